What follows belongs to an exercise in optimizing a design on an open flow for small area; a production flow would make more cautious choices.
RTL that was checked went through simulation tests only; none was proved equivalent to the original.
The runs stand in the order in which they began. Some may have run side by side, so a run need not build on the results above it, and the first need not be the original design.
Some runs may be left out. An edit can pass the tests and still lose a function that they never use.
Only the layout flow was run in run 8; the RTL was not checked for function there.
No activity file was given, so power comes from the tool's default toggle rates.

File: design/flow/config.mk
export PLATFORM = sky130hd
export DESIGN_NAME = residual_add_pack
export DESIGN_NICKNAME = residual_add_pack
export VERILOG_FILES = /design/flow/design.v
export SDC_FILE = /design/flow/constraint.sdc
export NUM_CORES = 4
export LEC_CHECK = 0
export CAP_MARGIN = 20
export CORE_AREA = 5 5 375 375
export DIE_AREA = 0 0 380 380
export SLEW_MARGIN = 20
File: design/flow/constraint.sdc
create_clock -name core_clock -period 4.0 [get_ports {clk}]
set_input_delay 0.8000 -clock core_clock [delete_from_list [all_inputs] [get_ports {clk}]]
set_output_delay 0.8000 -clock core_clock [all_outputs]
set_load 0.01 [all_outputs]
File: design/flow/design.v
module residual_add_pack #(
    parameter int DATA_WIDTH = 16,
    parameter int SEQ_LEN    = 8,
    parameter int EMB_DIM    = 8
) (
    input  logic                                      clk,
    input  logic                                      rst_n,
    input  logic                                      in_valid,
    output logic                                      in_ready,
    input  logic [DATA_WIDTH-1:0]                     in_a,
    input  logic [DATA_WIDTH-1:0]                     in_b,
    input  logic                                      in_last,
    output logic [DATA_WIDTH*SEQ_LEN*EMB_DIM-1:0]     x_out,
    output logic                                      ln_start,
    input  logic                                      ln_done,
    output logic                                      frame_err,
    output logic [$clog2(SEQ_LEN*EMB_DIM):0]          ovf_cnt
);
    localparam int N     = SEQ_LEN * EMB_DIM;
    localparam int IDX_W = $clog2(N);
    localparam int CNT_W = $clog2(N) + 1;
    localparam logic [IDX_W-1:0]      LAST_IDX = IDX_W'(N - 1);
    localparam logic [CNT_W-1:0]      OVF_MAX  = CNT_W'(N);
    localparam logic [DATA_WIDTH-1:0] MAX_VAL  = {1'b0, {(DATA_WIDTH-1){1'b1}}};
    localparam logic [DATA_WIDTH-1:0] MIN_VAL  = {1'b1, {(DATA_WIDTH-1){1'b0}}};
    typedef enum logic [1:0] {
        S_FILL,
        S_LAUNCH,
        S_WAIT
    } state_t;
    state_t                        state;
    logic [IDX_W-1:0]              idx;
    logic [DATA_WIDTH*N-1:0]       frame_buf;
    logic [DATA_WIDTH:0]           sum_ext;
    logic                          overflow;
    logic [DATA_WIDTH-1:0]         store_val;
    logic                          accept;
    logic                          is_last;
    always_comb begin
        sum_ext   = {in_a[DATA_WIDTH-1], in_a} + {in_b[DATA_WIDTH-1], in_b};
        overflow  = sum_ext[DATA_WIDTH] ^ sum_ext[DATA_WIDTH-1];
        store_val = overflow ? (sum_ext[DATA_WIDTH] ? MIN_VAL : MAX_VAL)
                             : sum_ext[DATA_WIDTH-1:0];
    end
    assign in_ready = (state == S_FILL);
    assign accept   = in_valid && in_ready;
    assign is_last  = (idx == LAST_IDX);
    assign x_out    = frame_buf;
    always_ff @(posedge clk or negedge rst_n) begin
        if (!rst_n) begin
            state     <= S_FILL;
            idx       <= '0;
            frame_buf <= '0;
            ln_start  <= 1'b0;
            frame_err <= 1'b0;
            ovf_cnt   <= '0;
        end else begin
            ln_start  <= 1'b0;
            frame_err <= 1'b0;
            case (state)
                S_FILL: begin
                    if (accept) begin
                        frame_buf[int'(idx)*DATA_WIDTH +: DATA_WIDTH] <= store_val;
                        frame_err <= (in_last != is_last);
                        if (overflow && (ovf_cnt != OVF_MAX)) begin
                            ovf_cnt <= ovf_cnt + 1'b1;
                        end
                        if (is_last) begin
                            idx      <= '0;
                            state    <= S_LAUNCH;
                            ln_start <= 1'b1;
                        end else begin
                            idx <= idx + 1'b1;
                        end
                    end
                end
                S_LAUNCH: begin
                    state <= S_WAIT;
                end
                S_WAIT: begin
                    if (ln_done) begin
                        state   <= S_FILL;
                        ovf_cnt <= '0;
                    end
                end
                default: begin
                    state <= S_FILL;
                end
            endcase
        end
    end
endmodule
File: design/flow/run.sh
#!/bin/bash
# synth_recipe.tcl (not shown) runs the flow's synth.tcl, then flattens the netlist and writes it again
# the make line also repeats each setting of config.mk as NAME=value (left out here)
make -C /OpenROAD-flow-scripts/flow DESIGN_CONFIG=/design/flow/config.mk WORK_HOME=/design/flow/orfs CLKGATE_MAP_FILE= SYNTH_SCRIPT=/design/flow/synth_recipe.tcl finish
==> flow_summary.toml, run 1 <==
[run_status]
outcome = "timing/DRC/antenna clean"

[critical_path]
cp.required_ns = 4.60
r2r-start = "idx[0]"
arrival_ns = 4.17
critical_path.max_stage_delay_ns = 0.49
critical_path.cell_chain = "clkdlybuf4s50_1, ha_1, a211oi_1, nor3b_1, o21bai_2, nand3_1, and3_1, buf_4, or2_1, buf_4, maj3_4, buf_12, o21ai_0"
slowest_stage = "clkdlybuf4s50_1"
critPathKind = "in2reg"
cp-end-kind = "register"
cpMostUsedCell = "buf_4"
startpoint_type = "input pin"
setup.worst_path.start = "in_a[1]"
worstPathMaxFanout = 34

[timing]
tightest_slew_ns = 0.847
period_minus_slack_ns = 3.57
max_slew_margin_pct = 43.5
final.setup.tns_ns = 0
fmaxAchievable_mhz = 280
rsz0062_at_grt = "no"
hold_violations = 0
holdWs_ns = 0.0789
setup_viol = 0
drv_slew = 0
period_share_pct = 89.3
clock-skew-final_ns = 0.0282

[placed_design]
routabilityCongestion = 0.849
post_dp_cell_area_sq_mm = 0.0517
hpwlAfterDp_mm = 108
io_buffers = 1070
dp.cells = 6406

[cells_and_area]
drive_gt1_share_pct = 7.47
fin_util_pct = 40.8
area_delta_synth_final_pct = 45.5
layout_commonest_cell = "nand2_1"
final_cell_mix = "nand2_1, clkdlybuf4s50_1, dfrtp_1, o21ai_0, buf_4"
fin_cells = 6602
n_fill_cell = 13351
final_area_sq_mm = 0.0554
layout.nets = 4800

[power_and_ir_drop]
seqPwrFrac_pct = 37.6
p_switching_mw = 15.2
p_per_area_mw_per_mm2 = 783
internal_power_mw = 28.1
p_comb_share_pct = 38.9
p_leak_nw = 24.4
ir_worst_vdd_uv = 451
pwr-share-clk_pct = 23.6
swShare_pct = 35.1

[grt]
grt_pass1_wl_mm = 219
grt_max_degree = 112
grt_overflow = 0
antenna_found_initial = 6
grt.total_usage_pct = 20.3
grt_pass1_vias = 30458

[yosys]
synthDistinctLibCells = 50
synth_fp_nets = 3742
synth-main-ff-cell = "dfrtp_1"
syn_inst = 3683
ys_warn_count = 1
synth-edff-count = 0
synth_area_sq_mm = 0.0381
synth-seq-cells = 1041
ys_seq_area_share_pct = 68.4
synthArstFlopShare_pct = 100
syn_avg_cell_area_sq_um = 10.3

[hold_path]
hp-class = "in2async"

[detailed_routing]
drtAntennaViolNets = 0
viasPerCell = 4.62
first_pass_iters = 4
wire_per_inst_microns = 22.8
drt_iter0_drc = 1736
drc = 0
wirelength_mm = 150
num_vias = 30472

[clocking]
htreeDepth = 3
clk_pin_slew_ns = 0.06
cts_setup_buffers = 0
cts_tree = "done"
clk_path_buf_depth = 3
cts_resized = 0
worstSkewPairLatency_ns = 0.71
root_buffer = "clkbuf_16"
hold_buffers = 0
cts_made_buffers = 112
cts.sinks = 1041

[die]
die-width_microns = 380
initial_core_util_pct = 28.0
design.portCount = 1071
rows = 135
dieArea_sq_mm = 0.144
die_height_microns = 380
coreArea_sq_mm = 0.136

[flow_run]
drv_cap = 0
## cells in the mapped netlist, types with 7 or more instances
| cell | n | area, sq um |
|---|---|---|
| nor3_1 | 13 | 65.1 |
| a21o_1 | 7 | 52.6 |
| o21ai_1 | 23 | 115 |
| o21ai_0 | 1014 | 5070 |
| clkbuf_2 | 70 | 350 |
| dfrtp_1 | 1041 | 26000 |
| xnor2_1 | 10 | 87.6 |
| clkbuf_1 | 224 | 841 |
| nor2_1 | 33 | 124 |
| ha_1 | 21 | 263 |
| xor2_1 | 9 | 78.8 |
| nand2_1 | 1107 | 4160 |
| a21oi_1 | 12 | 60.1 |
| o21a_1 | 7 | 52.6 |
| a21oi_2 | 11 | 96.3 |
| nand3_1 | 10 | 50.1 |
| inv_1 | 9 | 33.8 |
## flip-flops by register name (all words and copies together) (netlist names)
register and count:
ovf_cnt 7, ln_start 1, frame_err 1, idx 6, state 2, frame_buf 1024
## layout make-up
class                           count  area (sq um)  area share, %
Clock buffer                      170          3310           5.98
Antenna cell                        2          5.00        0.00904
Multi-Input combinational cell   2333         10900           19.6
Inverter                            9          33.8         0.0610
Timing Repair Buffer             1244         12600           22.7
Sequential cell                  1041         26100           47.1
Tap cell                         1781          2230           4.03
Clock inverter                     22           302          0.545
## layer usage
layer / global-route usage [%] / wire, microns
met1: 23.7 / 58400
met2: 35.1 / 73900
met3: 6.13 / 10700
met4: 8.34 / 7390
met5: 0 / 0
## power by group through the flow
stage | combinational [mW] | sequential [mW] | clock, mW
6_report | 16.8 | 16.3 | 10.2
5_1_grt | 18.0 | 16.8 | 10.9
4_1_cts | 17.1 | 16.3 | 10.5
3_5_place_dp | 17.1 | 16.4 | 0
3_3_place_gp | 16.9 | 16.3 | 0
2_1_floorplan | 3.81 | 18.0 | 0
## worst max-delay path: cells and delay by family
kind	cells	cell delay, ns
adder cells (fa/ha/maj)	2	0.70
AND/OR/NAND/NOR	4	0.80
AO/OA/AOI/OAI	3	0.76
buffers and inverters	4	1.00
## cell families (layout without fill, tap and decap cells)
kind of cell	after synthesis	count (layout)	synth area share, %
adder cells (fa/ha/maj)	26	26	0.861
AO/OA/AOI/OAI	1094	1094	14.8
buffers and inverters	309	1445	3.34
multiplexers	2	2	0.0526
AND/OR/NAND/NOR	1192	1192	12.1
flip-flops	1041	1041	68.4
XOR/XNOR	19	19	0.437
other	0	2	0
## path summary, 6_finish.rpt
kind / endpoint / slack, ns / depth (start not counted)
max in group asynchronous: frame_buf[9] / 2.62 / 2
worst min register to register: frame_buf[645] / 0.48 / 2
worst max-delay path: frame_buf[275] / 0.43 / 13
worst max register to register: frame_buf[295] / 0.67 / 10
min in group core_clock: frame_buf[645] / 0.48 / 2
worst min-delay path: frame_buf[51] / 0.08 / 1
## per-stage QoR
step / total power, mW / setup slack (ns)
finish: 43.3 / 0.430
global route: 45.7 / 0.303
CTS: 43.8 / 0.269
detailed placement: 33.5 / -0.500
global placement: 33.1 / -0.484
floorplan: 21.8 / 0.663
==> run 2: changes to the inputs <==
==> design/flow/design.v (replaced) <==
module residual_add_pack #(
    parameter int DATA_WIDTH = 16,
    parameter int SEQ_LEN    = 8,
    parameter int EMB_DIM    = 8
) (
    input  logic                                      clk,
    input  logic                                      rst_n,
    input  logic                                      in_valid,
    output logic                                      in_ready,
    input  logic [DATA_WIDTH-1:0]                     in_a,
    input  logic [DATA_WIDTH-1:0]                     in_b,
    input  logic                                      in_last,
    output logic [DATA_WIDTH*SEQ_LEN*EMB_DIM-1:0]     x_out,
    output logic                                      ln_start,
    input  logic                                      ln_done,
    output logic                                      frame_err,
    output logic [$clog2(SEQ_LEN*EMB_DIM):0]          ovf_cnt
);
    localparam int N     = SEQ_LEN * EMB_DIM;
    localparam int IDX_W = $clog2(N);
    localparam int CNT_W = $clog2(N) + 1;
    localparam logic [IDX_W-1:0]      LAST_IDX = IDX_W'(N - 1);
    localparam logic [DATA_WIDTH-1:0] MAX_VAL  = {1'b0, {(DATA_WIDTH-1){1'b1}}};
    localparam logic [DATA_WIDTH-1:0] MIN_VAL  = {1'b1, {(DATA_WIDTH-1){1'b0}}};
    logic                          ready;     
    logic                          launch;    
    logic [IDX_W-1:0]              idx;
    logic [DATA_WIDTH*N-1:0]       frame_buf;
    logic [DATA_WIDTH:0]           sum_ext;
    logic                          overflow;
    logic [DATA_WIDTH-1:0]         store_val;
    logic                          accept;
    logic                          is_last;
    always_comb begin
        sum_ext   = {in_a[DATA_WIDTH-1], in_a} + {in_b[DATA_WIDTH-1], in_b};
        overflow  = sum_ext[DATA_WIDTH] ^ sum_ext[DATA_WIDTH-1];
        store_val = overflow ? (sum_ext[DATA_WIDTH] ? MIN_VAL : MAX_VAL)
                             : sum_ext[DATA_WIDTH-1:0];
    end
    assign in_ready = ready;
    assign ln_start = launch;
    assign accept   = in_valid && ready;
    assign is_last  = (idx == LAST_IDX);
    assign x_out    = frame_buf;
    always_ff @(posedge clk) begin
        if (accept) begin
            frame_buf <= {store_val, frame_buf[DATA_WIDTH*N-1:DATA_WIDTH]};
        end
    end
    always_ff @(posedge clk or negedge rst_n) begin
        if (!rst_n) begin
            ready     <= 1'b1;
            launch    <= 1'b0;
            idx       <= '0;
            frame_err <= 1'b0;
            ovf_cnt   <= '0;
        end else begin
            frame_err <= 1'b0;
            launch    <= 1'b0;
            if (accept) begin
                frame_err <= (in_last != is_last);
                if (overflow) begin
                    ovf_cnt <= ovf_cnt + 1'b1;
                end
                idx <= idx + 1'b1;
                if (is_last) begin
                    ready  <= 1'b0;
                    launch <= 1'b1;
                end
            end else if (!ready && !launch && ln_done) begin
                ready   <= 1'b1;
                ovf_cnt <= '0;
            end
        end
    end
endmodule
==> run 2 against run 1 <==
Net effect: worst setup slack improved by 0.49 ns; still clean on timing, DRC and antenna; clock-buffer cell count down 35; sequential power is 19% lower; largest cell class unchanged; power shrank 42%; via count shrank 44%; sequential cell count decreased by 1; clock power shrank 6%; combinational power is 87% lower; utilization shrank 4.6 points.
==> flow_summary.toml, run 2 <==
[timing]
fmaxAchievable_mhz = 324
final.setup.tns_ns = 0
period_share_pct = 77.1
setup_viol = 0
holdWs_ns = 0.418
rsz0062_at_grt = "no"
tightest_slew_ns = 1.05
hold_violations = 0
max_slew_margin_pct = 30.1
period_minus_slack_ns = 3.08
drv_slew = 0
clock-skew-final_ns = 0.0315

[run_status]
outcome = "timing/DRC/antenna clean"

[die]
dieArea_sq_mm = 0.144
design.portCount = 1071
die-width_microns = 380
rows = 135
coreArea_sq_mm = 0.136
initial_core_util_pct = 23.9
die_height_microns = 380

[yosys]
yosysTopAreaCellShare_pct = 94.7
synth_common_cells = "edfxtp_1, a21oi_1, nand2_1"
synth-edff-count = 1024
syn_inst = 1227
ys_seq_area_share_pct = 95.9
synthArstFlopShare_pct = 1.54
synthDistinctLibCells = 49
yosys.area.top_type = "edfxtp_1"
netlist_top_cells_area = "edfxtp_1, dfrtp_1, ha_1, a21oi_1, xnor2_1"
synth-seq-cells = 1040
yosysMostFrequentCell = "edfxtp_1"
synth-main-ff-cell = "edfxtp_1"
syn_avg_cell_area_sq_um = 26.5
ys_warn_count = 1
synth_area_sq_mm = 0.0325
synth_fp_nets = 1283

[detailed_routing]
num_vias = 17062
first_pass_iters = 5
drc = 0
viasPerCell = 3.97
wirelength_mm = 99.0
drtAntennaViolNets = 0
drt_iter0_drc = 1111
wire_per_inst_microns = 23.0

[clocking]
cts.sinks = 1040
htreeDepth = 3
cts_made_buffers = 108
root_buffer = "clkbuf_16"
cts_setup_buffers = 0
clk_path_buf_depth = 3
cts_resized = 0
hold_buffers = 0
worstSkewPairLatency_ns = 0.70
cts_tree = "done"
clk_pin_slew_ns = 0.06

[critical_path]
startpoint_type = "input pin"
slowest_stage = "clkdlybuf4s50_1"
cp.required_ns = 4.57
critPathKind = "in2reg"
arrival_ns = 3.66
cp-end-kind = "register"
critical_path.cell_chain = "clkdlybuf4s50_1, ha_1, inv_1, fa_1, nor2b_1, o2111ai_1, a21oi_1, buf_4, o211a_1, nor3_1, or2_1, a221o_1"
worstPathMaxFanout = 6
critical_path.max_stage_delay_ns = 0.57

[grt]
grt_max_degree = 173
grt_overflow = 0
grt_pass1_wl_mm = 136
antenna_found_initial = 5
grt.total_usage_pct = 12.9
grt_pass1_vias = 17621

[power_and_ir_drop]
p_leak_nw = 16.2
ir_worst_vdd_uv = 416
finalPower_mw = 25.0
p_per_area_mw_per_mm2 = 509

[flow_run]
drv_cap = 0

[cells_and_area]
fin_cells = 4301
drive_gt1_share_pct = 7.31
top_regs = "frame_buf x1024, ovf_cnt x7, idx x6"
layout.nets = 2487
final-seq-area_sq_mm = 0.0312
final_cell_mix = "clkdlybuf4s50_1, edfxtp_1, clkbuf_16, clkbuf_1, clkinv_1"
layout_commonest_cell = "clkdlybuf4s50_1"
n_fill_cell = 12589
top_register = "frame_buf"
largest_reg_flops = 1024
area_delta_synth_final_pct = 51.1
multi_input_area_sq_mm = 0.00129

[hold_path]
hp-class = "reg2reg"

[placed_design]
io_buffers = 1070
hpwlAfterDp_mm = 74.9
routabilityCongestion = 0.837
dp.cells = 4102
==> run 2: cell type report <==
type / instances / share of cell area (%)
repair buffers: 1095 / 22.3
diodes: 2 / 0.0102
clock buffers: 135 / 5.71
multi-input cells: 177 / 2.63
flip-flops and latches: 1040 / 63.5
inverters: 9 / 0.122
clock inverters: 62 / 1.17
well taps: 1781 / 4.54
==> run 2: final timing paths <==
| kind | endpoint | cells after the start | slack (ns) | startpoint |
|---|---|---|---|---|
| worst max-delay path | ovf_cnt[2] | 12 | 0.92 | in_a[0] |
| worst min-delay path | frame_buf[322] | 0 | 0.42 | frame_buf[338] |
| worst max register to register | frame_buf[440] | 3 | 1.56 | ready |
| worst min register to register | frame_buf[322] | 0 | 0.42 | frame_buf[338] |
| max in group asynchronous | ovf_cnt[4] | 1 | 2.99 | rst_n |
| min in group asynchronous | ovf_cnt[3] | 1 | 0.54 | rst_n |
==> run 2: metrics by stage <==
step	area, sq um	setup WS, ns	utilization (%)
3_5_place_dp	45700	0.151	33.6
6_report	49100	0.915	36.1
2_1_floorplan	32500	0.0808	-
4_1_cts	49100	0.958	36.1
5_1_grt	49100	0.766	36.1
3_3_place_gp	45700	0.186	33.6
==> run 2: cell families after synthesis <==
| kind of cell | Yosys count | share of synthesized area, % |
|---|---|---|
| XOR/XNOR | 19 | 0.536 |
| buffers and inverters | 10 | 0.116 |
| AND/OR/NAND/NOR | 65 | 1.02 |
| flip-flops | 1040 | 95.9 |
| multiplexers | 4 | 0.127 |
| AO/OA/AOI/OAI | 65 | 1.38 |
| adder cells (fa/ha/maj) | 24 | 0.909 |
==> run 2: worst max-delay path, delay by kind of cell <==
family / cells / cell delay, ns
buffers and inverters: 3 / 0.80
and+or+nand+nor: 3 / 0.52
adders and majority gates: 2 / 0.65
AOI/OAI and AO/OA: 4 / 0.90
==> run 2: metal layers <==
| metal | vias to the layer above | wire length, microns | track usage [%] | part of all wire [%] |
|---|---|---|---|---|
| met5 | - | 0 | 0 | 0 |
| met4 | 0 | 3400 | 4.48 | 3.4 |
| met3 | 156 | 9880 | 5.87 | 10 |
| met2 | 810 | 52900 | 24.1 | 53 |
| met1 | 8699 | 32800 | 12.6 | 33 |
| li1 | 7397 | - | - | - |
==> run 2: power by group <==
group | switching (mW) | internal, mW
Clock | 4.17 | 5.44
Combinational | 1.09 | 1.09
Sequential | 0.440 | 12.7
Total | 5.70 | 19.3
==> run 3: changes to the inputs <==
==> design/flow/flow/run.sh (new file) <==
#!/bin/bash
# Standard ORFS layout, with the port buffers made from the smallest buffer cell and a
# clock tree built from small clock buffers. Each tool's log stays under orfs/logs.
set -euo pipefail
export BUFFER_PORTS_ARGS="-buffer_cell sky130_fd_sc_hd__buf_1"
export CTS_ARGS="-sink_clustering_enable -repair_clock_nets -dont_use_dummy_load -buf_list {sky130_fd_sc_hd__clkbuf_4 sky130_fd_sc_hd__clkbuf_8} -sink_clustering_size 24 -sink_clustering_max_diameter 60"
bash standard.sh > make.log 2>&1
==> design/flow/standard.sh (new file) <==
#!/bin/bash
# synth_recipe.tcl (not shown) runs the flow's synth.tcl, then flattens the netlist and writes it again
# the make line also repeats each setting of config.mk as NAME=value (left out here)
make -C /OpenROAD-flow-scripts/flow DESIGN_CONFIG=/design/flow/config.mk WORK_HOME=/design/flow/orfs CLKGATE_MAP_FILE= SYNTH_SCRIPT=/design/flow/synth_recipe.tcl "${@:-finish}"
--- a/design/flow/config.mk
+++ b/design/flow/config.mk
@@ -6,6 +6,7 @@
 export NUM_CORES = 4
 export LEC_CHECK = 0
 export CAP_MARGIN = 20
-export CORE_AREA = 5 5 375 375
-export DIE_AREA = 0 0 380 380
+export CORE_AREA = 5 5 255 255
+export DIE_AREA = 0 0 260 260
+export PLACE_DENSITY = 0.7
 export SLEW_MARGIN = 20
removed: design/flow/run.sh
==> run 3 against run 2 <==
Net effect: synthesized cell count unchanged; synthesized area is the same; the run now fails in I/O pin placement (3_2_place_iop).
==> flow_summary.toml, run 3 <==
[run_status]
outcome = "aborted with a tool error"
stop_stage = "I/O pin placement (3_2_place_iop)"
firstError = "[ERROR PPL-0024] Number of IO pins (1071) exceeds maximum number of available positions (936). Increase the die perimeter from 1040.00um to 1456.56um."

[yosys]
syn_avg_cell_area_sq_um = 26.5
synth-seq-cells = 1040
synthSimpleGateAreaFrac_pct = 1.02
yosys.area.top_type = "edfxtp_1"
yosysTopAreaCellShare_pct = 94.7
synth_xor_area_share_pct = 0.536
synth_common_cells = "edfxtp_1, a21oi_1, nand2_1"
synth_mux_area_share_pct = 0.127
syn_inst = 1227
synth-adder-area-share_pct = 0.909
synthArstFlopShare_pct = 1.54
synthDistinctLibCells = 49
synth-main-ff-cell = "edfxtp_1"
ys_seq_area_share_pct = 95.9
ys_warn_count = 1
netlist_top_cells_area = "edfxtp_1, dfrtp_1, ha_1, a21oi_1, xnor2_1"
synth_comb_area_leader = "compound AO/OA/AOI/OAI gates"
synth_fp_nets = 1283
yosysMostFrequentCell = "edfxtp_1"
synth_area_sq_mm = 0.0325
synth-edff-count = 1024
synth-compound-area-share_pct = 1.38

[die]
die_height_microns = 260
die-width_microns = 260
rows = 91
initial_core_util_pct = 52.5
run 3: kinds of logic after synthesis:
logic type	count (synthesis)
AO/OA/AOI/OAI	65
XOR/XNOR	19
adder cells (fa/ha/maj)	24
buffers and inverters	10
flip-flops	1040
multiplexers	4
AND/OR/NAND/NOR	65
==> run 4: changes to the inputs <==
--- a/design/flow/config.mk
+++ b/design/flow/config.mk
@@ -6,7 +6,7 @@
 export NUM_CORES = 4
 export LEC_CHECK = 0
 export CAP_MARGIN = 20
-export CORE_AREA = 5 5 255 255
-export DIE_AREA = 0 0 260 260
-export PLACE_DENSITY = 0.7
+export CORE_AREA = 5 5 225 225
+export DIE_AREA = 0 0 230 230
+export PLACE_DENSITY = 0.8
 export SLEW_MARGIN = 20
==> run 4 against run 3 <==
Net effect: the flow again stops in I/O pin placement (3_2_place_iop); synthesized area is the same; synthesized cell count unchanged.
==> flow_summary.toml, run 4 <==
[yosys]
synthDistinctLibCells = 49
netlist_top_cells_area = "edfxtp_1, dfrtp_1, ha_1, a21oi_1, xnor2_1"
synth-seq-cells = 1040
synthArstFlopShare_pct = 1.54
yosys.area.top_type = "edfxtp_1"
syn_avg_cell_area_sq_um = 26.5
synth_common_cells = "edfxtp_1, a21oi_1, nand2_1"
syn_inst = 1227
synth-main-ff-cell = "edfxtp_1"
synth_fp_nets = 1283
synth_area_sq_mm = 0.0325
yosysMostFrequentCell = "edfxtp_1"
synth-edff-count = 1024
ys_warn_count = 1
ys_seq_area_share_pct = 95.9
yosysTopAreaCellShare_pct = 94.7

[die]
rows = 80
initial_core_util_pct = 67.9
die_height_microns = 230
die-width_microns = 230

[run_status]
stop_stage = "I/O pin placement (3_2_place_iop)"
outcome = "aborted with a tool error"
firstError = "[ERROR PPL-0024] Number of IO pins (1071) exceeds maximum number of available positions (826). Increase the die perimeter from 920.00um to 1456.56um."
-- run 4: cell counts after synthesis --
No cell type changed its count.
-- run 4: cells by family after synthesis --
logic type	Yosys count	synth area share, %
AO/OA/AOI/OAI	65	1.38
multiplexers	4	0.127
adder cells (fa/ha/maj)	24	0.909
flip-flops	1040	95.9
buffers and inverters	10	0.116
XOR/XNOR	19	0.536
AND/OR/NAND/NOR	65	1.02
==> run 5: changes to the inputs <==
==> design/flow/flow/run.sh (replaced) <==
#!/bin/bash
# Standard ORFS layout, with the port buffers made from the smallest buffer cell and a
# clock tree built from small clock buffers. Each tool's log stays under orfs/logs.
set -euo pipefail
export BUFFER_PORTS_ARGS="-buffer_cell sky130_fd_sc_hd__buf_1"
export PLACE_PINS_ARGS="-min_distance 1 -min_distance_in_tracks"
export CTS_ARGS="-sink_clustering_enable -repair_clock_nets -dont_use_dummy_load -buf_list {sky130_fd_sc_hd__clkbuf_4 sky130_fd_sc_hd__clkbuf_8} -sink_clustering_size 18 -sink_clustering_max_diameter 60"
bash standard.sh > make.log 2>&1
==> run 5 against run 4 <==
Net effect: synthesized area is the same; synthesized cell count unchanged; the run now finishes clean.
==> flow_summary.toml, run 5 <==
[placed_design]
post_dp_cell_area_sq_mm = 0.0375
routabilityCongestion = 0.981
hpwlAfterDp_mm = 71.0
io_buffers = 1070
pre_cts_ws_ns = 0.224
dp.cells = 2924

[die]
die-width_microns = 230
dieArea_sq_mm = 0.0529
design.portCount = 1071
die_height_microns = 230
coreArea_sq_mm = 0.0478
initial_core_util_pct = 67.9
rows = 80

[power_and_ir_drop]
ir_worst_vdd_uv = 381
p_leak_nw = 12.0
p_per_area_mw_per_mm2 = 500

[yosys]
synth_common_cells = "edfxtp_1, a21oi_1, nand2_1"
synthArstFlopShare_pct = 1.54
ys_seq_area_share_pct = 95.9
yosys.area.top_type = "edfxtp_1"
synth-main-ff-cell = "edfxtp_1"
synth-edff-count = 1024
syn_inst = 1227
synth-seq-cells = 1040
synth_area_sq_mm = 0.0325
syn_avg_cell_area_sq_um = 26.5
yosysTopAreaCellShare_pct = 94.7
synthDistinctLibCells = 49
netlist_top_cells_area = "edfxtp_1, dfrtp_1, ha_1, a21oi_1, xnor2_1"
ys_warn_count = 1
synth_fp_nets = 1283
yosysMostFrequentCell = "edfxtp_1"

[grt]
grt_pass1_vias = 17062
grt_overflow = 0
grt_pass1_wl_mm = 127
antenna_found_initial = 2
grt.total_usage_pct = 33.9
grt_max_degree = 140

[critical_path]
crit_family = "compound AO/OA/AOI/OAI gates"
critPathKind = "in2reg"
cp-end-kind = "register"
startpoint_type = "input pin"
arrival_ns = 3.64
critical_path.cell_chain = "buf_1, ha_1, inv_1, fa_1, nor2b_1, o2111ai_1, a21oi_1, o21ai_0, a21oi_2, nand2_2, a21oi_1"
cp_num_buf_inv = 2
cp.required_ns = 4.51
worstPathMaxFanout = 10
slowest_stage = "a21oi_1"
cpMostUsedCell = "a21oi_1"
critical_path.max_stage_delay_ns = 0.52

[clocking]
clk_path_buf_depth = 3
cts_resized = 0
worstSkewPairLatency_ns = 0.66
htreeDepth = 3
root_buffer = "clkbuf_8"
cts_made_buffers = 68
cts_setup_buffers = 0
cts.sinks = 1040
hold_buffers = 0
clk_pin_slew_ns = 0.12
cts_tree = "done"

[cells_and_area]
largest_reg_flops = 1024
diodes = 0
layout_commonest_cell = "buf_1"
top_register = "frame_buf"
final_cell_mix = "buf_1, edfxtp_1, clkbuf_8, a21oi_1, nand2_1"
final_area_sq_mm = 0.0384
fin_cells = 2992
layout.nets = 2435
top_regs = "frame_buf x1024, ovf_cnt x7, idx x6"
drive_gt1_share_pct = 4.04
area_delta_synth_final_pct = 18.4

[flow_run]
drv_cap = 0

[detailed_routing]
drtAntennaViolNets = 0
drt_iter0_drc = 1668
drc = 0
wire_per_inst_microns = 30.8
viasPerCell = 5.95
num_vias = 17812
first_pass_iters = 7
wirelength_mm = 92.1

[timing]
rsz0062_at_grt = "no"
period_minus_slack_ns = 3.13
worst_slack_ns = 0.872
drv_slew = 0
period_share_pct = 78.2
final.setup.tns_ns = 0
max_slew_margin_pct = 38.7
clock-skew-final_ns = 0.0437
hold_violations = 0
setup_viol = 0
tightest_slew_ns = 0.919
fmaxAchievable_mhz = 320

[run_status]
outcome = "timing/DRC/antenna clean"

[hold_path]
hp-class = "in2async"
## run 5: worst paths after layout
path	slack (ns)	cells past startpoint	to	start
worst max-delay path	0.87	11	frame_buf[1013]	in_a[0]
worst min-delay path	0.23	1	ovf_cnt[6]	rst_n
worst max register to register	1.53	3	frame_buf[378]	ready
worst min register to register	0.42	0	frame_buf[896]	frame_buf[912]
max in group asynchronous	3.19	1	launch	rst_n
min in group core_clock	0.42	3	ready	ln_done
## run 5: kinds of logic (layout without fill, tap and decap cells)
family                     Yosys count  count (layout)  synth area share [%]
xor gates and xnor gates            19              19                 0.536
adders and majority gates           24              24                 0.909
muxes                                4               4                 0.127
AOI/OAI and AO/OA                   65              65                  1.38
DFF                               1040            1040                  95.9
buffers and inverters               10            1160                 0.116
and+or+nand+nor                     65              65                  1.02
## run 5: metal layers
layer / GRT usage (%) / vias up / part of all wire [%]
met3: 22.0 / 334 / 19
met1: 39.9 / 8750 / 31
met2: 47.2 / 1560 / 42
met4: 20.0 / 4 / 7.6
li1: - / 7164 / -
met5: 0.184 / - / 0.029
## run 5: layout make-up
| cell class | count | area, sq um |
|---|---|---|
| Multi-Input combinational cell | 177 | 1290 |
| Sequential cell | 1040 | 31200 |
| Inverter | 9 | 60.1 |
| Fill cell | 2339 | 9400 |
| Timing Repair Buffer | 1083 | 4240 |
| Clock buffer | 68 | 936 |
| Tap cell | 615 | 769 |
## run 5: power by group
| part | switching [mW] | total (mW) | internal, mW |
|---|---|---|---|
| clock network | 2.93 | 4.47 | 1.54 |
| registers | 0.415 | 13.1 | 12.7 |
| logic | 1.22 | 1.62 | 0.401 |
| total | 4.56 | 19.2 | 14.7 |
## run 5: through the flow
step,util (%),hold slack [ns],power [mW]
global placement,78.4,0.427,14.9
CTS,80.4,0.206,19.2
detailed placement,78.4,0.430,14.9
floorplan,-,0.435,14.0
finish,80.4,0.230,19.2
global route,80.4,0.260,19.9
## run 5: worst reg2reg max path, delay by kind of cell, from the launching register on
kind                   cells  cell delay (ns)
buffers and inverters      2             1.04
AND/OR/NAND/NOR            1             0.42
flip-flops                 1             0.57
==> run 6: changes to the inputs <==
==> design/flow/flow/run.sh (replaced) <==
#!/bin/bash
# Standard ORFS layout, with the port buffers made from the smallest buffer cell and a
# clock tree built from small clock buffers. Each tool's log stays under orfs/logs.
set -euo pipefail
export BUFFER_PORTS_ARGS="-buffer_cell sky130_fd_sc_hd__buf_1"
export PLACE_PINS_ARGS="-min_distance 1 -min_distance_in_tracks"
export CTS_ARGS="-sink_clustering_enable -repair_clock_nets -dont_use_dummy_load -buf_list {sky130_fd_sc_hd__clkbuf_16} -sink_clustering_size 32 -sink_clustering_max_diameter 80 -sink_clustering_max_diameter 60"
bash standard.sh > make.log 2>&1
==> run 6 against run 5 <==
Net effect: synthesized area is the same; via count up 0.61%; global-route usage rose by 0.20 points; design area up 0.70%; fmax down 2.3%; first-iteration DRC count up 6.7%; clock-buffer cell count decreased by 20; critical path depth unchanged; critical path type unchanged; highest routed layer unchanged.
==> flow_summary.toml, run 6 <==
[yosys]
syn_avg_cell_area_sq_um = 26.5
synth_fp_nets = 1283
synth-edff-count = 1024
yosysMostFrequentCell = "edfxtp_1"
synth_comb_area_leader = "compound AO/OA/AOI/OAI gates"
synthDistinctLibCells = 49
ys_warn_count = 1
synth-seq-cells = 1040
synthSimpleGateAreaFrac_pct = 1.02
syn_inst = 1227
synth-main-ff-cell = "edfxtp_1"
synth_xor_area_share_pct = 0.536
synth-adder-area-share_pct = 0.909
ys_seq_area_share_pct = 95.9
synth-compound-area-share_pct = 1.38
synthArstFlopShare_pct = 1.54
synth_common_cells = "edfxtp_1, a21oi_1, nand2_1"
synth_area_sq_mm = 0.0325
netlist_top_cells_area = "edfxtp_1, dfrtp_1, ha_1, a21oi_1, xnor2_1"
yosysTopAreaCellShare_pct = 94.7
yosys.area.top_type = "edfxtp_1"
synth_mux_area_share_pct = 0.127

[critical_path]
setup.worst_path.start = "in_a[0]"
worstPathMaxFanout = 10
critPathKind = "in2reg"
r2r-start = "ready"
r2r-end = "frame_buf[698]"
rr_worst_depth = 3
cp-end-kind = "register"
startpoint_type = "input pin"
r2r_setup_slack_ns = 1.50
arrival_ns = 3.64
endpoint = "frame_buf[1013]"
cp.required_ns = 4.44

[timing]
final.setup.tns_ns = 0
hold_violations = 0
clock-skew-final_ns = 0.0728
max_slew_margin_pct = 39.2
holdWs_ns = 0.259
setup_viol = 0
drv_slew = 0
fmaxAchievable_mhz = 312
rsz0062_at_grt = "no"
tightest_slew_ns = 0.913
period_minus_slack_ns = 3.20
period_share_pct = 80.1

[placed_design]
routabilityCongestion = 0.981
io_buffers = 1070
hpwlAfterDp_mm = 71.0

[cells_and_area]
area_delta_synth_final_pct = 19.2
final_cell_mix = "buf_1, edfxtp_1, clkbuf_16, a21oi_1, nand2_1"
layout_commonest_cell = "buf_1"
largest_reg_flops = 1024
top_register = "frame_buf"
final-seq-area_sq_mm = 0.0312
layout.nets = 2415
multi_input_area_sq_mm = 0.00129
drive_gt1_share_pct = 3.22
n_fill_cell = 2337
top_regs = "frame_buf x1024, ovf_cnt x7, idx x6"
fin_util_pct = 80.9

[clocking]
htreeDepth = 2
root_buffer = "clkbuf_16"
cts_resized = 0
cts.sinks = 1040
cts_tree = "done"
hold_buffers = 0
clk_path_buf_depth = 3
worstSkewPairLatency_ns = 0.64
cts_made_buffers = 48
cts_setup_buffers = 0
clk_pin_slew_ns = 0.11

[power_and_ir_drop]
p_comb_share_pct = 8.2
finalPower_mw = 19.9
ir_worst_vdd_uv = 404
p_switching_mw = 4.62
p_per_area_mw_per_mm2 = 514
seqPwrFrac_pct = 66.0
pwr-share-clk_pct = 25.8
p_leak_nw = 12.1
internal_power_mw = 15.3
swShare_pct = 23.2

[detailed_routing]
viasPerCell = 6.03
first_pass_iters = 5
num_vias = 17920
wire_per_inst_microns = 31.4
drtAntennaViolNets = 0
wirelength_mm = 93.4
drt_iter0_drc = 1780
drc = 0

[grt]
grt.total_usage_pct = 34.1
antenna_found_initial = 3
grt_pass1_wl_mm = 128
grt_overflow = 0
grt_max_degree = 140
grt_pass1_vias = 16958

[run_status]
outcome = "timing/DRC/antenna clean"

[die]
initial_core_util_pct = 67.9
dieArea_sq_mm = 0.0529
die_height_microns = 230
design.portCount = 1071
die-width_microns = 230
rows = 80
coreArea_sq_mm = 0.0478

[hold_path]
hp-class = "in2async"

[flow_run]
drv_cap = 0
==> run 6: cell counts after synthesis <==
No cell type changed its count.
==> run 6: routing by layer <==
layer | vias up | wire length, microns | track usage [%]
li1 | 7134 | - | -
met1 | 8857 | 29300 | 40.9
met2 | 1596 | 39800 | 48.2
met3 | 327 | 17400 | 20.3
met4 | 6 | 6850 | 19.9
met5 | - | 46 | 0
==> run 6: critical path: stages <==
cell,delay (ns)
buf_1,0.09
ha_1,0.21
inv_1,0.07
fa_1,0.41
nor2b_1,0.17
o2111ai_1,0.20
a21oi_1,0.53
o21ai_0,0.21
a21oi_2,0.49
nand2_2,0.24
a21oi_1,0.21
==> run 6: how the worst min path moves through the flow <==
stage,from,endpoint,slack [ns],depth (start not counted)
after floorplan,idx[5],idx[5],0.43,1
after global placement,frame_buf[931],frame_buf[915],0.43,0
after detailed placement,frame_buf[540],frame_buf[524],0.43,0
after CTS,rst_n,ovf_cnt[4],0.26,1
after global routing,rst_n,ovf_cnt[4],0.33,1
final,rst_n,ovf_cnt[4],0.26,1
==> run 6: logic make-up after synthesis <==
| kind of cell | count (synthesis) |
|---|---|
| buf+inv | 10 |
| fa+ha+maj | 24 |
| mux | 4 |
| compound gates | 65 |
| flops | 1040 |
| xor+xnor | 19 |
| simple gates | 65 |
==> run 6: power groups by stage <==
| stage | Clock, mW | Combinational (mW) | Sequential [mW] |
|---|---|---|---|
| after global routing | 5.66 | 1.68 | 13.2 |
| after floorplan | 0 | 0.445 | 13.6 |
| after global placement | 0 | 1.54 | 13.3 |
| final | 5.13 | 1.62 | 13.1 |
| after CTS | 5.19 | 1.56 | 13.1 |
| after detailed placement | 0 | 1.56 | 13.4 |
==> run 6: layout make-up <==
cell class                      count  share of cell area [%]
Antenna cell                        1                 0.00646
Clock buffer                       48                    3.10
Inverter                            9                   0.155
Multi-Input combinational cell    177                    3.33
Sequential cell                  1040                    80.5
Tap cell                          615                    1.99
Timing Repair Buffer             1083                    11.0
==> run 6: metrics by stage <==
step	cells	setup WS, ns	area (sq um)
2_1_floorplan	1227	0.0808	32500
3_3_place_gp	2924	0.407	37500
4_1_cts	2972	0.867	38700
6_report	2973	0.798	38700
5_1_grt	2972	0.583	38700
3_5_place_dp	2924	0.224	37500
==> run 7: changes to the inputs <==
==> design/flow/flow/run.sh (replaced) <==
#!/bin/bash
# Standard ORFS layout, with the port buffers made from the smallest buffer cell and a
# clock tree built from small clock buffers. Each tool's log stays under orfs/logs.
set -euo pipefail
export BUFFER_PORTS_ARGS="-buffer_cell sky130_fd_sc_hd__buf_1"
export PLACE_PINS_ARGS="-min_distance 1 -min_distance_in_tracks"
export CTS_ARGS="-sink_clustering_enable -repair_clock_nets -dont_use_dummy_load -buf_list {sky130_fd_sc_hd__clkbuf_4 sky130_fd_sc_hd__clkbuf_8} -sink_clustering_size 18 -sink_clustering_max_diameter 60"
bash standard.sh > make.log 2>&1
--- a/design/flow/config.mk
+++ b/design/flow/config.mk
@@ -5,8 +5,8 @@
 export SDC_FILE = /design/flow/constraint.sdc
 export NUM_CORES = 4
 export LEC_CHECK = 0
-export CAP_MARGIN = 20
+export CAP_MARGIN = 5
 export CORE_AREA = 5 5 225 225
 export DIE_AREA = 0 0 230 230
 export PLACE_DENSITY = 0.8
-export SLEW_MARGIN = 20
+export SLEW_MARGIN = 5
==> run 7 against run 6 <==
Net effect: design area decreased by 0.69%; critical path type unchanged; fmax increased by 2.4%; still clean; sequential share of layout area increased by 0.56 points; final cell count increased by 0.64%; first-iteration DRC count decreased by 6.3%; non-clock buffer count unchanged; critical path depth unchanged; clock-buffer cell count increased by 20; wire length decreased by 1.4%; worst hold slack got worse by 0.030 ns; power decreased by 3.4%.
==> flow_summary.toml, run 7 <==
[grt]
gr-usage-met2_pct = 47.2
grt_pass1_vias = 17062
antenna_found_initial = 2
grt_use_met3_pct = 22.0
met1_usage_pct = 39.9
grt_max_degree = 140
grt.total_usage_pct = 33.9
busiest_layer = "met2"
grt_pass1_wl_mm = 127
grt_overflow = 0

[die]
initial_core_util_pct = 67.9
coreArea_sq_mm = 0.0478
design.portCount = 1071
die_height_microns = 230
dieArea_sq_mm = 0.0529
rows = 80
die-width_microns = 230

[flow_run]
drv_cap = 0

[cells_and_area]
drive_gt1_share_pct = 4.04
diodes = 0
largest_reg_flops = 1024
top_regs = "frame_buf x1024, ovf_cnt x7, idx x6"
layout_commonest_cell = "buf_1"
multi_input_area_sq_mm = 0.00129
final_area_sq_mm = 0.0384
area_delta_synth_final_pct = 18.4
final-seq-area_sq_mm = 0.0312
final_cell_mix = "buf_1, edfxtp_1, clkbuf_8, a21oi_1, nand2_1"
top_register = "frame_buf"
layout.nets = 2435
n_fill_cell = 2339

[power_and_ir_drop]
internal_power_mw = 14.7
p_leak_nw = 12.0
p_per_area_mw_per_mm2 = 500
ir_worst_vdd_uv = 381
seqPwrFrac_pct = 68.3
p_comb_share_pct = 8.4
pwr-share-clk_pct = 23.2
swShare_pct = 23.7
p_switching_mw = 4.56

[timing]
max_slew_margin_pct = 38.7
final.setup.tns_ns = 0
clock-skew-final_ns = 0.0437
hold_violations = 0
holdWs_ns = 0.230
tightest_slew_ns = 0.919
drv_slew = 0
fmaxAchievable_mhz = 320
worst_slack_ns = 0.872
period_minus_slack_ns = 3.13
rsz0062_at_grt = "no"
period_share_pct = 78.2
setup_viol = 0

[clocking]
cts_resized = 0
cts_made_buffers = 68
hold_buffers = 0
clk_path_buf_depth = 3
worstSkewPairLatency_ns = 0.66
cts_setup_buffers = 0
htreeDepth = 3
cts_tree = "done"
root_buffer = "clkbuf_8"
clk_pin_slew_ns = 0.12
cts.sinks = 1040

[run_status]
outcome = "timing/DRC/antenna clean"

[yosys]
synth-edff-count = 1024
synth-main-ff-cell = "edfxtp_1"
yosysTopAreaCellShare_pct = 94.7
netlist_top_cells_area = "edfxtp_1, dfrtp_1, ha_1, a21oi_1, xnor2_1"
ys_warn_count = 1
synth-seq-cells = 1040
yosys.area.top_type = "edfxtp_1"
syn_avg_cell_area_sq_um = 26.5
yosysMostFrequentCell = "edfxtp_1"
syn_inst = 1227
synth_common_cells = "edfxtp_1, a21oi_1, nand2_1"
synthDistinctLibCells = 49
ys_seq_area_share_pct = 95.9
synth_fp_nets = 1283
synth_area_sq_mm = 0.0325
synthArstFlopShare_pct = 1.54

[hold_path]
hp-class = "in2async"

[critical_path]
r2r-end = "frame_buf[378]"
r2r_setup_slack_ns = 1.53
cpMostUsedCell = "a21oi_1"
critical_path.cell_chain = "buf_1, ha_1, inv_1, fa_1, nor2b_1, o2111ai_1, a21oi_1, o21ai_0, a21oi_2, nand2_2, a21oi_1"
slowest_stage = "a21oi_1"
cp.required_ns = 4.51
critPathKind = "in2reg"
critical_path.max_stage_delay_ns = 0.52
r2r-start = "ready"
rr_worst_depth = 3
worstPathMaxFanout = 10
startpoint_type = "input pin"
cp-end-kind = "register"
arrival_ns = 3.64

[detailed_routing]
drc = 0
drtAntennaViolNets = 0
num_vias = 17812
wire_per_inst_microns = 30.8
drt_iter0_drc = 1668
wirelength_mm = 92.1
viasPerCell = 5.95
first_pass_iters = 7

[placed_design]
hpwlAfterDp_mm = 71.0
post_dp_cell_area_sq_mm = 0.0375
routabilityCongestion = 0.981
pre_cts_ws_ns = 0.224
io_buffers = 1070
==> run 7: layout make-up <==
cell class              instances  share of cell area [%]
inverters                       9                   0.156
clock buffers                  68                    2.43
flip-flops and latches       1040                    81.0
multi-input cells             177                    3.35
well taps                     615                    2.00
repair buffers               1083                    11.0
==> run 7: worst max-delay path by stage <==
stage,to,slack (ns),depth (start not counted),startpoint
CTS,frame_buf[1013],0.98,11,in_a[0]
finish,frame_buf[1013],0.87,11,in_a[0]
detailed placement,frame_buf[1013],0.22,11,in_a[0]
floorplan,ovf_cnt[0],0.08,5,in_valid
global placement,frame_buf[1020],0.41,11,in_a[0]
global route,frame_buf[1020],0.70,11,in_a[0]
==> run 7: logic make-up after synthesis <==
| group | after synthesis | share of synthesized area, % |
|---|---|---|
| and+or+nand+nor | 65 | 1.02 |
| DFF | 1040 | 95.9 |
| AOI/OAI and AO/OA | 65 | 1.38 |
| adders and majority gates | 24 | 0.909 |
| buffers and inverters | 10 | 0.116 |
| xor gates and xnor gates | 19 | 0.536 |
| muxes | 4 | 0.127 |
==> run 7: through the flow <==
step           instances  util (%)  power, mW
2_1_floorplan       1227         -       14.0
5_1_grt             2992      80.4       19.9
3_5_place_dp        2924      78.4       14.9
6_report            2992      80.4       19.2
3_3_place_gp        2924      78.4       14.9
4_1_cts             2992      80.4       19.2
==> run 7: layer usage <==
| metal | wire [microns] | vias to the layer above |
|---|---|---|
| met2 | 38800 | 1560 |
| li1 | - | 7164 |
| met4 | 7020 | 4 |
| met3 | 17300 | 334 |
| met5 | 27 | - |
| met1 | 29000 | 8750 |
==> run 7: critical path: cells and delay by family <==
kind                       cells  cell delay, ns
AOI/OAI and AO/OA              5            1.65
adders and majority gates      2            0.62
buffers and inverters          2            0.16
and+or+nand+nor                2            0.41
==> run 7: power groups by stage <==
stage | sequential, mW | combinational (mW) | clock [mW]
floorplan | 13.6 | 0.445 | 0
global placement | 13.3 | 1.54 | 0
detailed placement | 13.4 | 1.56 | 0
CTS | 13.1 | 1.56 | 4.54
global route | 13.2 | 1.68 | 5.04
finish | 13.1 | 1.62 | 4.47
==> run 8: changes to the inputs <==
--- a/design/flow/design.v
+++ b/design/flow/design.v
@@ -31,9 +31,15 @@
     logic [DATA_WIDTH-1:0]         store_val;
     logic                          accept;
     logic                          is_last;
+    logic [DATA_WIDTH:0]           carry;
     always_comb begin
-        sum_ext   = {in_a[DATA_WIDTH-1], in_a} + {in_b[DATA_WIDTH-1], in_b};
-        overflow  = sum_ext[DATA_WIDTH] ^ sum_ext[DATA_WIDTH-1];
+        carry[0] = 1'b0;
+        for (int i = 0; i < DATA_WIDTH; i++) begin
+            sum_ext[i]   = in_a[i] ^ in_b[i] ^ carry[i];
+            carry[i+1]   = (in_a[i] & in_b[i]) | (in_a[i] & carry[i]) | (in_b[i] & carry[i]);
+        end
+        overflow = carry[DATA_WIDTH] ^ carry[DATA_WIDTH-1];
+        sum_ext[DATA_WIDTH] = overflow ^ sum_ext[DATA_WIDTH-1];
         store_val = overflow ? (sum_ext[DATA_WIDTH] ? MIN_VAL : MAX_VAL)
                              : sum_ext[DATA_WIDTH-1:0];
     end
==> design/flow/flow/run.sh (replaced) <==
#!/bin/bash
# Standard ORFS layout, with the port buffers made from the smallest buffer cell and a
# clock tree built from small clock buffers. Each tool's log stays under orfs/logs.
set -euo pipefail
export BUFFER_PORTS_ARGS="-buffer_cell sky130_fd_sc_hd__buf_1"
export PLACE_PINS_ARGS="-min_distance 1 -min_distance_in_tracks"
export CTS_ARGS="-sink_clustering_enable -repair_clock_nets -dont_use_dummy_load -buf_list {sky130_fd_sc_hd__clkbuf_4} -sink_clustering_size 10 -sink_clustering_max_diameter 60"
bash standard.sh > make.log 2>&1
--- a/design/flow/config.mk
+++ b/design/flow/config.mk
@@ -5,8 +5,8 @@
 export SDC_FILE = /design/flow/constraint.sdc
 export NUM_CORES = 4
 export LEC_CHECK = 0
-export CAP_MARGIN = 5
+export CAP_MARGIN = 20
 export CORE_AREA = 5 5 225 225
 export DIE_AREA = 0 0 230 230
 export PLACE_DENSITY = 0.8
-export SLEW_MARGIN = 5
+export SLEW_MARGIN = 20
==> run 8 against run 7 <==
Net effect: now fails the layout checks on setup timing; design area shrank 0.83%; power shrank 1.7%; sequential cell count is the same; critical path depth grew 10; critical path type unchanged; critical endpoint is now ovf_cnt[5]; largest power group unchanged; highest routed layer unchanged.
==> flow_summary.toml, run 8 <==
[grt]
antenna_found_initial = 3
grt_overflow = 0
grt_pass1_wl_mm = 122
grt.total_usage_pct = 32.2
grt_max_degree = 159
grt_pass1_vias = 17117

[yosys]
syn_avg_cell_area_sq_um = 27.8
synth-main-ff-cell = "edfxtp_1"
yosysTopAreaCellShare_pct = 96.1
syn_inst = 1151
yosys.area.top_type = "edfxtp_1"
synth-seq-cells = 1040
synthArstFlopShare_pct = 1.54
yosysMostFrequentCell = "edfxtp_1"
synth_fp_nets = 1207
synth-edff-count = 1024
synth_area_sq_mm = 0.0320
synth_common_cells = "edfxtp_1, nand2_1, fa_1"
ys_warn_count = 1
ys_seq_area_share_pct = 97.4
synthDistinctLibCells = 29
netlist_top_cells_area = "edfxtp_1, dfrtp_1, fa_1, nand2_1, xnor2_1"

[placed_design]
io_buffers = 1070
routabilityCongestion = 0.991
dp.cells = 2854
post_dp_cell_area_sq_mm = 0.0372
hpwlAfterDp_mm = 65.7

[timing]
period_minus_slack_ns = 6.54
clock-skew-final_ns = 0.0457
final.setup.tns_ns = -55.33
fmaxAchievable_mhz = 153
rsz0062_at_grt = "yes"
worst_slack_ns = -2.54
period_share_pct = 163
max_slew_margin_pct = 36.7
tightest_slew_ns = 0.947
setup_viol = 23
drv_slew = 0
hold_violations = 0

[cells_and_area]
layout_commonest_cell = "buf_1"
drive_gt1_share_pct = 7.05
fin_util_pct = 79.7
area_delta_synth_final_pct = 19.2
layout.nets = 2414
top_register = "frame_buf"
final_area_sq_mm = 0.0381
n_fill_cell = 2352
largest_reg_flops = 1024
final_cell_mix = "buf_1, edfxtp_1, clkbuf_4, nand2_1, fa_2"
fin_cells = 2973
top_regs = "frame_buf x1024, ovf_cnt x7, idx x6"

[detailed_routing]
first_pass_iters = 7
viasPerCell = 5.88
drtAntennaViolNets = 0
num_vias = 17484
drc = 0
wirelength_mm = 88.0
wire_per_inst_microns = 29.6
drt_iter0_drc = 1527

[critical_path]
critical_path.max_stage_delay_ns = 0.43
startpoint_type = "input pin"
slowest_stage = "fa_2"
r2r-end = "frame_buf[934]"
critPathKind = "in2reg"
cpMostUsedCell = "fa_2"
rr_worst_depth = 3
setup.worst_path.start = "in_a[0]"
cp-end-kind = "register"
worstPathMaxFanout = 5
cp.required_ns = 4.75
endpoint = "ovf_cnt[5]"
r2r_setup_slack_ns = 1.20
arrival_ns = 7.29
r2r-start = "ready"
critical_path.cell_chain = "buf_8, ha_4, fa_2, fa_2, fa_2, fa_2, fa_2, fa_2, fa_2, fa_2, fa_2, fa_2, fa_2, fa_2, fa_2, fa_2, fa_2, xnor2_4, buf_4, nor4_4, mux2i_1"

[clocking]
clk_pin_slew_ns = 0.12
cts.sinks = 1040
worstSkewPairLatency_ns = 0.88
cts_made_buffers = 113
cts_tree = "done"
clk_path_buf_depth = 3
root_buffer = "clkbuf_4"
htreeDepth = 3

[die]
coreArea_sq_mm = 0.0478
die-width_microns = 230
dieArea_sq_mm = 0.0529
initial_core_util_pct = 66.9
die_height_microns = 230
design.portCount = 1071
rows = 80

[power_and_ir_drop]
p_per_area_mw_per_mm2 = 495
p_leak_nw = 11.9
ir_worst_vdd_uv = 335

[run_status]
so_faults = "setup timing"
outcome = "complete, but fails checks"

[hold_path]
hp-class = "in2reg"

[flow_run]
drv_cap = 0
-- run 8: changes by cell type after synthesis, moves of 4 or more --
cell	previous run	this run
a21oi_1	25	2
nand2_1	23	44
fa_1	1	16
ha_1	18	3
nor2_1	10	1
o21ai_0	10	3
a21o_1	6	0
xnor2_1	11	5
xor2_1	7	1
maj3_1	5	0
buf_2	0	4
inv_1	8	4
nor3_1	6	2
-- run 8: layout make-up --
type	count	area (sq um)	area share [%]
multi-input combinational	101	912	2.39
timing repair buffer	1097	4390	11.5
antenna	2	5.00	0.0131
inverter	5	45.0	0.118
tap	615	769	2.02
clock buffer	113	848	2.23
sequential	1040	31200	81.7
-- run 8: worst max-delay path, delay by kind of cell --
kind,cells,cell delay (ns)
XOR/XNOR,1,0.20
adder cells (fa/ha/maj),16,5.60
buffers and inverters,2,0.27
multiplexers,1,0.26
AND/OR/NAND/NOR,1,0.18
-- run 8: logic make-up (layout without fill, tap and decap cells) --
group,count (synthesis),after routing,share of synthesized area (%)
flip-flops,1040,1040,97.4
buffers and inverters,10,1215,0.145
adder cells (fa/ha/maj),19,19,1.12
other,0,2,0
multiplexers,3,3,0.0939
XOR/XNOR,7,7,0.215
AO/OA/AOI/OAI,10,10,0.231
AND/OR/NAND/NOR,62,62,0.841
-- run 8: per-stage QoR --
step	total power [mW]	hold slack, ns	worst slack [ns]
final	18.9	0.187	-2.54
after global routing	19.7	0.152	-2.59
after CTS	18.9	0.0935	-2.33
after detailed placement	14.7	0.430	-3.46
after global placement	14.6	0.429	-3.31
after floorplan	13.9	0.445	-3.01
-- run 8: how the worst min path moves through the flow --
stage / startpoint / end / slack (ns) / cells after the start
floorplan: idx[5] / idx[5] / 0.45 / 1
global placement: frame_buf[439] / frame_buf[423] / 0.43 / 0
detailed placement: frame_buf[257] / frame_buf[241] / 0.43 / 0
CTS: in_last / frame_err / 0.09 / 3
global route: in_last / frame_err / 0.15 / 3
finish: in_last / frame_err / 0.19 / 3
-- run 8: report_power, final --
part           leakage, nW  switching (mW)  internal (mW)
Combinational         1.83            1.11          0.376
Clock                0.520            3.00           1.29
Sequential            9.54           0.400           12.7
-- run 8: timing repair --
item                                    CTS  global route
endpoints found under the setup margin   23            23
endpoints found under the hold margin    15             0
setup buffers                             1             2
pin swaps                                 2             1
hold buffers                              1             0
resized for setup                        11             4
-- run 8: per-layer routing --
layer / vias up / share of wire [%] / GRT usage [%]
met5: - / 0.094 / 0.919
met4: 4 / 7.8 / 22.1
met3: 361 / 18 / 19.8
met2: 1626 / 43 / 45.1
met1: 8503 / 30 / 36.8
li1: 6990 / - / -
==> run 9: changes to the inputs <==
--- a/design/flow/design.v
+++ b/design/flow/design.v
@@ -31,15 +31,9 @@
     logic [DATA_WIDTH-1:0]         store_val;
     logic                          accept;
     logic                          is_last;
-    logic [DATA_WIDTH:0]           carry;
     always_comb begin
-        carry[0] = 1'b0;
-        for (int i = 0; i < DATA_WIDTH; i++) begin
-            sum_ext[i]   = in_a[i] ^ in_b[i] ^ carry[i];
-            carry[i+1]   = (in_a[i] & in_b[i]) | (in_a[i] & carry[i]) | (in_b[i] & carry[i]);
-        end
-        overflow = carry[DATA_WIDTH] ^ carry[DATA_WIDTH-1];
-        sum_ext[DATA_WIDTH] = overflow ^ sum_ext[DATA_WIDTH-1];
+        sum_ext   = {in_a[DATA_WIDTH-1], in_a} + {in_b[DATA_WIDTH-1], in_b};
+        overflow  = sum_ext[DATA_WIDTH] ^ sum_ext[DATA_WIDTH-1];
         store_val = overflow ? (sum_ext[DATA_WIDTH] ? MIN_VAL : MAX_VAL)
                              : sum_ext[DATA_WIDTH-1:0];
     end
==> run 9 against run 8 <==
Net effect: die area did not move; clock power barely moved; worst hold slack improved by 0.021 ns; the run now finishes clean; largest power group unchanged; critical path depth fell by 10; utilization grew 0.55 points; global-route usage up 2.0 points; non-clock buffer count is 13 lower; clock-buffer cell count increased by 1; sequential power about the same; fmax up 120%; power up 0.88%.
==> flow_summary.toml, run 9 <==
[yosys]
synthArstFlopShare_pct = 1.54
netlist_top_cells_area = "edfxtp_1, dfrtp_1, ha_1, a21oi_1, xnor2_1"
synth_mux_area_share_pct = 0.127
yosysMostFrequentCell = "edfxtp_1"
synth_comb_area_leader = "compound AO/OA/AOI/OAI gates"
synthSimpleGateAreaFrac_pct = 1.02
synth_fp_nets = 1283
synth-compound-area-share_pct = 1.38
synth-adder-area-share_pct = 0.909
synth-edff-count = 1024
ys_warn_count = 1
yosysTopAreaCellShare_pct = 94.7
synth-seq-cells = 1040
syn_avg_cell_area_sq_um = 26.5
synth_xor_area_share_pct = 0.536
syn_inst = 1227
yosys.area.top_type = "edfxtp_1"
synthDistinctLibCells = 49
synth-main-ff-cell = "edfxtp_1"
synth_area_sq_mm = 0.0325
synth_common_cells = "edfxtp_1, a21oi_1, nand2_1"
ys_seq_area_share_pct = 95.9

[cells_and_area]
fin_util_pct = 80.2
largest_reg_flops = 1024
top_regs = "frame_buf x1024, ovf_cnt x7, idx x6"
area_delta_synth_final_pct = 18.2
top_register = "frame_buf"
final_cell_mix = "buf_1, edfxtp_1, clkbuf_4, a21oi_1, nand2_1"
layout.nets = 2482
drive_gt1_share_pct = 5.86
layout_commonest_cell = "buf_1"

[clocking]
cts_tree = "done"
worstSkewPairLatency_ns = 0.90
cts_setup_buffers = 0
clk_path_buf_depth = 3
htreeDepth = 3
root_buffer = "clkbuf_4"
cts_made_buffers = 114
clk_pin_slew_ns = 0.11
cts.sinks = 1040
cts_resized = 0

[critical_path]
cp.required_ns = 4.71
arrival_ns = 3.63
cpMostUsedCell = "a21oi_1"
critical_path.cell_chain = "buf_1, ha_1, inv_1, fa_1, nor2b_1, o2111ai_1, a21oi_1, o21ai_0, a21oi_2, nand2_2, a21oi_1"
worstPathMaxFanout = 10
cp-end-kind = "register"
critPathKind = "in2reg"
slowest_stage = "a21oi_1"
startpoint_type = "input pin"
critical_path.max_stage_delay_ns = 0.51

[timing]
drv_slew = 0
worst_slack_ns = 1.08
rsz0062_at_grt = "no"
fmaxAchievable_mhz = 342
period_minus_slack_ns = 2.92
period_share_pct = 73.0
clock-skew-final_ns = 0.0757
holdWs_ns = 0.208
max_slew_margin_pct = 37.7
hold_violations = 0
final.setup.tns_ns = 0
setup_viol = 0
tightest_slew_ns = 0.935

[grt]
grt_max_degree = 140
grt_pass1_wl_mm = 129
grt.total_usage_pct = 34.1
grt_overflow = 0
grt_pass1_vias = 17543
antenna_found_initial = 5

[detailed_routing]
drt_iter0_drc = 1546
first_pass_iters = 5
viasPerCell = 6.00
wirelength_mm = 93.1
wire_per_inst_microns = 30.6
drc = 0
num_vias = 18264
drtAntennaViolNets = 0

[die]
initial_core_util_pct = 67.9
design.portCount = 1071
rows = 80
coreArea_sq_mm = 0.0478
die-width_microns = 230
dieArea_sq_mm = 0.0529
die_height_microns = 230

[run_status]
outcome = "timing/DRC/antenna clean"

[power_and_ir_drop]
ir_worst_vdd_uv = 343
p_comb_share_pct = 8.5
p_per_area_mw_per_mm2 = 496
internal_power_mw = 14.4
swShare_pct = 24.3
pwr-share-clk_pct = 22.6
p_switching_mw = 4.63
p_leak_nw = 12.0
seqPwrFrac_pct = 68.9

[placed_design]
io_buffers = 1070
pre_cts_ws_ns = 0.224
routabilityCongestion = 0.981
hpwlAfterDp_mm = 71.0

[hold_path]
hp-class = "in2reg"

[flow_run]
drv_cap = 0
run 9: changes by cell type in the layout (fill, tap and decap cells not counted), moves of 4 or more:
cell / change
a21oi_1: +23
nand2_1: -21
fa_2: -16
ha_1: +16
buf_4: -10
nor2_1: +9
o21ai_0: +9
xor2_1: +7
a21o_1: +6
xnor2_1: +6
maj3_1: +5
nor3_1: +5
inv_1: +4
run 9: worst paths after layout:
path | slack [ns] | to | start | cells past startpoint
max | 1.08 | frame_buf[1017] | in_a[0] | 11
min | 0.21 | ready | ln_done | 3
max reg2reg | 1.42 | frame_buf[804] | ready | 3
min reg2reg | 0.41 | frame_buf[500] | frame_buf[516] | 0
max in group asynchronous | 2.76 | ovf_cnt[5] | rst_n | 2
min in group asynchronous | 0.60 | ovf_cnt[3] | rst_n | 2
run 9: critical path: cells and delay by family:
kind / cells / cell delay (ns)
AND/OR/NAND/NOR: 2 / 0.42
AO/OA/AOI/OAI: 5 / 1.63
adder cells (fa/ha/maj): 2 / 0.62
buffers and inverters: 2 / 0.16
run 9: final cells by class:
cell class | instances | area (sq um)
sequential | 1040 | 31200
inverter | 9 | 60.1
multi-input combinational | 177 | 1290
tap | 615 | 769
clock buffer | 114 | 856
timing repair buffer | 1084 | 4250
antenna | 5 | 12.5
fill | 2416 | 9460
run 9: repair_timing:
| action | 4_1_cts | 5_1_grt |
|---|---|---|
| hold buffers | 1 | 0 |
| setup endpoints to repair | 0 | 0 |
| endpoints found under the hold margin | 13 | 0 |
run 9: cell families after synthesis:
family,after synthesis
adder cells (fa/ha/maj),24
XOR/XNOR,19
multiplexers,4
flip-flops,1040
AND/OR/NAND/NOR,65
buffers and inverters,10
AO/OA/AOI/OAI,65
run 9: layer usage:
| layer | share of wire [%] | GRT usage [%] |
|---|---|---|
| met3 | 19 | 22.3 |
| met1 | 32 | 40.4 |
| met5 | 0.023 | 0 |
| met2 | 42 | 47.0 |
| met4 | 7.3 | 20.7 |
run 9: per-stage QoR:
step / area, sq um / power [mW] / instances
global route: 38400 / 19.8 / 3044
global placement: 37500 / 14.9 / 2924
detailed placement: 37500 / 14.9 / 2924
floorplan: 32500 / 14.0 / 1227
finish: 38400 / 19.1 / 3044
CTS: 38400 / 19.1 / 3039
run 9: power groups by stage:
stage | registers, mW | clock network (mW) | logic, mW
after floorplan | 13.6 | 0 | 0.445
after global placement | 13.3 | 0 | 1.54
after detailed placement | 13.4 | 0 | 1.56
after CTS | 13.1 | 4.41 | 1.56
after global routing | 13.2 | 4.94 | 1.68
final | 13.1 | 4.30 | 1.62
==> run 10: changes to the inputs <==
--- a/design/flow/design.v
+++ b/design/flow/design.v
@@ -42,14 +42,17 @@
     assign accept   = in_valid && ready;
     assign is_last  = (idx == LAST_IDX);
     assign x_out    = frame_buf;
+    logic [DATA_WIDTH*N-1:0] shift_in;
+    logic                    hold_n;
+    assign shift_in = {store_val, frame_buf[DATA_WIDTH*N-1:DATA_WIDTH]};
     always_ff @(posedge clk) begin
-        if (accept) begin
-            frame_buf <= {store_val, frame_buf[DATA_WIDTH*N-1:DATA_WIDTH]};
-        end
+        frame_buf <= (shift_in & {(DATA_WIDTH*N){accept}})
+                   | (frame_buf & {(DATA_WIDTH*N){~in_valid | hold_n}});
     end
     always_ff @(posedge clk or negedge rst_n) begin
         if (!rst_n) begin
             ready     <= 1'b1;
+            hold_n    <= 1'b0;
             launch    <= 1'b0;
             idx       <= '0;
             frame_err <= 1'b0;
@@ -65,10 +68,12 @@
                 idx <= idx + 1'b1;
                 if (is_last) begin
                     ready  <= 1'b0;
+                    hold_n <= 1'b1;
                     launch <= 1'b1;
                 end
             end else if (!ready && !launch && ln_done) begin
                 ready   <= 1'b1;
+                hold_n  <= 1'b0;
                 ovf_cnt <= '0;
             end
         end
==> run 10 against run 9 <==
Net effect: worst hold slack better by 0.033 ns; critical endpoint is now ovf_cnt[4]; clock power grew 2%; still clean; worst setup slack better by 0.16 ns; sequential power fell by 5%; largest power group unchanged.
==> flow_summary.toml, run 10 <==
[run_status]
outcome = "timing/DRC/antenna clean"

[detailed_routing]
first_pass_iters = 8
drt_iter0_drc = 2833
wirelength_mm = 113
drtAntennaViolNets = 0
wire_per_inst_microns = 27.6
num_vias = 26857
drc = 0
viasPerCell = 6.53

[placed_design]
pre_cts_ws_ns = 0.451
io_buffers = 1070
hpwlAfterDp_mm = 81.7
routabilityCongestion = 1.03

[grt]
grt.total_usage_pct = 40.1
antenna_found_initial = 5
grt_pass1_wl_mm = 164
grt_pass1_vias = 24936
grt_overflow = 0
grt_max_degree = 156

[clocking]
clk_path_buf_depth = 3
worstSkewPairLatency_ns = 0.97
cts_tree = "done"
htreeDepth = 3
clk_pin_slew_ns = 0.12
cts.sinks = 1041
hold_buffers = 1
cts_made_buffers = 114
cts_setup_buffers = 0
cts_resized = 0
root_buffer = "clkbuf_4"

[die]
die-width_microns = 230
coreArea_sq_mm = 0.0478
rows = 80
initial_core_util_pct = 67.5
dieArea_sq_mm = 0.0529
design.portCount = 1071
die_height_microns = 230

[yosys]
synthArstFlopShare_pct = 1.63
synth_fp_nets = 2579
syn_inst = 2523
synthDistinctLibCells = 59
synth_area_sq_mm = 0.0323
netlist_top_cells_area = "dfxtp_1, a22o_1, clkbuf_1, dfrtp_1, ha_1"
syn_avg_cell_area_sq_um = 12.8
ys_seq_area_share_pct = 64.8
yosysMostFrequentCell = "dfxtp_1"
synth_common_cells = "dfxtp_1, a22o_1, clkbuf_1"
synth-edff-count = 0
ys_warn_count = 1
yosysTopAreaCellShare_pct = 63.5
synth-main-ff-cell = "dfxtp_1"
synth-seq-cells = 1041
yosys.area.top_type = "dfxtp_1"

[timing]
drv_slew = 0
holdWs_ns = 0.241
worst_slack_ns = 1.24
tightest_slew_ns = 0.912
rsz0062_at_grt = "no"
period_share_pct = 69.1
fmaxAchievable_mhz = 362
max_slew_margin_pct = 39.2
clock-skew-final_ns = 0.123
setup_viol = 0
hold_violations = 0
final.setup.tns_ns = 0
period_minus_slack_ns = 2.76

[cells_and_area]
layout_commonest_cell = "buf_1"
layout.nets = 3551
top_regs = "frame_buf x1024, ovf_cnt x7, idx x6"
drive_gt1_share_pct = 4.18
largest_reg_flops = 1024
fin_util_pct = 78.2
area_delta_synth_final_pct = 15.8
final_cell_mix = "buf_1, dfxtp_1, a22o_1, clkbuf_4, nand2_1"
top_register = "frame_buf"

[power_and_ir_drop]
p_per_area_mw_per_mm2 = 543
p_leak_nw = 14.5
finalPower_mw = 20.3
internal_power_mw = 14.0
ir_worst_vdd_uv = 459
p_switching_mw = 6.32
p_comb_share_pct = 17.2
swShare_pct = 31.1
pwr-share-clk_pct = 21.6
seqPwrFrac_pct = 61.3

[flow_run]
drv_cap = 0

[hold_path]
hp-class = "in2reg"

[critical_path]
arrival_ns = 3.52
cp-end-kind = "register"
cp.required_ns = 4.76
critPathKind = "in2reg"
startpoint_type = "input pin"
worstPathMaxFanout = 10
==> run 10: cell types whose count changed after synthesis, moves of 5 or more <==
cell	change
nand2_1	+12
nand3_1	+16
dfxtp_1	+1024
a22o_1	+1010
nor2_1	+8
a211oi_1	+5
buf_1	+11
edfxtp_1	-1024
a21oi_1	-10
clkbuf_1	+218
o21ai_1	+9
==> run 10: final timing paths <==
path / cells after the start / end / slack [ns] / startpoint
min: 3 / frame_err / 0.24 / in_last
max in group asynchronous: 2 / hold_n / 2.78 / rst_n
min reg2reg: 1 / frame_buf[989] / 0.42 / frame_buf[1005]
max reg2reg: 3 / frame_buf[481] / 1.84 / ready
max: 10 / ovf_cnt[4] / 1.24 / in_a[0]
min in group asynchronous: 2 / idx[3] / 0.59 / rst_n
==> run 10: area by class of cell <==
type                       count  area (sq um)
sequential                  1041         20900
fill                        3072         10500
multi-input combinational   1241         10400
timing repair buffer        1091          4360
clock buffer                 114           856
tap                          615           769
inverter                       6          22.5
antenna                        4          10.0
==> run 10: kinds of logic (layout without fill, tap and decap cells) <==
logic type	Yosys count	after routing	share of synthesized area, %
adders and majority gates	23	23	0.884
AOI/OAI and AO/OA	1091	1091	29.2
muxes	2	2	0.0620
DFF	1041	1041	64.8
xor gates and xnor gates	19	19	0.539
other	0	4	0
and+or+nand+nor	106	106	1.59
buffers and inverters	241	1211	2.87
==> run 10: power by group through the flow <==
stage | registers, mW | logic (mW) | clock network [mW]
after floorplan | 12.8 | 1.56 | 0
after global placement | 12.6 | 3.28 | 0
after detailed placement | 12.6 | 3.37 | 0
after CTS | 12.4 | 3.37 | 4.43
after global routing | 12.5 | 3.67 | 4.87
final | 12.4 | 3.49 | 4.38
==> run 10: per-stage QoR <==
step,cell area (sq um),std cells
after floorplan,32300,2523
after global placement,36500,3993
after detailed placement,36500,3993
after CTS,37400,4108
after global routing,37400,4112
final,37400,4112
==> run 10: worst max-delay path: stages <==
cell	delay, ns
buf_1	0.08
ha_1	0.24
fa_1	0.44
a211oi_1	0.36
o211ai_2	0.14
a21boi_4	0.18
a31o_1	0.38
xnor2_2	0.34
a21oi_1	0.19
a211o_1	0.35
==> run 10: metal layers <==
metal	vias up	wire [microns]	GRT usage, %
met5	-	74	1.19
met4	4	10300	29.6
met3	469	16200	20.6
met2	1702	47400	57.0
met1	12994	39500	46.0
li1	11688	-	-
==> run 11: changes to the inputs <==
--- a/design/flow/design.v
+++ b/design/flow/design.v
@@ -31,9 +31,52 @@
     logic [DATA_WIDTH-1:0]         store_val;
     logic                          accept;
     logic                          is_last;
+    logic [DATA_WIDTH:0]           c, c0, c1;
+    logic [DATA_WIDTH-1:0]         s, s0, s1;
     always_comb begin
-        sum_ext   = {in_a[DATA_WIDTH-1], in_a} + {in_b[DATA_WIDTH-1], in_b};
-        overflow  = sum_ext[DATA_WIDTH] ^ sum_ext[DATA_WIDTH-1];
+        c  = '0;
+        c0 = '0;
+        c1 = '0;
+        s  = '0;
+        s0 = '0;
+        s1 = '0;
+        c[0] = 1'b0;
+        for (int i = 0; i < 4; i++) begin
+            s[i]   = in_a[i] ^ in_b[i] ^ c[i];
+            c[i+1] = (in_a[i] & in_b[i]) | (in_a[i] & c[i]) | (in_b[i] & c[i]);
+        end
+        c0[4] = 1'b0;
+        c1[4] = 1'b1;
+        for (int i = 4; i < 8; i++) begin
+            s0[i]   = in_a[i] ^ in_b[i] ^ c0[i];
+            s1[i]   = in_a[i] ^ in_b[i] ^ c1[i];
+            c0[i+1] = (in_a[i] & in_b[i]) | (in_a[i] & c0[i]) | (in_b[i] & c0[i]);
+            c1[i+1] = (in_a[i] & in_b[i]) | (in_a[i] & c1[i]) | (in_b[i] & c1[i]);
+            s[i]    = c[4] ? s1[i] : s0[i];
+            c[i+1]  = c[4] ? c1[i+1] : c0[i+1];
+        end
+        c0[8] = 1'b0;
+        c1[8] = 1'b1;
+        for (int i = 8; i < 12; i++) begin
+            s0[i]   = in_a[i] ^ in_b[i] ^ c0[i];
+            s1[i]   = in_a[i] ^ in_b[i] ^ c1[i];
+            c0[i+1] = (in_a[i] & in_b[i]) | (in_a[i] & c0[i]) | (in_b[i] & c0[i]);
+            c1[i+1] = (in_a[i] & in_b[i]) | (in_a[i] & c1[i]) | (in_b[i] & c1[i]);
+            s[i]    = c[8] ? s1[i] : s0[i];
+            c[i+1]  = c[8] ? c1[i+1] : c0[i+1];
+        end
+        c0[12] = 1'b0;
+        c1[12] = 1'b1;
+        for (int i = 12; i < 16; i++) begin
+            s0[i]   = in_a[i] ^ in_b[i] ^ c0[i];
+            s1[i]   = in_a[i] ^ in_b[i] ^ c1[i];
+            c0[i+1] = (in_a[i] & in_b[i]) | (in_a[i] & c0[i]) | (in_b[i] & c0[i]);
+            c1[i+1] = (in_a[i] & in_b[i]) | (in_a[i] & c1[i]) | (in_b[i] & c1[i]);
+            s[i]    = c[12] ? s1[i] : s0[i];
+            c[i+1]  = c[12] ? c1[i+1] : c0[i+1];
+        end
+        overflow  = c[DATA_WIDTH] ^ c[DATA_WIDTH-1];
+        sum_ext   = {overflow ^ s[DATA_WIDTH-1], s};
         store_val = overflow ? (sum_ext[DATA_WIDTH] ? MIN_VAL : MAX_VAL)
                              : sum_ext[DATA_WIDTH-1:0];
     end
==> run 11 against run 10 <==
Net effect: clock skew is 0.041 ns lower; register-to-register slack improved by 0.02 ns; utilization is 0.35 points lower; still clean; via count down 0.51%; largest cell class unchanged; clock power is essentially flat; highest routed layer is now met4; worst hold slack worse by 0.10 ns; critical path type unchanged; clock-buffer cell count did not move; largest power group unchanged.
==> flow_summary.toml, run 11 <==
[power_and_ir_drop]
seqPwrFrac_pct = 61.7
pwr-share-clk_pct = 21.9
p_comb_share_pct = 16.4
p_per_area_mw_per_mm2 = 536
p_leak_nw = 14.5
p_switching_mw = 6.09
swShare_pct = 30.6
ir_worst_vdd_uv = 390
internal_power_mw = 13.8

[yosys]
ys_warn_count = 1
syn_avg_cell_area_sq_um = 13.0
yosys.area.top_type = "dfxtp_1"
yosysMostFrequentCell = "dfxtp_1"
syn_inst = 2469
synth-seq-cells = 1041
synth_area_sq_mm = 0.0320
synth_common_cells = "dfxtp_1, a22o_1, clkbuf_1"
yosysTopAreaCellShare_pct = 64.0
synth-main-ff-cell = "dfxtp_1"
synth_fp_nets = 2527
synthDistinctLibCells = 52
ys_seq_area_share_pct = 65.4
synthArstFlopShare_pct = 1.63
netlist_top_cells_area = "dfxtp_1, a22o_1, clkbuf_1, dfrtp_1, ha_1"
synth-edff-count = 0

[detailed_routing]
wirelength_mm = 112
first_pass_iters = 6
drt_iter0_drc = 2583
num_vias = 26720
drtAntennaViolNets = 0
drc = 0
wire_per_inst_microns = 27.6
viasPerCell = 6.56

[cells_and_area]
top_regs = "frame_buf x1024, ovf_cnt x7, idx x6"
final_cell_mix = "buf_1, dfxtp_1, a22o_1, clkbuf_4, nand2_1"
layout_commonest_cell = "buf_1"
drive_gt1_share_pct = 4.95
top_register = "frame_buf"
final_area_sq_mm = 0.0372
largest_reg_flops = 1024
area_delta_synth_final_pct = 16.3
n_fill_cell = 3208
layout.nets = 3514

[clocking]
worstSkewPairLatency_ns = 0.92
cts_tree = "done"
clk_pin_slew_ns = 0.10
cts.sinks = 1041
clk_path_buf_depth = 3
cts_setup_buffers = 0
hold_buffers = 1
cts_made_buffers = 114
root_buffer = "clkbuf_4"
htreeDepth = 3
cts_resized = 0

[grt]
grt_overflow = 0
grt_pass1_vias = 24838
grt_pass1_wl_mm = 163
antenna_found_initial = 5
grt.total_usage_pct = 39.9
grt_max_degree = 199

[timing]
final.setup.tns_ns = 0
period_share_pct = 90.1
period_minus_slack_ns = 3.60
rsz0062_at_grt = "no"
holdWs_ns = 0.140
tightest_slew_ns = 1.06
max_slew_margin_pct = 29.2
drv_slew = 0
fmaxAchievable_mhz = 277
setup_viol = 0
clock-skew-final_ns = 0.0825
hold_violations = 0

[die]
coreArea_sq_mm = 0.0478
dieArea_sq_mm = 0.0529
rows = 80
die-width_microns = 230
die_height_microns = 230
design.portCount = 1071
initial_core_util_pct = 66.9

[hold_path]
hold_start = "in_last"
worstHoldEndpoint = "frame_err"
hold_depth = 3
hp-class = "in2reg"

[critical_path]
cp.required_ns = 4.77
cp-end-kind = "register"
r2r-end = "frame_buf[659]"
startpoint_type = "input pin"
worstPathMaxFanout = 7
critPathKind = "in2reg"
r2r_setup_slack_ns = 1.86
r2r-start = "hold_n"
rr_worst_depth = 3
arrival_ns = 4.37

[run_status]
outcome = "timing/DRC/antenna clean"

[placed_design]
routabilityCongestion = 1.05
post_dp_cell_area_sq_mm = 0.0363
hpwlAfterDp_mm = 80.8
io_buffers = 1070

[flow_run]
drv_cap = 0
run 11: cell types whose count changed after synthesis, sizes merged, moves of 8 or more:
cell   before   now
a21oi      16     8
a22o     1010  1023
buf        16     7
inv         6    16
nand3      20     8
o21ai      16     4
run 11: cell type report:
class	count	area, sq um	area share, %
multi-input combinational	1181	10200	27.3
sequential	1041	20900	56.2
inverter	16	60.1	0.161
antenna	5	12.5	0.0336
tap	615	769	2.07
timing repair buffer	1102	4420	11.9
clock buffer	114	856	2.30
run 11: power groups by stage:
stage / sequential [mW] / clock, mW / combinational [mW]
finish: 12.3 / 4.37 / 3.27
global route: 12.4 / 4.87 / 3.45
CTS: 12.2 / 4.42 / 3.17
detailed placement: 12.5 / 0 / 3.17
global placement: 12.4 / 0 / 3.10
floorplan: 12.6 / 0 / 1.42
run 11: worst max-delay path, stage by stage:
cell and delay (ns):
buf_1 0.13, ha_4 0.14, inv_2 0.03, fa_2 0.33, fa_2 0.35, fa_2 0.43
nor2b_4 0.17, o311ai_4 0.26, a21oi_2 0.12, o32a_4 0.34, a221oi_4 0.33, mux2i_2 0.13
buf_4 0.20, or4_1 0.49, o211ai_1 0.10
run 11: cells by family after synthesis:
| group | Yosys count | share of synthesized area [%] |
|---|---|---|
| multiplexers | 5 | 0.156 |
| flip-flops | 1041 | 65.4 |
| adder cells (fa/ha/maj) | 21 | 0.891 |
| XOR/XNOR | 17 | 0.465 |
| buffers and inverters | 247 | 2.94 |
| AND/OR/NAND/NOR | 82 | 1.27 |
| AO/OA/AOI/OAI | 1056 | 28.9 |
run 11: per-stage QoR:
stage	worst slack [ns]	instances	total power, mW	utilization (%)
finish	0.395	4074	19.9	77.8
global route	0.340	4074	20.7	77.8
detailed placement	-0.431	3954	15.6	76.0
CTS	0.488	4069	19.8	77.8
global placement	-0.370	3954	15.5	76.0
floorplan	-0.121	2469	14.1	-
run 11: how the worst max path moves through the flow:
stage / from / endpoint / slack (ns) / cells after the start
floorplan: in_a[0] / frame_buf[1015] / -0.12 / 15
global placement: in_b[0] / frame_buf[1008] / -0.37 / 15
detailed placement: in_b[0] / frame_buf[1012] / -0.43 / 15
CTS: in_b[0] / ovf_cnt[5] / 0.49 / 15
global route: in_a[0] / frame_buf[1009] / 0.34 / 15
finish: in_b[0] / ovf_cnt[5] / 0.40 / 15
run 11: per-layer routing:
metal / vias up / track usage [%] / part of all wire (%)
met1: 13047 / 46.3 / 35
met3: 427 / 22.5 / 15
met4: 0 / 26.7 / 8.2
li1: 11447 / - / -
met5: - / 0.919 / 0
met2: 1799 / 56.2 / 41
==> run 12: changes to the inputs <==
--- a/design/flow/design.v
+++ b/design/flow/design.v
@@ -41,39 +41,29 @@
         s0 = '0;
         s1 = '0;
         c[0] = 1'b0;
-        for (int i = 0; i < 4; i++) begin
+        for (int i = 0; i < 5; i++) begin
             s[i]   = in_a[i] ^ in_b[i] ^ c[i];
             c[i+1] = (in_a[i] & in_b[i]) | (in_a[i] & c[i]) | (in_b[i] & c[i]);
         end
-        c0[4] = 1'b0;
-        c1[4] = 1'b1;
-        for (int i = 4; i < 8; i++) begin
+        c0[5] = 1'b0;
+        c1[5] = 1'b1;
+        for (int i = 5; i < 10; i++) begin
             s0[i]   = in_a[i] ^ in_b[i] ^ c0[i];
             s1[i]   = in_a[i] ^ in_b[i] ^ c1[i];
             c0[i+1] = (in_a[i] & in_b[i]) | (in_a[i] & c0[i]) | (in_b[i] & c0[i]);
             c1[i+1] = (in_a[i] & in_b[i]) | (in_a[i] & c1[i]) | (in_b[i] & c1[i]);
-            s[i]    = c[4] ? s1[i] : s0[i];
-            c[i+1]  = c[4] ? c1[i+1] : c0[i+1];
+            s[i]    = c[5] ? s1[i] : s0[i];
+            c[i+1]  = c[5] ? c1[i+1] : c0[i+1];
         end
-        c0[8] = 1'b0;
-        c1[8] = 1'b1;
-        for (int i = 8; i < 12; i++) begin
+        c0[10] = 1'b0;
+        c1[10] = 1'b1;
+        for (int i = 10; i < 16; i++) begin
             s0[i]   = in_a[i] ^ in_b[i] ^ c0[i];
             s1[i]   = in_a[i] ^ in_b[i] ^ c1[i];
             c0[i+1] = (in_a[i] & in_b[i]) | (in_a[i] & c0[i]) | (in_b[i] & c0[i]);
             c1[i+1] = (in_a[i] & in_b[i]) | (in_a[i] & c1[i]) | (in_b[i] & c1[i]);
-            s[i]    = c[8] ? s1[i] : s0[i];
-            c[i+1]  = c[8] ? c1[i+1] : c0[i+1];
-        end
-        c0[12] = 1'b0;
-        c1[12] = 1'b1;
-        for (int i = 12; i < 16; i++) begin
-            s0[i]   = in_a[i] ^ in_b[i] ^ c0[i];
-            s1[i]   = in_a[i] ^ in_b[i] ^ c1[i];
-            c0[i+1] = (in_a[i] & in_b[i]) | (in_a[i] & c0[i]) | (in_b[i] & c0[i]);
-            c1[i+1] = (in_a[i] & in_b[i]) | (in_a[i] & c1[i]) | (in_b[i] & c1[i]);
-            s[i]    = c[12] ? s1[i] : s0[i];
-            c[i+1]  = c[12] ? c1[i+1] : c0[i+1];
+            s[i]    = c[10] ? s1[i] : s0[i];
+            c[i+1]  = c[10] ? c1[i+1] : c0[i+1];
         end
         overflow  = c[DATA_WIDTH] ^ c[DATA_WIDTH-1];
         sum_ext   = {overflow ^ s[DATA_WIDTH-1], s};
==> run 12 against run 11 <==
Net effect: still clean; clock-buffer cell count did not move; critical endpoint is now frame_buf[1011]; global-route usage fell by 1.3 points; synthesized cell count decreased by 0.20%.
==> flow_summary.toml, run 12 <==
[run_status]
outcome = "timing/DRC/antenna clean"

[yosys]
synthSimpleGateAreaFrac_pct = 1.11
netlist_top_cells_area = "dfxtp_1, a22o_1, clkbuf_1, dfrtp_1, ha_1"
ys_warn_count = 1
synth-adder-area-share_pct = 0.878
synth_fp_nets = 2521
synth_mux_area_share_pct = 0.321
synth-seq-cells = 1041
syn_inst = 2464
synth_area_sq_mm = 0.0319
synth-edff-count = 0
synthDistinctLibCells = 51
synth-compound-area-share_pct = 28.7
synth_xor_area_share_pct = 0.467
synth_comb_area_leader = "compound AO/OA/AOI/OAI gates"
ys_seq_area_share_pct = 65.6
synthArstFlopShare_pct = 1.63
synth_common_cells = "dfxtp_1, a22o_1, clkbuf_1"
yosysTopAreaCellShare_pct = 64.2
yosys.area.top_type = "dfxtp_1"
yosysMostFrequentCell = "dfxtp_1"
synth-main-ff-cell = "dfxtp_1"
syn_avg_cell_area_sq_um = 13.0

[detailed_routing]
wire_per_inst_microns = 26.8
first_pass_iters = 6
viasPerCell = 6.48
wirelength_mm = 109
drtAntennaViolNets = 0
num_vias = 26383
drt_iter0_drc = 2478
drc = 0

[flow_run]
drv_cap = 0

[clocking]
htreeDepth = 3
clk_path_buf_depth = 3
cts_resized = 0
cts.sinks = 1041
cts_tree = "done"
worstSkewPairLatency_ns = 0.87
clk_pin_slew_ns = 0.11
cts_made_buffers = 114
root_buffer = "clkbuf_4"

[placed_design]
hpwlAfterDp_mm = 78.8
io_buffers = 1070
routabilityCongestion = 1.03

[grt]
antenna_found_initial = 9
busiest_layer = "met2"
grt_overflow = 0
grt_pass1_wl_mm = 159
grt_use_met3_pct = 21.9
grt_pass1_vias = 24630
grt_max_degree = 229
grt.total_usage_pct = 38.6
met1_usage_pct = 46.2
gr-usage-met2_pct = 53.2

[die]
design.portCount = 1071
die-width_microns = 230
dieArea_sq_mm = 0.0529
initial_core_util_pct = 66.7
rows = 80
die_height_microns = 230
coreArea_sq_mm = 0.0478

[timing]
drv_slew = 0
hold_violations = 0
period_share_pct = 93.7
max_slew_margin_pct = 37.7
clock-skew-final_ns = 0.0588
holdWs_ns = 0.158
final.setup.tns_ns = 0
fmaxAchievable_mhz = 267
setup_viol = 0
tightest_slew_ns = 0.934
rsz0062_at_grt = "no"
period_minus_slack_ns = 3.75

[critical_path]
cp.required_ns = 4.77
arrival_ns = 4.51
cp-end-kind = "register"
cpMostUsedCell = "fa_2"
startpoint_type = "input pin"
critical_path.cell_chain = "buf_1, ha_4, inv_2, fa_2, fa_2, fa_2, fa_2, and2b_1, o311ai_4, a31o_1, mux2i_4, mux2i_2, buf_4, and2_0, o21ai_0"
critPathKind = "in2reg"
cp_num_buf_inv = 3
critical_path.max_stage_delay_ns = 0.40
crit_family = "adder cells"
worstPathMaxFanout = 5
slowest_stage = "fa_2"

[power_and_ir_drop]
p_comb_share_pct = 16.8
p_per_area_mw_per_mm2 = 544
seqPwrFrac_pct = 61.5
finalPower_mw = 20.2
swShare_pct = 30.9
pwr-share-clk_pct = 21.7
p_switching_mw = 6.23
ir_worst_vdd_uv = 382
internal_power_mw = 14.0
p_leak_nw = 14.5

[cells_and_area]
layout.nets = 3504
largest_reg_flops = 1024
area_delta_synth_final_pct = 16.3
final_cell_mix = "buf_1, dfxtp_1, a22o_1, clkbuf_4, nand2_1"
top_register = "frame_buf"
top_regs = "frame_buf x1024, ovf_cnt x7, idx x6"
layout_commonest_cell = "buf_1"
drive_gt1_share_pct = 4.62

[hold_path]
hp-class = "in2reg"
==> run 12: final cells by class <==
type / instances / area, sq um
tap: 615 / 769
multi-input combinational: 1176 / 10100
clock buffer: 114 / 856
antenna: 9 / 22.5
sequential: 1041 / 20900
timing repair buffer: 1097 / 4410
fill: 3298 / 10700
inverter: 17 / 63.8
==> run 12: cell families after synthesis <==
logic type	Yosys count
AOI/OAI and AO/OA	1056
DFF	1041
buffers and inverters	247
and+or+nand+nor	75
adders and majority gates	20
xor gates and xnor gates	17
muxes	8
==> run 12: final timing paths <==
| path | start | to | slack (ns) | cells past startpoint |
|---|---|---|---|---|
| worst max-delay path | in_a[0] | frame_buf[1011] | 0.25 | 15 |
| worst max register to register | ready | frame_buf[413] | 1.99 | 3 |
| worst min-delay path | in_last | frame_err | 0.16 | 3 |
| worst min register to register | frame_buf[556] | frame_buf[540] | 0.47 | 1 |
| max in group asynchronous | rst_n | launch | 2.79 | 2 |
| min in group asynchronous | rst_n | idx[0] | 0.63 | 2 |
==> run 12: worst register-to-register path: stages (launching register included) <==
cell	delay, ns
dfstp_2	0.59
and2_4	0.57
buf_12	0.51
a22o_1	0.30
==> run 12: timing repair <==
item / 4_1_cts / 5_1_grt
hold buffers: 1 / 0
setup buffers: 0 / 0
hold endpoints to repair: 16 / 0
==> run 12: per-stage QoR <==
stage	worst slack, ns	util [%]	instance area [sq um]	instances
after floorplan	-0.202	-	31900	2464
after detailed placement	-0.612	75.7	36200	3945
after CTS	0.359	77.5	37100	4060
after global placement	-0.533	75.7	36200	3945
after global routing	0.211	77.6	37100	4069
final	0.254	77.6	37100	4069
==> run 12: power groups by stage <==
stage | clock, mW | sequential (mW) | combinational [mW]
after CTS | 4.43 | 12.4 | 3.29
after global routing | 4.91 | 12.5 | 3.57
final | 4.38 | 12.4 | 3.40
after floorplan | 0 | 12.8 | 1.45
after detailed placement | 0 | 12.6 | 3.29
after global placement | 0 | 12.5 | 3.22
==> run 12: metal layers <==
layer / up-vias / part of all wire (%) / wire (microns)
met5: - / 0.091 / 99
met4: 6 / 7.5 / 8230
met3: 386 / 15 / 16300
met2: 1605 / 41 / 44800
met1: 12970 / 36 / 39600
li1: 11416 / - / -

-- what the ideal ports hide --
The results above use ideal ports. As a check the final layouts listed here were re-extracted and re-timed, cells and wires unchanged.
Step 1 (the two cells are an assumption about what drives the block):
set clk [get_ports {clk}]
set_driving_cell -lib_cell sky130_fd_sc_hd__clkbuf_16 $clk
set_driving_cell -lib_cell sky130_fd_sc_hd__buf_2 [delete_from_list [all_inputs] $clk]
Step 2, shift: input delay + t, output delay - t, t = (earliest + latest rising clock arrival at the registers) / 2. This alone moves slack from input paths to output paths.
Three values: ideal ports, drivers, drivers and shift; two values: the first two.
run	t (ns)	setup WS [ns]	latest minus earliest clock arrival (ns)	worst slew at a driven data input, ns
run 1	0.771	0.430 / 0.471 / -0.300	0.036 / 0.036	0.17
run 2	0.744	0.915 / 0.946 / 0.202	0.040 / 0.039	0.14
run 5	0.706	0.872 / 0.857 / 0.151	0.072 / 0.072	0.12
run 6	0.656	0.798 / 0.785 / 0.129	0.094 / 0.094	0.12
run 7	0.706	0.872 / 0.857 / 0.151	0.072 / 0.072	0.12
run 8	0.909	-2.536 / -2.526 / -3.434	0.048 / 0.049	0.10
run 9	0.893	1.078 / 1.053 / 0.159	0.116 / 0.117	0.13
run 10	0.948	1.237 / 1.266 / 0.319	0.138 / 0.139	0.13
run 11	0.938	0.395 / 0.413 / -0.525	0.100 / 0.100	0.12
run 12	0.914	0.254 / 0.279 / -0.636	0.103 / 0.103	0.13
Met with ideal ports but missed after step 2: setup timing in run 1, run 11 and run 12. For run 11, which loses most, drivers alone change the setup slack by +0.018 ns; drivers and shift together by -0.920 ns.
